Background: an optimization exercise with open tools, aiming at small area, a short achievable clock period and few clock cycles per item. Do not read the settings as production practice. In this exercise RTL edits were held to simulation tests only and were not proved equivalent to the original. The runs stand in the order in which they began. Some may have run side by side, so a run need not build on the results above it, and the first need not be the original design. The series may have gaps, and a smaller design here may also do less where the tests do not look. Power and IR drop assume default switching activity.

==> flow/design.v <==
module mvm_seq_sat #(
    parameter int N      = 8,
    parameter int S      = 8,
    parameter int R      = 8,
    parameter int SIGNED = 1
) (
    input  logic             CLOCK_50,
    input  logic             reset_n,
    input  logic             in_valid,
    output logic             in_ready,
    input  logic [R*S*N-1:0] w,
    input  logic [S*N-1:0]   u,
    output logic             out_valid,
    input  logic             out_ready,
    output logic [R*N-1:0]   v
    ,
    output logic [R-1:0]     sat_flag
);
    function automatic logic [8:0] mulsat(input logic [7:0] a, input logic [7:0] b);
        logic signed [7:0]  sa, sb;
        logic signed [15:0] p;
        logic               o;
        sa = a;
        sb = b;
        p  = sa * sb;
        o = (p[15:7] != {9{p[15]}});
        mulsat = {o, o ? (p[15] ? 8'h80 : 8'h7F) : p[7:0]};
    endfunction
    function automatic logic [8:0] addsat(input logic [7:0] a, input logic [7:0] b);
        logic [8:0] s;
        logic       o;
        s = {a[7], a} + {b[7], b};
        o = s[8] ^ s[7];
        addsat = {o, o ? (s[8] ? 8'h80 : 8'h7F) : s[7:0]};
    endfunction
    logic [63:0] v_d, v_q;
    logic [7:0]  f_d, f_q;
    logic        ov_q;
    logic        acc_in;
    always_comb begin
        for (int r = 0; r < 8; r++) begin
            logic [8:0] m, a;
            logic       f;
            m = mulsat(w[(r * 8) * 8 +: 8], u[7:0]);
            a = m;
            f = m[8];
            for (int i = 1; i < 8; i++) begin
                m = mulsat(w[(r * 8 + i) * 8 +: 8], u[i * 8 +: 8]);
                a = addsat(a[7:0], m[7:0]);
                f = f | m[8] | a[8];
            end
            v_d[r * 8 +: 8] = a[7:0];
            f_d[r]          = f;
        end
    end
    assign in_ready = reset_n & (~ov_q | out_ready);
    assign acc_in   = in_valid & in_ready;
    always_ff @(posedge CLOCK_50 or negedge reset_n) begin
        if (!reset_n) begin
            ov_q <= 1'b0;
        end else if (acc_in) begin
            ov_q <= 1'b1;
        end else if (out_ready) begin
            ov_q <= 1'b0;
        end
    end
    always_ff @(posedge CLOCK_50) begin
        if (acc_in) begin
            v_q <= v_d;
            f_q <= f_d;
        end
    end
    assign out_valid = ov_q;
    assign v         = v_q;
    assign sat_flag  = f_q;
endmodule
module mvm_top (
    input  logic         CLOCK_50,
    input  logic         reset_n,
    input  logic         in_valid,
    output logic         in_ready,
    input  logic [511:0] w,
    input  logic [63:0]  u,
    output logic         out_valid,
    input  logic         out_ready,
    output logic [63:0]  v,
    output logic [7:0]   sat_flag
);
    mvm_seq_sat #(
        .N(8),
        .S(8),
        .R(8),
        .SIGNED(1)
    ) u_mvm (
        .CLOCK_50 (CLOCK_50),
        .reset_n  (reset_n),
        .in_valid (in_valid),
        .in_ready (in_ready),
        .w        (w),
        .u        (u),
        .out_valid(out_valid),
        .out_ready(out_ready),
        .v        (v),
        .sat_flag (sat_flag)
    );
endmodule
==> flow/run.sh <==
#!/bin/bash
# synth_recipe.tcl (not shown) runs the flow's synth.tcl, then flattens the netlist and writes it again
# the make line also repeats each setting of config.mk as NAME=value (left out here)
make -C /OpenROAD-flow-scripts/flow DESIGN_CONFIG=/design/flow/config.mk WORK_HOME=/design/flow/orfs CLKGATE_MAP_FILE= SYNTH_SCRIPT=/design/flow/synth_recipe.tcl finish
==> flow/config.mk <==
export PLATFORM = sky130hd
export DESIGN_NAME = mvm_top
export DESIGN_NICKNAME = mvm_top
export VERILOG_FILES = /design/flow/design.v
export SDC_FILE = /design/flow/constraint.sdc
export NUM_CORES = 4
export LEC_CHECK = 0
export CAP_MARGIN = 20
export CORE_MARGIN = 2
export CORE_UTILIZATION = 40
export SLEW_MARGIN = 20
==> flow/constraint.sdc <==
create_clock -name core_clock -period 32.0 [get_ports {CLOCK_50}]
set_input_delay 6.4000 -clock core_clock [delete_from_list [all_inputs] [get_ports {CLOCK_50}]]
set_output_delay 6.4000 -clock core_clock [all_outputs]
set_load 0.01 [all_outputs]
==> impl_metrics.json, run 1 <==
{
  "clk_pin_slew_worst_paths_ns": 0.09,
  "syn_area_sq_mm": 0.186,
  "max-cap-violations": 0,
  "cpMostUsedCell": "fa_1",
  "clock_insertion_delay_worst_skew_ns": 0.44,
  "crit_path_start_kind": "primary input",
  "slew_headroom_pct": 8.68,
  "synthCells": 21600,
  "period_share_pct": 93.9,
  "io_pins": 654,
  "synth_edf_count": 72,
  "die_height_um": 686,
  "nFillCells": 46400,
  "io_buffers": 653,
  "fmax_mhz": 33.3,
  "status": "no timing/DRC/antenna violations",
  "critPathArrivalTime_ns": 30.23,
  "post_drt_wl_per_cell_um": 19.6,
  "dr.pass1.iters": 6,
  "synth-async-reset-ratio_pct": 1.37,
  "max_stage_delay_ns": 0.75,
  "ys_top_cells_by_area": "fa_1, ha_1, inv_1",
  "synth_top_area_share_pct": 38.5,
  "finalSetupViolCount": 0,
  "syn2layout_area_growth_pct": 7.51,
  "cts_tree": "built",
  "wl_um": 553000,
  "ant_nets": 0,
  "grt_use_total_pct": 23.8,
  "syn-num-nets": 28000,
  "critPathBufInv": 8,
  "synth.distinct_cells": 108,
  "vias": 145000,
  "place.gp.congestion": 0.942,
  "ys_seq_elements": 73,
  "seq_area_frac_synth_pct": 1.18,
  "yosys_most_used_dff": "edfxtp_1",
  "cts_root_buf": "clkbuf_16",
  "hold_buffers": 0,
  "start_util_pct": 40.1,
  "rows": 250,
  "die_area_sq_mm": 0.471,
  "hpwl_um": 478000,
  "grt_max_degree": 65,
  "cp_slowest_cell": "mux2i_4",
  "path_delay_family": "compound AO/OA/AOI/OAI gates",
  "cts_made_buffers": 9,
  "htreeDepth": 3,
  "grt_pass1_vias": 149000,
  "worst_pin_slew_ns": 1.36,
  "nets": 28400,
  "ff_latch_area_sq_mm": 0.00219,
  "syn_avg_cell_area_sq_um": 8.62,
  "rsz0062_at_grt": "false",
  "min_path_type": "reg2reg",
  "grt_pass1_wl_um": 872000,
  "die_w_um": 686,
  "antenna_found_initial": 183,
  "cp_data_required_time_ns": 32.19,
  "period_needed_ns": 30.04,
  "cp-end-kind": "flop",
  "finalHoldViolCount": 0,
  "cts_max_path_buffers": 2,
  "criticalPathCategory": "in2reg",
  "drtIter0Drc": 8210,
  "drc": 0,
  "vias_per_cell": 5.14,
  "core_area_sq_mm": 0.464,
  "clkSinkCount": 73,
  "yosys_warnings": 1,
  "slew_violations": 0,
  "grt_overflow": 0,
  "skew_ns": 0.0218,
  "drive_gt1_share_pct": 2.17,
  "multi_input_area_sq_mm": 0.165,
  "yosysTopAreaCell": "fa_1",
  "finalSetupTns_ns": 0,
  "path_max_fanout": 36
}
-- through the flow --
stage / hold slack, ns / worst slack, ns / area, sq um / util (%) / cells
after floorplan: 0.526 / 4.90 / 186000 / - / 21600
after global placement: 0.477 / 1.19 / 199000 / 43.0 / 28100
after detailed placement: 0.486 / 1.27 / 199000 / 43.0 / 28100
after CTS: 0.505 / 1.73 / 200000 / 43.1 / 28100
after global routing: 0.542 / 0.0892 / 200000 / 43.1 / 28100
final: 0.498 / 1.96 / 200000 / 43.2 / 28200
-- final timing paths --
path / start / end / slack, ns / cells after the start
worst min register to register: u_mvm.ov_q$_DFFE_PN0P_ / u_mvm.ov_q$_DFFE_PN0P_ / 0.50 / 2
min in group asynchronous: reset_n / u_mvm.ov_q$_DFFE_PN0P_ / 6.10 / 1
worst min-delay path: u_mvm.ov_q$_DFFE_PN0P_ / u_mvm.ov_q$_DFFE_PN0P_ / 0.50 / 2
worst max-delay path: u[3] / u_mvm.f_q[3]$_DFFE_PP_ / 1.96 / 96
worst max register to register: u_mvm.ov_q$_DFFE_PN0P_ / u_mvm.v_q[26]$_DFFE_PP_ / 29.57 / 5
max in group asynchronous: reset_n / u_mvm.ov_q$_DFFE_PN0P_ / 25.79 / 1
-- sequential cells by signal (all words and copies together) (netlist names) --
register and count:
u_mvm.ov_q 1, u_mvm.f_q 8, u_mvm.v_q 64
-- synthesized netlist by cell type (68+ instances only) --
library cell	instances
a21o_1	359
and2_1	2290
ha_1	2304
nor2_1	572
a21oi_1	698
a31o_2	70
mux2i_1	125
nor3_1	258
o21bai_1	96
a31oi_1	71
nand2_1	1941
o21ai_0	595
clkbuf_1	475
nand4_1	68
fa_1	3576
nor2b_1	244
xnor2_1	955
o2111ai_1	92
nand2b_1	472
inv_1	4519
nor4_1	69
nand3_1	226
o21a_1	173
xor2_1	373
and3_1	71
edfxtp_1	72
-- cell type report --
class,count,area share [%]
Antenna cell,107,0.134
Sequential cell,73,1.09
Tap cell,6174,3.86
Timing Repair Buffer,791,3.64
Multi-Input combinational cell,16500,82.6
Clock inverter,6,0.0450
Inverter,4520,8.48
Clock buffer,10,0.114
-- cells by family (layout without fill, tap and decap cells) --
family	Yosys count	count (layout)	synth area share, %
compound gates	2609	2609	9.14
mux	175	175	0.975
other cells	0	107	0
fa+ha+maj	5881	5881	54.0
xor+xnor	1328	1328	6.25
flops	73	73	1.18
buf+inv	5008	5327	10.1
simple gates	6503	6503	18.4
-- worst reg2reg max path: stages, from the launching register on --
cell and delay (ns):
dfrtp_1 0.38, nand2b_1 0.08, and2_1 0.14, nand2_1 0.22, inv_4 0.48, buf_4 0.70
-- cell usage in the layout (no fill, tap or decap), types with 40 or more instances in the layout --
master	count
mux2_2	50
buf_2	60
and3_1	71
a21o_1	359
xor2_1	372
nor2_1	572
clkdlybuf4s50_1	589
o211ai_1	40
o21a_1	173
nor4_1	68
edfxtp_1	72
o2111ai_1	92
inv_1	4518
a31o_2	70
xnor2_1	948
or2_2	49
o21ai_0	591
nand2b_1	472
or3_1	51
nand4_1	68
a31oi_1	69
nor2b_1	244
nor3_1	257
nand3_1	226
a21oi_1	697
buf_4	140
ha_1	2304
fa_1	3576
mux2i_1	117
diode_2	107
a211oi_1	43
o21bai_1	96
nand2_1	1941
and2_1	2290
-- repair_timing --
action | in CTS | in global routing
gates resized for setup | 0 | 4
setup buffers | 0 | 0
setup endpoints to repair | 0 | 2
-- metal layers --
layer	vias up	track usage (%)	wire [um]
li1	68200	-	-
met1	72900	33.0	252000
met2	3072	37.5	245000
met3	566	4.42	35900
met4	108	7.39	19300
met5	-	0	701
Testbench counts, summed over its fixed seeds: cycles 1,608, items 1,600.
Power of run 1 is left out: the tool's default activity adds up to more than one toggle a clock period on the data nets, which glitch-free logic cannot reach.
==> inputs of run 2 (changes only) <==
--- a/flow/design.v
+++ b/flow/design.v
@@ -33,46 +33,70 @@
         o = s[8] ^ s[7];
         addsat = {o, o ? (s[8] ? 8'h80 : 8'h7F) : s[7:0]};
     endfunction
-    logic [63:0] v_d, v_q;
-    logic [7:0]  f_d, f_q;
-    logic        ov_q;
-    logic        acc_in;
+    logic [511:0] m_d, m_q;
+    logic [7:0]   pf_d, pf_q;
+    logic         s1_q;
     always_comb begin
         for (int r = 0; r < 8; r++) begin
-            logic [8:0] m, a;
-            logic       f;
-            m = mulsat(w[(r * 8) * 8 +: 8], u[7:0]);
-            a = m;
-            f = m[8];
-            for (int i = 1; i < 8; i++) begin
+            logic [8:0] m;
+            pf_d[r] = 1'b0;
+            for (int i = 0; i < 8; i++) begin
                 m = mulsat(w[(r * 8 + i) * 8 +: 8], u[i * 8 +: 8]);
-                a = addsat(a[7:0], m[7:0]);
-                f = f | m[8] | a[8];
+                m_d[(r * 8 + i) * 8 +: 8] = m[7:0];
+                pf_d[r] = pf_d[r] | m[8];
             end
-            v_d[r * 8 +: 8] = a[7:0];
-            f_d[r]          = f;
         end
     end
-    assign in_ready = reset_n & (~ov_q | out_ready);
+    logic [71:0] res;
+    always_comb begin
+        for (int r = 0; r < 8; r++) begin
+            logic [8:0] a;
+            logic       f;
+            a = {1'b0, m_q[(r * 8) * 8 +: 8]};
+            f = pf_q[r];
+            for (int i = 1; i < 8; i++) begin
+                a = addsat(a[7:0], m_q[(r * 8 + i) * 8 +: 8]);
+                f = f | a[8];
+            end
+            res[r * 8 +: 8] = a[7:0];
+            res[64 + r]     = f;
+        end
+    end
+    logic [71:0] e0_q, e1_q;
+    logic [1:0]  cnt_q, cnt_d;
+    logic        take, acc_in;
+    logic [1:0]  keep;
+    assign take     = cnt_q[0] | cnt_q[1];
+    assign keep     = cnt_q - {1'b0, take & out_ready};
+    assign in_ready = reset_n & ((keep == 2'd0) | ((keep == 2'd1) & ~s1_q));
     assign acc_in   = in_valid & in_ready;
+    assign cnt_d    = keep + {1'b0, s1_q};
     always_ff @(posedge CLOCK_50 or negedge reset_n) begin
         if (!reset_n) begin
-            ov_q <= 1'b0;
-        end else if (acc_in) begin
-            ov_q <= 1'b1;
-        end else if (out_ready) begin
-            ov_q <= 1'b0;
+            s1_q  <= 1'b0;
+            cnt_q <= 2'd0;
+        end else begin
+            s1_q  <= acc_in;
+            cnt_q <= cnt_d;
         end
     end
     always_ff @(posedge CLOCK_50) begin
-        if (acc_in) begin
-            v_q <= v_d;
-            f_q <= f_d;
+        m_q  <= m_d;
+        pf_q <= pf_d;
+    end
+    always_ff @(posedge CLOCK_50) begin
+        if (keep == 2'd0) begin
+            e0_q <= res;
+        end else if (take & out_ready) begin
+            e0_q <= e1_q;
+        end
+        if (keep == 2'd1) begin
+            e1_q <= res;
         end
     end
-    assign out_valid = ov_q;
-    assign v         = v_q;
-    assign sat_flag  = f_q;
+    assign out_valid = take;
+    assign v         = e0_q[63:0];
+    assign sat_flag  = e0_q[71:64];
 endmodule
 module mvm_top (
     input  logic         CLOCK_50,
==> run 2 against run 1 <==
Effect of this change: highest routed layer unchanged; clock skew rose by 0.035 ns; cell count up 2.4%; flip-flop and latch count grew 594; sequential share of layout area rose by 5.8 points; global-route usage fell by 0.48 points; final area increased by 7.1%; non-clock buffer count decreased by 32; core utilization increased by 0.31 points; still clean on timing, DRC and antenna; critical path type is now reg2reg; worst hold slack better by 0.018 ns.
==> impl_metrics.json, run 2 <==
{
  "status": "no timing/DRC/antenna violations",
  "dr.pass1.iters": 6,
  "cts_made_buffers": 84,
  "dpl_cell_area_sq_mm": 0.211,
  "synthCells": 21800,
  "finalSetupTns_ns": 0,
  "period_share_pct": 55.7,
  "synth_compound_area_share_pct": 9.47,
  "synth.distinct_cells": 117,
  "design_area_sq_mm": 0.214,
  "synth_top_area_share_pct": 36.2,
  "synthXorXnorAreaFrac_pct": 5.68,
  "synth-async-reset-ratio_pct": 0.450,
  "wl_um": 578000,
  "yosys_warnings": 1,
  "grt_overflow": 0,
  "yosys_most_used_dff": "dfxtp_1",
  "place.gp.congestion": 0.964,
  "synth.area.mux_share_pct": 0.814,
  "ant_nets": 0,
  "final_cell_mix": "inv_1, fa_1, ha_1, and2_1, nand2_1",
  "slew_violations": 0,
  "drive_gt1_share_pct": 2.71,
  "synth_adder_area_share_pct": 50.8,
  "antenna_found_initial": 190,
  "start_util_pct": 40.1,
  "largest_reg_flops": 512,
  "mostFrequentLayoutCell": "inv_1",
  "hold_depth": 2,
  "cp-end-kind": "flop",
  "syn-num-nets": 28300,
  "r2r-start": "u_mvm.m_q[448]$_DFF_P_",
  "hpwl_um": 490000,
  "synth_comb_area_leader": "adder cells",
  "drtIter0Drc": 8292,
  "die_w_um": 707,
  "htreeDepth": 3,
  "syn_area_sq_mm": 0.198,
  "ys_top_cells_by_area": "fa_1, ha_1, inv_1",
  "clkSinkCount": 667,
  "r2r_cells": 68,
  "dp.cells": 28600,
  "top_register": "u_mvm.m_q",
  "slew_headroom_pct": 14.2,
  "yosys.area_share.simple_pct": 17.0,
  "cts_max_path_buffers": 3,
  "nFillCells": 48300,
  "finalHoldViolCount": 0,
  "ff_latch_area_sq_mm": 0.0148,
  "grt_use_total_pct": 23.3,
  "synth.cells.most_frequent": "inv_1, fa_1, ha_1, and2_1, nand2_1",
  "die_height_um": 707,
  "crit_path_start_kind": "flop",
  "ff2ff_setup_slack_ns": 14.18,
  "r2r-end": "u_mvm.e0_q[60]$_DFFE_PP_",
  "criticalPathCategory": "reg2reg",
  "vias_per_cell": 5.15,
  "multi_input_area_sq_mm": 0.166,
  "grt_pass1_vias": 153000,
  "clk_pin_slew_worst_paths_ns": 0.06,
  "clock_insertion_delay_worst_skew_ns": 0.73,
  "period_needed_ns": 17.82,
  "max-cap-violations": 0,
  "syn_avg_cell_area_sq_um": 9.06,
  "die_area_sq_mm": 0.500,
  "max_stage_delay_ns": 0.82,
  "nets": 28600,
  "cts_tree": "built",
  "synth.most_common_cell": "inv_1",
  "grt_max_degree": 65,
  "reg_top3": "u_mvm.m_q: 512 flops, u_mvm.e0_q: 72 flops, u_mvm.e1_q: 72 flops",
  "rows": 258,
  "skew_ns": 0.0572,
  "synth_edf_count": 144,
  "holdCritStartpoint": "u_mvm.e1_q[7]$_DFFE_PN_",
  "cp_data_required_time_ns": 32.47,
  "io_buffers": 653,
  "cts_setup_buffers": 0,
  "drc": 0,
  "vias": 149000,
  "rsz0062_at_grt": "false",
  "cts.repair.resized": 0,
  "layoutNonFillerInstCount": 28900,
  "io_pins": 654,
  "critPathArrivalTime_ns": 18.30,
  "cts_root_buf": "clkbuf_16",
  "fmax_mhz": 56.1,
  "hold_buffers": 0,
  "finalSetupViolCount": 0,
  "syn2layout_area_growth_pct": 8.43,
  "path_max_fanout": 9,
  "post_drt_wl_per_cell_um": 20.0,
  "hold_path_end": "u_mvm.e0_q[7]$_DFFE_PP_",
  "yosysTopAreaCell": "fa_1",
  "worst_pin_slew_ns": 1.25,
  "cp_slowest_cell": "a31oi_1",
  "core_area_sq_mm": 0.493,
  "grt_pass1_wl_um": 904000,
  "seq_area_frac_synth_pct": 7.49,
  "min_path_type": "reg2reg",
  "ys_seq_elements": 667
}
## run 2: cell count changes after synthesis, sizes merged, moves of 61 or more
cell | before | now
nor2b | 244 | 179
edfxtp | 72 | 144
mux2i | 125 | 64
nand2b | 472 | 613
nor2 | 572 | 638
dfxtp | 0 | 520
a21o | 359 | 462
o21ai | 611 | 710
inv | 4519 | 4059
and2 | 2291 | 2159
## run 2: worst max path at each step
stage	startpoint	end	cells past startpoint
after detailed placement	u_mvm.m_q[128]$_DFF_P_	u_mvm.e0_q[66]$_DFFE_PP_	79
after floorplan	u_mvm.m_q[128]$_DFF_P_	u_mvm.e0_q[16]$_DFFE_PP_	79
after global placement	u_mvm.m_q[128]$_DFF_P_	u_mvm.e0_q[66]$_DFFE_PP_	79
after CTS	u_mvm.m_q[448]$_DFF_P_	u_mvm.e0_q[60]$_DFFE_PP_	68
final	u_mvm.m_q[448]$_DFF_P_	u_mvm.e0_q[60]$_DFFE_PP_	68
after global routing	u_mvm.m_q[129]$_DFF_P_	u_mvm.e0_q[66]$_DFFE_PP_	79
## run 2: kinds of logic after synthesis
kind of cell             after synthesis
AND/OR/NAND/NOR                     6415
adder cells (fa/ha/maj)             5882
buffers and inverters               4565
AO/OA/AOI/OAI                       2863
XOR/XNOR                            1280
flip-flops                           667
multiplexers                         150
## run 2: metrics by stage
| step | worst slack, ns | hold WS (ns) | util [%] |
|---|---|---|---|
| global placement | 14.88 | 0.500 | 42.8 |
| finish | 14.18 | 0.516 | 43.5 |
| detailed placement | 14.52 | 0.501 | 42.8 |
| global route | 12.80 | 0.531 | 43.4 |
| floorplan | 16.79 | 0.478 | - |
| CTS | 14.48 | 0.505 | 43.4 |
## run 2: routing by layer
metal	up-vias	GRT usage (%)	wire [um]
li1	69800	-	-
met1	74900	31.6	256000
met2	3229	38.0	267000
met3	642	3.66	33600
met4	104	7.76	20800
met5	-	0	699
## run 2: critical path: cells and delay by family, from the launching register on
family                     cells  cell delay (ns)
AOI/OAI and AO/OA             40            10.67
and+or+nand+nor               14             2.00
muxes                          3             1.37
buffers and inverters          1             0.06
adders and majority gates     10             3.14
DFF                            1             0.31
## run 2: final cells by class
| cell class | instances | share of cell area, % |
|---|---|---|
| diodes | 125 | 0.146 |
| clock buffers | 107 | 1.07 |
| clock inverters | 49 | 0.318 |
| inverters | 4059 | 7.11 |
| multi-input cells | 16600 | 77.4 |
| flip-flops and latches | 667 | 6.91 |
| well taps | 6500 | 3.80 |
| repair buffers | 759 | 3.27 |
Testbench counts for the RTL of run 2, summed over its fixed seeds: cycles 1,616, items 1,600.
Power of run 2 is left out for the same reason.
==> inputs of run 3 (changes only) <==
--- a/flow/design.v
+++ b/flow/design.v
@@ -16,36 +16,43 @@
     ,
     output logic [R-1:0]     sat_flag
 );
-    function automatic logic [8:0] mulsat(input logic [7:0] a, input logic [7:0] b);
-        logic signed [7:0]  sa, sb;
-        logic signed [15:0] p;
-        logic               o;
-        sa = a;
-        sb = b;
-        p  = sa * sb;
-        o = (p[15:7] != {9{p[15]}});
-        mulsat = {o, o ? (p[15] ? 8'h80 : 8'h7F) : p[7:0]};
-    endfunction
     function automatic logic [8:0] addsat(input logic [7:0] a, input logic [7:0] b);
         logic [8:0] s;
         logic       o;
         s = {a[7], a} + {b[7], b};
         o = s[8] ^ s[7];
-        addsat = {o, o ? (s[8] ? 8'h80 : 8'h7F) : s[7:0]};
+        addsat = {o, o ? {s[8], {7{~s[8]}}} : s[7:0]};
     endfunction
+    logic [3:0]   one [8];
+    logic [3:0]   two [8];
+    logic [3:0]   neg [8];
+    logic [6:1]   thr [8];
     logic [511:0] m_d, m_q;
+    logic [63:0]  o_d;
     logic [7:0]   pf_d, pf_q;
-    logic         s1_q;
+    for (genvar i = 0; i < 8; i++) begin : g_col
+        mvm_ucode u_code (
+            .u  (u[i * 8 +: 8]),
+            .one(one[i]),
+            .two(two[i]),
+            .neg(neg[i]),
+            .thr(thr[i])
+        );
+        for (genvar r = 0; r < 8; r++) begin : g_row
+            mvm_mulsat u_mul (
+                .a  (w[(r * 8 + i) * 8 +: 8]),
+                .one(one[i]),
+                .two(two[i]),
+                .neg(neg[i]),
+                .thr(thr[i]),
+                .us (u[i * 8 + 7]),
+                .m  (m_d[(r * 8 + i) * 8 +: 8]),
+                .o  (o_d[r * 8 + i])
+            );
+        end
+    end
     always_comb begin
-        for (int r = 0; r < 8; r++) begin
-            logic [8:0] m;
-            pf_d[r] = 1'b0;
-            for (int i = 0; i < 8; i++) begin
-                m = mulsat(w[(r * 8 + i) * 8 +: 8], u[i * 8 +: 8]);
-                m_d[(r * 8 + i) * 8 +: 8] = m[7:0];
-                pf_d[r] = pf_d[r] | m[8];
-            end
-        end
+        for (int r = 0; r < 8; r++) pf_d[r] = |o_d[r * 8 +: 8];
     end
     logic [71:0] res;
     always_comb begin
@@ -63,14 +70,14 @@
         end
     end
     logic [71:0] e0_q, e1_q;
-    logic [1:0]  cnt_q, cnt_d;
-    logic        take, acc_in;
-    logic [1:0]  keep;
-    assign take     = cnt_q[0] | cnt_q[1];
-    assign keep     = cnt_q - {1'b0, take & out_ready};
-    assign in_ready = reset_n & ((keep == 2'd0) | ((keep == 2'd1) & ~s1_q));
-    assign acc_in   = in_valid & in_ready;
-    assign cnt_d    = keep + {1'b0, s1_q};
+    logic [1:0]  cnt_q, cnt_d, keep;
+    logic        s1_q, take, acc_in;
+    assign out_valid = cnt_q[0] | cnt_q[1];
+    assign take      = out_valid & out_ready;
+    assign keep      = cnt_q - {1'b0, take};
+    assign in_ready  = reset_n & ((keep == 2'd0) | ((keep == 2'd1) & ~s1_q));
+    assign acc_in    = in_valid & in_ready;
+    assign cnt_d     = keep + {1'b0, s1_q};
     always_ff @(posedge CLOCK_50 or negedge reset_n) begin
         if (!reset_n) begin
             s1_q  <= 1'b0;
@@ -87,16 +94,168 @@
     always_ff @(posedge CLOCK_50) begin
         if (keep == 2'd0) begin
             e0_q <= res;
-        end else if (take & out_ready) begin
+        end else if (take) begin
             e0_q <= e1_q;
         end
         if (keep == 2'd1) begin
             e1_q <= res;
         end
     end
-    assign out_valid = take;
-    assign v         = e0_q[63:0];
-    assign sat_flag  = e0_q[71:64];
+    assign v = e0_q[63:0];
+    assign sat_flag = e0_q[71:64];
+endmodule
+module mvm_ucode (
+    input  logic [7:0] u,
+    output logic [3:0] one,
+    output logic [3:0] two,
+    output logic [3:0] neg,
+    output logic [6:1] thr
+);
+    logic [8:0] ue;
+    logic [6:0] uc;
+    logic [6:0] tu;    
+    assign ue = {u, 1'b0};
+    assign uc = u[6:0] ^ {7{u[7]}};
+    always_comb begin
+        for (int k = 0; k < 4; k++) begin
+            one[k] = ue[2*k] ^ ue[2*k+1];
+            two[k] = (ue[2*k+2] & ~ue[2*k+1] & ~ue[2*k]) | (~ue[2*k+2] & ue[2*k+1] & ue[2*k]);
+            neg[k] = ue[2*k+2];
+        end
+        for (int k = 0; k < 7; k++) tu[k] = |(uc >> k);
+        for (int j = 1; j < 7; j++) thr[j] = tu[7-j];
+    end
+endmodule
+module mvm_mulsat (
+    input  logic [7:0] a,       
+    input  logic [3:0] one,     
+    input  logic [3:0] two,     
+    input  logic [3:0] neg,     
+    input  logic [6:1] thr,     
+    input  logic       us,      
+    output logic [7:0] m,       
+    output logic       o        
+);
+    logic [9:0] ax;
+    assign ax = {a[7], a, 1'b0};
+    logic pp0_0;
+    assign pp0_0 = ((one[0] & ax[1]) | (two[0] & ax[0])) ^ neg[0];
+    logic pp0_1;
+    assign pp0_1 = ((one[0] & ax[2]) | (two[0] & ax[1])) ^ neg[0];
+    logic pp0_2;
+    assign pp0_2 = ((one[0] & ax[3]) | (two[0] & ax[2])) ^ neg[0];
+    logic pp0_3;
+    assign pp0_3 = ((one[0] & ax[4]) | (two[0] & ax[3])) ^ neg[0];
+    logic pp0_4;
+    assign pp0_4 = ((one[0] & ax[5]) | (two[0] & ax[4])) ^ neg[0];
+    logic pp0_5;
+    assign pp0_5 = ((one[0] & ax[6]) | (two[0] & ax[5])) ^ neg[0];
+    logic pp0_6;
+    assign pp0_6 = ((one[0] & ax[7]) | (two[0] & ax[6])) ^ neg[0];
+    logic pp0_7;
+    assign pp0_7 = ((one[0] & ax[8]) | (two[0] & ax[7])) ^ neg[0];
+    logic pp0_8;
+    assign pp0_8 = ((one[0] & ax[9]) | (two[0] & ax[8])) ^ neg[0];
+    logic pp1_0;
+    assign pp1_0 = ((one[1] & ax[1]) | (two[1] & ax[0])) ^ neg[1];
+    logic pp1_1;
+    assign pp1_1 = ((one[1] & ax[2]) | (two[1] & ax[1])) ^ neg[1];
+    logic pp1_2;
+    assign pp1_2 = ((one[1] & ax[3]) | (two[1] & ax[2])) ^ neg[1];
+    logic pp1_3;
+    assign pp1_3 = ((one[1] & ax[4]) | (two[1] & ax[3])) ^ neg[1];
+    logic pp1_4;
+    assign pp1_4 = ((one[1] & ax[5]) | (two[1] & ax[4])) ^ neg[1];
+    logic pp1_5;
+    assign pp1_5 = ((one[1] & ax[6]) | (two[1] & ax[5])) ^ neg[1];
+    logic pp1_6;
+    assign pp1_6 = ((one[1] & ax[7]) | (two[1] & ax[6])) ^ neg[1];
+    logic pp2_0;
+    assign pp2_0 = ((one[2] & ax[1]) | (two[2] & ax[0])) ^ neg[2];
+    logic pp2_1;
+    assign pp2_1 = ((one[2] & ax[2]) | (two[2] & ax[1])) ^ neg[2];
+    logic pp2_2;
+    assign pp2_2 = ((one[2] & ax[3]) | (two[2] & ax[2])) ^ neg[2];
+    logic pp2_3;
+    assign pp2_3 = ((one[2] & ax[4]) | (two[2] & ax[3])) ^ neg[2];
+    logic pp2_4;
+    assign pp2_4 = ((one[2] & ax[5]) | (two[2] & ax[4])) ^ neg[2];
+    logic pp3_0;
+    assign pp3_0 = ((one[3] & ax[1]) | (two[3] & ax[0])) ^ neg[3];
+    logic pp3_1;
+    assign pp3_1 = ((one[3] & ax[2]) | (two[3] & ax[1])) ^ neg[3];
+    logic pp3_2;
+    assign pp3_2 = ((one[3] & ax[3]) | (two[3] & ax[2])) ^ neg[3];
+    logic c1;
+    assign c1 = pp0_2 ^ pp1_0 ^ neg[1];
+    logic c2;
+    assign c2 = (pp0_2 & pp1_0) | (pp0_2 & neg[1]) | (pp1_0 & neg[1]);
+    logic c3;
+    assign c3 = pp0_3 ^ pp1_1 ^ c2;
+    logic c4;
+    assign c4 = (pp0_3 & pp1_1) | (pp0_3 & c2) | (pp1_1 & c2);
+    logic c5;
+    assign c5 = pp0_4 ^ pp1_2 ^ pp2_0;
+    logic c6;
+    assign c6 = (pp0_4 & pp1_2) | (pp0_4 & pp2_0) | (pp1_2 & pp2_0);
+    logic c7;
+    assign c7 = neg[2] ^ c4 ^ c5;
+    logic c8;
+    assign c8 = (neg[2] & c4) | (neg[2] & c5) | (c4 & c5);
+    logic c9;
+    assign c9 = pp0_5 ^ pp1_3 ^ pp2_1;
+    logic c10;
+    assign c10 = (pp0_5 & pp1_3) | (pp0_5 & pp2_1) | (pp1_3 & pp2_1);
+    logic c11;
+    assign c11 = c6 ^ c8 ^ c9;
+    logic c12;
+    assign c12 = (c6 & c8) | (c6 & c9) | (c8 & c9);
+    logic c13;
+    assign c13 = pp0_6 ^ pp1_4 ^ pp2_2;
+    logic c14;
+    assign c14 = (pp0_6 & pp1_4) | (pp0_6 & pp2_2) | (pp1_4 & pp2_2);
+    logic c15;
+    assign c15 = pp3_0 ^ neg[3] ^ c10;
+    logic c16;
+    assign c16 = (pp3_0 & neg[3]) | (pp3_0 & c10) | (neg[3] & c10);
+    logic c17;
+    assign c17 = c12 ^ c13 ^ c15;
+    logic c18;
+    assign c18 = (c12 & c13) | (c12 & c15) | (c13 & c15);
+    logic c19;
+    assign c19 = pp0_7 ^ pp1_5 ^ pp2_3;
+    logic c20;
+    assign c20 = (pp0_7 & pp1_5) | (pp0_7 & pp2_3) | (pp1_5 & pp2_3);
+    logic c21;
+    assign c21 = pp3_1 ^ c14 ^ c16;
+    logic c22;
+    assign c22 = (pp3_1 & c14) | (pp3_1 & c16) | (c14 & c16);
+    logic c23;
+    assign c23 = c18 ^ c19 ^ c21;
+    logic c24;
+    assign c24 = (c18 & c19) | (c18 & c21) | (c19 & c21);
+    logic c25;
+    assign c25 = pp0_8 ^ pp1_6 ^ pp2_4;
+    logic c26;
+    assign c26 = pp3_2 ^ c20 ^ c22;
+    logic c27;
+    assign c27 = c24 ^ c25 ^ c26;
+    logic [8:0] p, ra, rb;
+    assign ra = {c27, c23, c17, c11, c7, c3, c1, pp0_1, pp0_0};
+    assign rb = {1'b0, 1'b0, 1'b0, 1'b0, 1'b0, 1'b0, 1'b0, 1'b0, neg[0]};
+    logic [9:0] cr;
+    assign cr[0] = 1'b0;
+    for (genvar i = 0; i < 9; i++) begin : g_rc
+        assign p[i]    = ra[i] ^ rb[i] ^ cr[i];
+        assign cr[i+1] = (ra[i] & rb[i]) | (ra[i] & cr[i]) | (rb[i] & cr[i]);
+    end
+    logic t7, s;
+    logic [6:1] ac;
+    assign ac = a[6:1] ^ {6{a[7]}};
+    assign t7 = |(ac & thr);
+    assign o  = t7 | (p[8] ^ p[7]);
+    assign s  = a[7] ^ us;
+    assign m  = o ? {s, {7{~s}}} : p[7:0];
 endmodule
 module mvm_top (
     input  logic         CLOCK_50,
==> run 3 against run 2 <==
Effect of this change: still clean on timing, DRC and antenna; register-to-register slack gained 0.27 ns; critical endpoint is now u_mvm.e0_q[69]$_DFFE_PP_; synthesized cell count fell by 22%; routed wire length is 20% lower; first-iteration DRC count rose by 69%; core utilization about the same; critical path depth fell by 8; critical path type unchanged; flip-flop and latch count unchanged.
==> impl_metrics.json, run 3 <==
{
  "multi_input_area_sq_mm": 0.100,
  "top_register": "u_mvm.m_q",
  "slew_violations": 0,
  "start_util_pct": 40.2,
  "clk_pin_slew_worst_paths_ns": 0.06,
  "critPathBufInv": 1,
  "cp-end-kind": "flop",
  "reg_top3": "u_mvm.m_q: 512 flops, u_mvm.e0_q: 72 flops, u_mvm.e1_q: 72 flops",
  "ys_seq_elements": 667,
  "ant_nets": 0,
  "min_path_type": "reg2reg",
  "finalHoldViolCount": 0,
  "wl_um": 462000,
  "die_height_um": 564,
  "grt_use_total_pct": 28.0,
  "grt_pass1_wl_um": 696000,
  "grt_max_degree": 177,
  "drtIter0Drc": 14000,
  "post_drt_wl_per_cell_um": 22.3,
  "hold_buffers": 0,
  "skew_ns": 0.0364,
  "htreeDepth": 3,
  "cts_tree": "built",
  "synth.most_common_cell": "nand2_1",
  "rsz0062_at_grt": "false",
  "vias_per_cell": 5.91,
  "drc": 0,
  "max_stage_delay_ns": 0.92,
  "period_needed_ns": 17.56,
  "antenna_found_initial": 87,
  "cts_setup_buffers": 0,
  "max-cap-violations": 0,
  "die_area_sq_mm": 0.318,
  "yosys_warnings": 6,
  "syn2layout_area_growth_pct": 8.11,
  "die_w_um": 564,
  "hpwl_um": 355000,
  "cts_max_path_buffers": 3,
  "path_max_fanout": 8,
  "criticalPathCategory": "reg2reg",
  "synth_edf_count": 144,
  "synth-async-reset-ratio_pct": 0.450,
  "path_delay_family": "compound AO/OA/AOI/OAI gates",
  "slew_headroom_pct": 15.5,
  "yosysTopAreaCell": "fa_1",
  "final_cell_mix": "nand2_1, o21ai_0, nor2_1, a21oi_1, inv_1",
  "place.gp.congestion": 0.983,
  "io_buffers": 653,
  "yosys_most_used_dff": "dfxtp_1",
  "grt_overflow": 0,
  "cts.repair.resized": 0,
  "vias": 122000,
  "cts_root_buf": "clkbuf_16",
  "synthCells": 17100,
  "grt_pass1_vias": 109000,
  "ys_top_cells_by_area": "fa_1, ha_1, dfxtp_1",
  "seq_area_frac_synth_pct": 11.8,
  "synth_top_area_share_pct": 11.1,
  "finalSetupViolCount": 0,
  "nFillCells": 31600,
  "period_share_pct": 54.9,
  "clock_insertion_delay_worst_skew_ns": 0.73,
  "dr.pass1.iters": 9,
  "worst_pin_slew_ns": 1.25,
  "fmax_mhz": 57.0,
  "io_pins": 654,
  "finalWorstSetupSlack_ns": 14.44,
  "cp_slowest_cell": "o32ai_1",
  "syn_area_sq_mm": 0.126,
  "dp_slack_ns": 14.78,
  "drive_gt1_share_pct": 4.09,
  "nets": 18700,
  "largest_reg_flops": 512,
  "cts_made_buffers": 82,
  "ff_latch_area_sq_mm": 0.0148,
  "synth.cells.most_frequent": "nand2_1, o21ai_0, nor2_1, a21oi_1, clkbuf_1",
  "synth.distinct_cells": 119,
  "syn_avg_cell_area_sq_um": 7.33,
  "crit_path_start_kind": "flop",
  "rows": 205,
  "cp_data_required_time_ns": 32.43,
  "critPathArrivalTime_ns": 17.99,
  "syn-num-nets": 19400,
  "core_area_sq_mm": 0.312,
  "cpMostUsedCell": "a21oi_1",
  "mostFrequentLayoutCell": "nand2_1",
  "status": "no timing/DRC/antenna violations",
  "finalSetupTns_ns": 0,
  "clkSinkCount": 667
}
## run 3: cell count changes in the layout (fill, tap and decap cells not counted), sizes merged, moves of 366 or more
| cell | previous run | this run |
|---|---|---|
| fa | 3576 | 696 |
| maj3 | 0 | 380 |
| and2 | 2159 | 37 |
| inv | 4067 | 1178 |
| ha | 2306 | 978 |
| mux2i | 64 | 469 |
| nand2b | 613 | 247 |
| o21ai | 710 | 1548 |
| nor2 | 638 | 1355 |
| a21oi | 670 | 1350 |
## run 3: cell type report
class | count | area share, %
Antenna cell | 14 | 0.0258
Clock buffer | 109 | 1.73
Clock inverter | 42 | 0.402
Inverter | 1169 | 3.23
Multi-Input combinational cell | 13700 | 74.0
Sequential cell | 667 | 10.9
Tap cell | 4140 | 3.82
Timing Repair Buffer | 846 | 5.89
## run 3: cell families (layout without fill, tap and decap cells)
| kind of cell | count (synthesis) | count (layout) | share of synthesized area, % |
|---|---|---|---|
| xor gates and xnor gates | 1232 | 1232 | 8.79 |
| AOI/OAI and AO/OA | 5101 | 5101 | 25.4 |
| buffers and inverters | 2729 | 2166 | 8.35 |
| other | 0 | 14 | 0 |
| and+or+nand+nor | 4707 | 4707 | 16.6 |
| adders and majority gates | 2054 | 2054 | 23.9 |
| muxes | 630 | 630 | 5.18 |
| DFF | 667 | 667 | 11.8 |
## run 3: path summary, 6_finish.rpt
check / from / to / slack [ns] / cells past startpoint
setup / recovery: u_mvm.m_q[320]$_DFF_P_ / u_mvm.e0_q[69]$_DFFE_PP_ / 14.44 / 60
hold reg to reg: u_mvm.e1_q[27]$_DFFE_PN_ / u_mvm.e0_q[27]$_DFFE_PP_ / 0.51 / 2
setup reg to reg: u_mvm.m_q[320]$_DFF_P_ / u_mvm.e0_q[69]$_DFFE_PP_ / 14.44 / 60
max in group asynchronous: reset_n / u_mvm.cnt_q[1]$_DFF_PN0_ / 25.93 / 1
min in group asynchronous: reset_n / u_mvm.s1_q$_DFF_PN0_ / 5.87 / 1
hold / removal: u_mvm.e1_q[27]$_DFFE_PN_ / u_mvm.e0_q[27]$_DFFE_PP_ / 0.51 / 2
## run 3: routing by layer
| metal | track usage [%] | part of all wire, % | wire (um) | vias up |
|---|---|---|---|---|
| met4 | 6.71 | 2.5 | 11800 | 20 |
| met3 | 3.48 | 8.8 | 40600 | 494 |
| li1 | - | - | - | 58500 |
| met5 | 0 | 0.025 | 117 | - |
| met2 | 41.9 | 42 | 194000 | 5134 |
| met1 | 42.2 | 47 | 215000 | 58300 |
## run 3: worst min-delay path, stage by stage, from the launching register on
cell and delay [ns]:
edfxtp_1 0.32, nand2_1 0.04, nand2_1 0.05
## run 3: per-stage QoR
stage	hold slack [ns]	utilization [%]	cell area [sq um]	std cells
after global placement	0.493	42.5	133000	20500
after CTS	0.519	43.5	136000	20700
final	0.515	43.5	136000	20700
after global routing	0.542	43.5	136000	20700
after detailed placement	0.497	42.5	133000	20500
after floorplan	0.466	-	126000	17100
Testbench counts for the RTL of run 3, summed over its fixed seeds: cycles 1,616, items 1,600.
Power of run 3 is left out for the same reason.
==> inputs of run 4 (changes only) <==
--- a/flow/design.v
+++ b/flow/design.v
@@ -23,16 +23,21 @@
         o = s[8] ^ s[7];
         addsat = {o, o ? {s[8], {7{~s[8]}}} : s[7:0]};
     endfunction
+    logic [511:0] w_q;
+    logic [63:0]  u_q;
+    always_ff @(posedge CLOCK_50) begin
+        w_q <= w;
+        u_q <= u;
+    end
     logic [3:0]   one [8];
     logic [3:0]   two [8];
     logic [3:0]   neg [8];
     logic [6:1]   thr [8];
-    logic [511:0] m_d, m_q;
+    logic [511:0] m_d;
     logic [63:0]  o_d;
-    logic [7:0]   pf_d, pf_q;
     for (genvar i = 0; i < 8; i++) begin : g_col
         mvm_ucode u_code (
-            .u  (u[i * 8 +: 8]),
+            .u  (u_q[i * 8 +: 8]),
             .one(one[i]),
             .two(two[i]),
             .neg(neg[i]),
@@ -40,66 +45,142 @@
         );
         for (genvar r = 0; r < 8; r++) begin : g_row
             mvm_mulsat u_mul (
-                .a  (w[(r * 8 + i) * 8 +: 8]),
+                .a  (w_q[(r * 8 + i) * 8 +: 8]),
                 .one(one[i]),
                 .two(two[i]),
                 .neg(neg[i]),
                 .thr(thr[i]),
-                .us (u[i * 8 + 7]),
+                .us (u_q[i * 8 + 7]),
                 .m  (m_d[(r * 8 + i) * 8 +: 8]),
                 .o  (o_d[r * 8 + i])
             );
         end
     end
+    logic [7:0]   f1_q;
+    logic [511:0] mr1_q;
+    always_ff @(posedge CLOCK_50) begin
+        mr1_q <= m_d;
+        for (int r = 0; r < 8; r++) f1_q[r] <= |o_d[r * 8 +: 8];
+    end
+    logic [63:0]  a2_d, a2_q;
+    logic [7:0]   f2_d, f2_q;
+    logic [255:0] mr2_q;
     always_comb begin
-        for (int r = 0; r < 8; r++) pf_d[r] = |o_d[r * 8 +: 8];
+        for (int r = 0; r < 8; r++) begin
+            logic [8:0] a;
+            logic       f;
+            a = {1'b0, mr1_q[r * 64 + (0 - 0) * 8 +: 8]};
+            f = f1_q[r];
+            for (int i = 1; i < 4; i++) begin
+                a = addsat(a[7:0], mr1_q[r * 64 + (i - 0) * 8 +: 8]);
+                f = f | a[8];
+            end
+            a2_d[r * 8 +: 8] = a[7:0];
+            f2_d[r]          = f;
+        end
+    end
+    always_ff @(posedge CLOCK_50) begin
+        a2_q <= a2_d;
+        f2_q <= f2_d;
+        for (int r = 0; r < 8; r++) begin
+            mr2_q[r * 32 +: 32] <= mr1_q[r * 64 + 32 +: 32];
+        end
+    end
+    logic [63:0]  a3_d, a3_q;
+    logic [7:0]   f3_d, f3_q;
+    logic [127:0] mr3_q;
+    always_comb begin
+        for (int r = 0; r < 8; r++) begin
+            logic [8:0] a;
+            logic       f;
+            a = {1'b0, a2_q[r * 8 +: 8]};
+            f = f2_q[r];
+            for (int i = 4; i < 6; i++) begin
+                a = addsat(a[7:0], mr2_q[r * 32 + (i - 4) * 8 +: 8]);
+                f = f | a[8];
+            end
+            a3_d[r * 8 +: 8] = a[7:0];
+            f3_d[r]          = f;
+        end
+    end
+    always_ff @(posedge CLOCK_50) begin
+        a3_q <= a3_d;
+        f3_q <= f3_d;
+        for (int r = 0; r < 8; r++) begin
+            mr3_q[r * 16 +: 16] <= mr2_q[r * 32 + 16 +: 16];
+        end
     end
     logic [71:0] res;
     always_comb begin
         for (int r = 0; r < 8; r++) begin
             logic [8:0] a;
             logic       f;
-            a = {1'b0, m_q[(r * 8) * 8 +: 8]};
-            f = pf_q[r];
-            for (int i = 1; i < 8; i++) begin
-                a = addsat(a[7:0], m_q[(r * 8 + i) * 8 +: 8]);
+            a = {1'b0, a3_q[r * 8 +: 8]};
+            f = f3_q[r];
+            for (int i = 6; i < 8; i++) begin
+                a = addsat(a[7:0], mr3_q[r * 16 + (i - 6) * 8 +: 8]);
                 f = f | a[8];
             end
             res[r * 8 +: 8] = a[7:0];
             res[64 + r]     = f;
         end
     end
-    logic [71:0] e0_q, e1_q;
-    logic [1:0]  cnt_q, cnt_d, keep;
-    logic        s1_q, take, acc_in;
-    assign out_valid = cnt_q[0] | cnt_q[1];
-    assign take      = out_valid & out_ready;
-    assign keep      = cnt_q - {1'b0, take};
-    assign in_ready  = reset_n & ((keep == 2'd0) | ((keep == 2'd1) & ~s1_q));
-    assign acc_in    = in_valid & in_ready;
-    assign cnt_d     = keep + {1'b0, s1_q};
+    localparam int NS = 4;
+    localparam int QB = 5;
+    localparam int QD = 6;
+    logic [NS-1:0]       vld_q, vld_d;
+    logic [QB-1:0]       wp_q, rp_q;               
+    logic [QB-1:0][71:0] b_q;
+    logic [71:0]         e0_q, b_rd;
+    logic [3:0]          nb_q, nb_d, nb_t, nb_n, inflight_d;
+    logic                ov_q, ov_d, ov_t, ov_n, rdy_q, rdy_d, rdy_t, rdy_n;
+    logic                acc_in, load, load_t, load_n, last, have;
+    assign out_valid = ov_q;
+    assign in_ready  = rdy_q;
+    assign acc_in    = in_valid & rdy_q;
+    assign vld_d     = {vld_q[NS-2:0], acc_in};
+    assign last      = vld_q[NS-1];
+    assign have      = (nb_q != '0) | last;
+    assign load_t    = have;
+    assign load_n    = have & ~ov_q;
+    assign ov_t      = have;
+    assign ov_n      = have | ov_q;
+    assign nb_t      = nb_q + 4'(last) - 4'(load_t);
+    assign nb_n      = nb_q + 4'(last) - 4'(load_n);
+    assign rdy_t     = (nb_t + 4'(ov_t) + inflight_d) < 4'(QD);
+    assign rdy_n     = (nb_n + 4'(ov_n) + inflight_d) < 4'(QD);
+    assign load      = out_ready ? load_t : load_n;
+    assign ov_d      = out_ready ? ov_t : ov_n;
+    assign nb_d      = out_ready ? nb_t : nb_n;
+    assign rdy_d     = out_ready ? rdy_t : rdy_n;
+    always_comb begin
+        inflight_d = '0;
+        for (int k = 0; k < NS; k++) inflight_d = inflight_d + 4'(vld_d[k]);
+        b_rd = '0;
+        for (int k = 0; k < QB; k++) b_rd = b_rd | (b_q[k] & {72{rp_q[k]}});
+    end
     always_ff @(posedge CLOCK_50 or negedge reset_n) begin
         if (!reset_n) begin
-            s1_q  <= 1'b0;
-            cnt_q <= 2'd0;
+            vld_q <= '0;
+            nb_q  <= '0;
+            ov_q  <= 1'b0;
+            rdy_q <= 1'b0;
+            wp_q  <= 5'(1);
+            rp_q  <= 5'(1);
         end else begin
-            s1_q  <= acc_in;
-            cnt_q <= cnt_d;
+            vld_q <= vld_d;
+            nb_q  <= nb_d;
+            ov_q  <= ov_d;
+            rdy_q <= rdy_d;
+            if (last) wp_q <= {wp_q[QB-2:0], wp_q[QB-1]};
+            if (load) rp_q <= {rp_q[QB-2:0], rp_q[QB-1]};
         end
     end
     always_ff @(posedge CLOCK_50) begin
-        m_q  <= m_d;
-        pf_q <= pf_d;
-    end
-    always_ff @(posedge CLOCK_50) begin
-        if (keep == 2'd0) begin
-            e0_q <= res;
-        end else if (take) begin
-            e0_q <= e1_q;
-        end
-        if (keep == 2'd1) begin
-            e1_q <= res;
+        for (int k = 0; k < QB; k++) begin
+            if (last && wp_q[k]) b_q[k] <= res;
         end
+        if (load) e0_q <= (nb_q != '0) ? b_rd : res;
     end
     assign v = e0_q[63:0];
     assign sat_flag = e0_q[71:64];
@@ -191,57 +272,57 @@
     logic c2;
     assign c2 = (pp0_2 & pp1_0) | (pp0_2 & neg[1]) | (pp1_0 & neg[1]);
     logic c3;
-    assign c3 = pp0_3 ^ pp1_1 ^ c2;
+    assign c3 = pp0_4 ^ pp1_2 ^ pp2_0;
     logic c4;
-    assign c4 = (pp0_3 & pp1_1) | (pp0_3 & c2) | (pp1_1 & c2);
+    assign c4 = (pp0_4 & pp1_2) | (pp0_4 & pp2_0) | (pp1_2 & pp2_0);
     logic c5;
-    assign c5 = pp0_4 ^ pp1_2 ^ pp2_0;
+    assign c5 = pp0_5 ^ pp1_3 ^ pp2_1;
     logic c6;
-    assign c6 = (pp0_4 & pp1_2) | (pp0_4 & pp2_0) | (pp1_2 & pp2_0);
+    assign c6 = (pp0_5 & pp1_3) | (pp0_5 & pp2_1) | (pp1_3 & pp2_1);
     logic c7;
-    assign c7 = neg[2] ^ c4 ^ c5;
+    assign c7 = pp0_6 ^ pp1_4 ^ pp2_2;
     logic c8;
-    assign c8 = (neg[2] & c4) | (neg[2] & c5) | (c4 & c5);
+    assign c8 = (pp0_6 & pp1_4) | (pp0_6 & pp2_2) | (pp1_4 & pp2_2);
     logic c9;
-    assign c9 = pp0_5 ^ pp1_3 ^ pp2_1;
+    assign c9 = pp0_7 ^ pp1_5 ^ pp2_3;
     logic c10;
-    assign c10 = (pp0_5 & pp1_3) | (pp0_5 & pp2_1) | (pp1_3 & pp2_1);
+    assign c10 = (pp0_7 & pp1_5) | (pp0_7 & pp2_3) | (pp1_5 & pp2_3);
     logic c11;
-    assign c11 = c6 ^ c8 ^ c9;
+    assign c11 = pp0_8 ^ pp1_6 ^ pp2_4;
     logic c12;
-    assign c12 = (c6 & c8) | (c6 & c9) | (c8 & c9);
+    assign c12 = c2 ^ pp0_3 ^ pp1_1;
     logic c13;
-    assign c13 = pp0_6 ^ pp1_4 ^ pp2_2;
+    assign c13 = (c2 & pp0_3) | (c2 & pp1_1) | (pp0_3 & pp1_1);
     logic c14;
-    assign c14 = (pp0_6 & pp1_4) | (pp0_6 & pp2_2) | (pp1_4 & pp2_2);
+    assign c14 = c6 ^ c7 ^ pp3_0;
     logic c15;
-    assign c15 = pp3_0 ^ neg[3] ^ c10;
+    assign c15 = (c6 & c7) | (c6 & pp3_0) | (c7 & pp3_0);
     logic c16;
-    assign c16 = (pp3_0 & neg[3]) | (pp3_0 & c10) | (neg[3] & c10);
+    assign c16 = c8 ^ c9 ^ pp3_1;
     logic c17;
-    assign c17 = c12 ^ c13 ^ c15;
+    assign c17 = (c8 & c9) | (c8 & pp3_1) | (c9 & pp3_1);
     logic c18;
-    assign c18 = (c12 & c13) | (c12 & c15) | (c13 & c15);
+    assign c18 = c10 ^ c11 ^ pp3_2;
     logic c19;
-    assign c19 = pp0_7 ^ pp1_5 ^ pp2_3;
+    assign c19 = c13 ^ c3 ^ neg[2];
     logic c20;
-    assign c20 = (pp0_7 & pp1_5) | (pp0_7 & pp2_3) | (pp1_5 & pp2_3);
+    assign c20 = (c13 & c3) | (c13 & neg[2]) | (c3 & neg[2]);
     logic c21;
-    assign c21 = pp3_1 ^ c14 ^ c16;
+    assign c21 = c20 ^ c4 ^ c5;
     logic c22;
-    assign c22 = (pp3_1 & c14) | (pp3_1 & c16) | (c14 & c16);
+    assign c22 = (c20 & c4) | (c20 & c5) | (c4 & c5);
     logic c23;
-    assign c23 = c18 ^ c19 ^ c21;
+    assign c23 = c22 ^ c14 ^ neg[3];
     logic c24;
-    assign c24 = (c18 & c19) | (c18 & c21) | (c19 & c21);
+    assign c24 = (c22 & c14) | (c22 & neg[3]) | (c14 & neg[3]);
     logic c25;
-    assign c25 = pp0_8 ^ pp1_6 ^ pp2_4;
+    assign c25 = c24 ^ c15 ^ c16;
     logic c26;
-    assign c26 = pp3_2 ^ c20 ^ c22;
+    assign c26 = (c24 & c15) | (c24 & c16) | (c15 & c16);
     logic c27;
-    assign c27 = c24 ^ c25 ^ c26;
+    assign c27 = c26 ^ c17 ^ c18;
     logic [8:0] p, ra, rb;
-    assign ra = {c27, c23, c17, c11, c7, c3, c1, pp0_1, pp0_0};
+    assign ra = {c27, c25, c23, c21, c19, c12, c1, pp0_1, pp0_0};
     assign rb = {1'b0, 1'b0, 1'b0, 1'b0, 1'b0, 1'b0, 1'b0, 1'b0, neg[0]};
     logic [9:0] cr;
     assign cr[0] = 1'b0;
==> run 4 against run 3 <==
Effect of this change: still clean on timing, DRC and antenna; cell count is 11% higher; via count is 7.1% higher; clock skew is 0.052 ns higher; flip-flop and latch count is 1409 higher; highest routed layer unchanged.
==> impl_metrics.json, run 4 <==
{
  "critPathArrivalTime_ns": 9.40,
  "grt_pass1_vias": 121000,
  "ant_nets": 0,
  "die_area_sq_mm": 0.398,
  "crit_path_start_kind": "primary input",
  "vias_per_cell": 5.69,
  "synth.cells.most_frequent": "nand2_1, dfxtp_1, o21ai_0, a21oi_1, clkbuf_1",
  "rows": 230,
  "design_area_sq_mm": 0.175,
  "cts_root_buf": "clkbuf_16",
  "final_cell_mix": "nand2_1, dfxtp_1, o21ai_0, a21oi_1, nor2_1",
  "path_delay_family": "adder cells",
  "ff2ff_setup_slack_ns": 23.78,
  "criticalPathCategory": "in2reg",
  "grt_use_total_pct": 25.7,
  "peakVddDrop_mv": 0.173,
  "status": "no timing/DRC/antenna violations",
  "drtIter0Drc": 13200,
  "ys_top_cells_by_area": "dfxtp_1, fa_1, edfxtp_1",
  "multi_input_area_sq_mm": 0.102,
  "htreeDepth": 4,
  "synth_top_area_share_pct": 20.7,
  "dr.pass1.iters": 9,
  "hpwl_um": 393000,
  "clk_pin_slew_worst_paths_ns": 0.06,
  "cp_data_required_time_ns": 32.85,
  "slew_violations": 0,
  "hold_buffers": 0,
  "cpMostUsedCell": "inv_1",
  "hold_path_end": "u_mvm.mr2_q[128]$_DFF_P_",
  "yosys_warnings": 6,
  "yosys_most_used_dff": "dfxtp_1",
  "power.density_mw_per_mm2": 108,
  "syn-num-nets": 20400,
  "synth_edf_count": 432,
  "drive_gt1_share_pct": 6.21,
  "r2r-start": "u_mvm.u_q[43]$_DFF_P_",
  "cts_tree": "built",
  "min_path_type": "reg2reg",
  "reg_top3": "u_mvm.mr1_q: 512 flops, u_mvm.w_q: 512 flops, u_mvm.b_q: 360 flops",
  "finalHoldViolCount": 0,
  "synth.area.mux_share_pct": 4.45,
  "nFillCells": 37800,
  "holdCritStartpoint": "u_mvm.mr1_q[288]$_DFF_P_",
  "cp_slowest_cell": "fa_1",
  "synth_comb_area_leader": "compound AO/OA/AOI/OAI gates",
  "synthCells": 18000,
  "finalSetupViolCount": 0,
  "max_stage_delay_ns": 0.56,
  "vias": 131000,
  "io_buffers": 653,
  "synth_adder_area_share_pct": 19.9,
  "period_share_pct": 26.7,
  "nets": 19900,
  "seq_area_frac_synth_pct": 29.2,
  "dpl_cell_area_sq_mm": 0.166,
  "clkSinkCount": 2076,
  "period_needed_ns": 8.55,
  "mostFrequentLayoutCell": "nand2_1",
  "drc": 0,
  "fmax_mhz": 117,
  "start_util_pct": 40.1,
  "rsz0062_at_grt": "false",
  "synth_compound_area_share_pct": 20.0,
  "io_pins": 654,
  "yosysTopAreaCell": "dfxtp_1",
  "finalSetupTns_ns": 0,
  "skew_ns": 0.0888,
  "p_leak_uw": 0.0694,
  "cts_made_buffers": 230,
  "synthXorXnorAreaFrac_pct": 7.86,
  "cts.repair.resized": 0,
  "max-cap-violations": 0,
  "place.gp.congestion": 0.959,
  "yosys.area_share.simple_pct": 12.8,
  "synth.distinct_cells": 109,
  "path_max_fanout": 2,
  "cts_setup_buffers": 0,
  "crit_path_cell_trace": "clkdlybuf4s50_1 -> and2_1 -> ha_1 -> inv_1 -> fa_1 -> inv_1 -> ha_1 -> o21ai_0 -> nand2b_1 -> inv_1 -> fa_1 -> o22ai_1 -> a211o_1 -> o21ai_1",
  "clock_insertion_delay_worst_skew_ns": 0.98,
  "antenna_found_initial": 58,
  "grt_overflow": 0,
  "syn_avg_cell_area_sq_um": 8.72,
  "post_drt_wl_per_cell_um": 23.0,
  "r2r_cells": 19,
  "ff_latch_area_sq_mm": 0.0462,
  "ys_seq_elements": 2076,
  "cp-end-kind": "flop",
  "syn_area_sq_mm": 0.157,
  "core_area_sq_mm": 0.392,
  "synth.most_common_cell": "nand2_1",
  "wl_um": 529000,
  "slew_headroom_pct": 21.1,
  "synth-async-reset-ratio_pct": 0.963,
  "cts_max_path_buffers": 4,
  "worst_pin_slew_ns": 1.18,
  "grt_pass1_wl_um": 785000,
  "critPathBufInv": 4,
  "r2r-end": "u_mvm.f1_q[3]$_DFF_P_",
  "die_height_um": 631,
  "syn2layout_area_growth_pct": 11.0,
  "die_w_um": 631,
  "hold_depth": 0,
  "grt_max_degree": 193
}
-- run 4: changes by cell type in the layout (fill, tap and decap cells not counted), sizes merged, moves of 70 or more --
cell / change
edfxtp: +288
inv: -304
dfxtp: +1104
mux2: +152
a22oi: +76
nor2: -152
mux2i: -121
a21oi: -91
a222oi: +75
nand2: -155
a211oi: -70
clkbuf: +181
o21ai: -82
-- run 4: metal layers --
layer | track usage (%) | up-vias | part of all wire [%]
li1 | - | 62500 | -
met3 | 3.37 | 806 | 7.2
met4 | 9.77 | 8 | 4.2
met2 | 38.6 | 4980 | 43
met1 | 37.2 | 62800 | 46
met5 | 0 | - | 0.0093
-- run 4: how the worst max path moves through the flow --
stage	end	cells after the start	start	slack, ns
global placement	u_mvm.rdy_q$_DFF_PN0_	14	in_valid	22.43
finish	u_mvm.rdy_q$_DFF_PN0_	14	in_valid	23.45
CTS	u_mvm.rdy_q$_DFF_PN0_	14	in_valid	23.51
floorplan	u_mvm.rdy_q$_DFF_PN0_	13	in_valid	23.10
detailed placement	u_mvm.rdy_q$_DFF_PN0_	14	in_valid	22.52
global route	u_mvm.rdy_q$_DFF_PN0_	14	in_valid	23.32
-- run 4: cell families (layout without fill, tap and decap cells) --
| kind of cell | after synthesis | in the layout |
|---|---|---|
| XOR/XNOR | 1325 | 1325 |
| AO/OA/AOI/OAI | 4978 | 4978 |
| adder cells (fa/ha/maj) | 2115 | 2115 |
| AND/OR/NAND/NOR | 4471 | 4471 |
| flip-flops | 2076 | 2076 |
| buffers and inverters | 2419 | 2150 |
| multiplexers | 661 | 661 |
| other | 0 | 37 |
-- run 4: metrics by stage --
step | setup WS [ns] | hold WS (ns) | power [uW] | std cells | util [%]
finish | 23.45 | 0.292 | 18900 | 23000 | 44.6
global route | 23.32 | 0.309 | 20200 | 23000 | 44.6
CTS | 23.51 | 0.295 | 18700 | 23000 | 44.5
global placement | 22.43 | 0.310 | 15700 | 22600 | 42.4
floorplan | 23.10 | 0.310 | 11900 | 18000 | -
detailed placement | 22.52 | 0.312 | 15700 | 22600 | 42.5
-- run 4: layout make-up --
cell class / count / area share (%)
multi-input combinational: 13600 / 58.6
sequential: 2076 / 26.4
timing repair buffer: 867 / 4.71
tap: 5220 / 3.74
clock buffer: 298 / 3.67
inverter: 849 / 1.82
clock inverter: 136 / 1.01
antenna: 37 / 0.0530
-- run 4: power breakdown --
group / internal [uW] / switching (uW) / total, uW
sequential: 3690 / 408 / 4090
clock: 1650 / 1210 / 2860
combinational: 4470 / 7460 / 11900
total: 9800 / 9080 / 18900
Testbench counts for the RTL of run 4, summed over its fixed seeds: cycles 1,648, items 1,600.
==> inputs of run 5 (changes only) <==
--- a/flow/design.v
+++ b/flow/design.v
@@ -132,8 +132,8 @@
     logic [QB-1:0]       wp_q, rp_q;               
     logic [QB-1:0][71:0] b_q;
     logic [71:0]         e0_q, b_rd;
-    logic [3:0]          nb_q, nb_d, nb_t, nb_n, inflight_d;
-    logic                ov_q, ov_d, ov_t, ov_n, rdy_q, rdy_d, rdy_t, rdy_n;
+    logic [3:0]          nb_q, nb_d, nb_t, nb_n, tot_q, tot_d, tot_up, tot_dn;
+    logic                ov_q, ov_d, ov_t, ov_n, rdy_q, rdy_d, rdy_up, rdy_eq, rdy_dn, take;
     logic                acc_in, load, load_t, load_n, last, have;
     assign out_valid = ov_q;
     assign in_ready  = rdy_q;
@@ -147,15 +147,23 @@
     assign ov_n      = have | ov_q;
     assign nb_t      = nb_q + 4'(last) - 4'(load_t);
     assign nb_n      = nb_q + 4'(last) - 4'(load_n);
-    assign rdy_t     = (nb_t + 4'(ov_t) + inflight_d) < 4'(QD);
-    assign rdy_n     = (nb_n + 4'(ov_n) + inflight_d) < 4'(QD);
     assign load      = out_ready ? load_t : load_n;
     assign ov_d      = out_ready ? ov_t : ov_n;
     assign nb_d      = out_ready ? nb_t : nb_n;
-    assign rdy_d     = out_ready ? rdy_t : rdy_n;
+    assign take      = ov_q & out_ready;
+    assign tot_up    = tot_q + 4'(1);
+    assign tot_dn    = tot_q - 4'(1);
+    assign rdy_up    = tot_up < 4'(QD);
+    assign rdy_eq    = tot_q < 4'(QD);
+    assign rdy_dn    = tot_dn < 4'(QD);
+    always_comb begin
+        case ({acc_in, take})
+            2'b10:   begin tot_d = tot_up; rdy_d = rdy_up; end
+            2'b01:   begin tot_d = tot_dn; rdy_d = rdy_dn; end
+            default: begin tot_d = tot_q;  rdy_d = rdy_eq; end
+        endcase
+    end
     always_comb begin
-        inflight_d = '0;
-        for (int k = 0; k < NS; k++) inflight_d = inflight_d + 4'(vld_d[k]);
         b_rd = '0;
         for (int k = 0; k < QB; k++) b_rd = b_rd | (b_q[k] & {72{rp_q[k]}});
     end
@@ -163,6 +171,7 @@
         if (!reset_n) begin
             vld_q <= '0;
             nb_q  <= '0;
+            tot_q <= '0;
             ov_q  <= 1'b0;
             rdy_q <= 1'b0;
             wp_q  <= 5'(1);
@@ -170,6 +179,7 @@
         end else begin
             vld_q <= vld_d;
             nb_q  <= nb_d;
+            tot_q <= tot_d;
             ov_q  <= ov_d;
             rdy_q <= rdy_d;
             if (last) wp_q <= {wp_q[QB-2:0], wp_q[QB-1]};
--- a/flow/config.mk
+++ b/flow/config.mk
@@ -5,6 +5,7 @@
 export SDC_FILE = /design/flow/constraint.sdc
 export NUM_CORES = 4
 export LEC_CHECK = 0
+export ABC_AREA = 1
 export CAP_MARGIN = 20
 export CORE_MARGIN = 2
 export CORE_UTILIZATION = 40
==> run 5 against run 4 <==
Effect of this change: die area down 8.7%; worst hold slack better by 0.0073 ns; sequential share of layout area rose by 2.0 points; worst setup slack better by 0.23 ns; routed wire length fell by 10%; critical path depth shrank 4; synthesized cell count down 3.8%.
==> impl_metrics.json, run 5 <==
{
  "status": "no timing/DRC/antenna violations",
  "finalSetupViolCount": 0,
  "synth.distinct_cells": 64,
  "syn_avg_cell_area_sq_um": 8.28,
  "synth_compound_area_share_pct": 11.8,
  "cp-end-kind": "flop",
  "antenna_found_initial": 21,
  "synth-async-reset-ratio_pct": 1.15,
  "criticalPathCategory": "in2reg",
  "vias": 119000,
  "slew_headroom_pct": 16.1,
  "cp_data_required_time_ns": 32.89,
  "grt_use_total_pct": 25.4,
  "ys_seq_elements": 2080,
  "post_drt_wl_per_cell_um": 20.8,
  "die_height_um": 603,
  "fmax_mhz": 120,
  "nFillCells": 35300,
  "rows": 220,
  "reg_top3": "u_mvm.mr1_q: 512 flops, u_mvm.w_q: 512 flops, u_mvm.b_q: 360 flops",
  "holdCritStartpoint": "u_mvm.mr1_q[236]$_DFF_P_",
  "worst_pin_slew_ns": 1.25,
  "yosys.area_share.simple_pct": 16.8,
  "cts_made_buffers": 224,
  "syn-num-nets": 19700,
  "yosys_most_used_dff": "dfxtp_1",
  "clock_insertion_delay_worst_skew_ns": 0.96,
  "yosys_warnings": 6,
  "synth.most_common_cell": "nand2_1",
  "io_pins": 654,
  "die_w_um": 603,
  "nets": 20100,
  "core_area_sq_mm": 0.358,
  "synth_comb_area_leader": "adder cells",
  "rsz0062_at_grt": "false",
  "cts_setup_buffers": 0,
  "cts_max_path_buffers": 4,
  "vias_per_cell": 5.23,
  "crit_path_start_kind": "primary input",
  "drc": 0,
  "io_buffers": 653,
  "max-cap-violations": 0,
  "drtIter0Drc": 10300,
  "synth.cells.most_frequent": "nand2_1, inv_1, xor2_1, dfxtp_1, o21ai_0",
  "clkSinkCount": 2080,
  "die_area_sq_mm": 0.364,
  "cp-endpoint": "u_mvm.nb_q[3]$_DFF_PN0_",
  "hold_depth": 0,
  "dr.pass1.iters": 7,
  "yosysTopAreaCell": "dfxtp_1",
  "grt_max_degree": 60,
  "ant_nets": 0,
  "finalSetupTns_ns": 0,
  "finalHoldViolCount": 0,
  "seq_area_frac_synth_pct": 32.1,
  "clk_pin_slew_worst_paths_ns": 0.07,
  "ff_latch_area_sq_mm": 0.0461,
  "final_cell_mix": "nand2_1, inv_1, xor2_1, dfxtp_1, o22ai_1",
  "min_path_type": "reg2reg",
  "htreeDepth": 4,
  "period_share_pct": 26.0,
  "grt_overflow": 0,
  "r2r-end": "u_mvm.f1_q[7]$_DFF_P_",
  "ys_top_cells_by_area": "dfxtp_1, fa_1, xor2_1",
  "cp-startpoint": "out_ready",
  "slew_violations": 0,
  "synthCells": 17400,
  "period_needed_ns": 8.32,
  "r2r-start": "u_mvm.u_q[49]$_DFF_P_",
  "grt_pass1_wl_um": 706000,
  "hold_buffers": 0,
  "hpwl_um": 362000,
  "synth_edf_count": 432,
  "wl_um": 474000,
  "critPathArrivalTime_ns": 9.20,
  "path_max_fanout": 45,
  "drive_gt1_share_pct": 4.18,
  "synth_top_area_share_pct": 22.6,
  "synth_adder_area_share_pct": 19.2,
  "cts_root_buf": "clkbuf_16",
  "r2r_cells": 27,
  "fin_util_pct": 45.3,
  "start_util_pct": 40.1,
  "skew_ns": 0.0448,
  "place.gp.congestion": 0.951,
  "multi_input_area_sq_mm": 0.0868,
  "ff2ff_setup_slack_ns": 24.51,
  "mostFrequentLayoutCell": "nand2_1",
  "cts.repair.resized": 0,
  "grt_pass1_vias": 114000,
  "synth.area.mux_share_pct": 0.223,
  "syn2layout_area_growth_pct": 13.1,
  "syn_area_sq_mm": 0.144,
  "synthXorXnorAreaFrac_pct": 12.4,
  "cts_tree": "built"
}
[run 5: worst max-delay path, stage by stage]
cell	delay, ns
clkdlybuf4s50_1	0.51
inv_1	0.06
nand2_1	0.09
nand2_1	0.27
inv_4	0.46
buf_4	0.73
ha_1	0.31
nand2_1	0.06
nor2_1	0.13
xnor2_1	0.12
[run 5: how the worst min path moves through the flow]
stage / end / slack (ns)
floorplan: u_mvm.mr2_q[0]$_DFF_P_ / 0.31
global placement: u_mvm.mr3_q[106]$_DFF_P_ / 0.31
detailed placement: u_mvm.mr2_q[115]$_DFF_P_ / 0.31
CTS: u_mvm.mr2_q[108]$_DFF_P_ / 0.31
global route: u_mvm.mr2_q[99]$_DFF_P_ / 0.31
finish: u_mvm.mr2_q[108]$_DFF_P_ / 0.30
[run 5: kinds of logic (layout without fill, tap and decap cells)]
kind of cell | count (synthesis) | in the layout
AO/OA/AOI/OAI | 2920 | 2920
XOR/XNOR | 2037 | 2037
adder cells (fa/ha/maj) | 1744 | 1744
buffers and inverters | 2765 | 3405
flip-flops | 2080 | 2080
multiplexers | 32 | 32
other | 0 | 16
AND/OR/NAND/NOR | 5778 | 5778
[run 5: layer usage]
| layer | up-vias | track usage (%) | routed length (um) |
|---|---|---|---|
| li1 | 57700 | - | - |
| met1 | 56300 | 33.5 | 202000 |
| met2 | 4432 | 40.8 | 212000 |
| met3 | 813 | 3.27 | 32400 |
| met4 | 6 | 13.0 | 27400 |
| met5 | - | 0 | 47 |
[run 5: final cells by class]
cell class	instances	share of cell area [%]
Inverter	2183	5.05
Tap cell	4773	3.68
Timing Repair Buffer	802	4.71
Antenna cell	16	0.0246
Clock buffer	310	3.94
Multi-Input combinational cell	12500	53.4
Clock inverter	110	0.782
Sequential cell	2080	28.4
[run 5: stage by stage]
step                      cell area, sq um  worst slack, ns  std cells  hold WS [ns]
final                               162000            23.68      22800         0.300
after detailed placement            155000            22.70      22300         0.312
after global routing                162000            23.48      22800         0.310
after CTS                           162000            23.64      22800         0.310
after global placement              155000            22.72      22300         0.310
after floorplan                     144000            23.14      17400         0.310
Testbench counts for the RTL of run 5, summed over its fixed seeds: cycles 1,648, items 1,600.
Power of run 5 is not shown: the default activity estimate is doubtful for this run.
==> inputs of run 6 (changes only) <==
--- a/flow/design.v
+++ b/flow/design.v
@@ -29,26 +29,35 @@
         w_q <= w;
         u_q <= u;
     end
-    logic [3:0]   one [8];
-    logic [3:0]   two [8];
-    logic [3:0]   neg [8];
+    logic [8:0]   u1 [8];
+    logic [8:0]   u2 [8];
+    logic [8:0]   u3 [8];
+    logic [2:0]   t1 [8];
+    logic [2:0]   t2 [8];
+    logic [2:0]   t3 [8];
     logic [6:1]   thr [8];
     logic [511:0] m_d;
     logic [63:0]  o_d;
     for (genvar i = 0; i < 8; i++) begin : g_col
         mvm_ucode u_code (
             .u  (u_q[i * 8 +: 8]),
-            .one(one[i]),
-            .two(two[i]),
-            .neg(neg[i]),
+            .u1 (u1[i]),
+            .u2 (u2[i]),
+            .u3 (u3[i]),
+            .t1 (t1[i]),
+            .t2 (t2[i]),
+            .t3 (t3[i]),
             .thr(thr[i])
         );
         for (genvar r = 0; r < 8; r++) begin : g_row
             mvm_mulsat u_mul (
                 .a  (w_q[(r * 8 + i) * 8 +: 8]),
-                .one(one[i]),
-                .two(two[i]),
-                .neg(neg[i]),
+                .u1 (u1[i]),
+                .u2 (u2[i]),
+                .u3 (u3[i]),
+                .t1 (t1[i]),
+                .t2 (t2[i]),
+                .t3 (t3[i]),
                 .thr(thr[i]),
                 .us (u_q[i * 8 + 7]),
                 .m  (m_d[(r * 8 + i) * 8 +: 8]),
@@ -197,143 +206,136 @@
 endmodule
 module mvm_ucode (
     input  logic [7:0] u,
-    output logic [3:0] one,
-    output logic [3:0] two,
-    output logic [3:0] neg,
+    output logic [8:0] u1,
+    output logic [8:0] u2,
+    output logic [8:0] u3,
+    output logic [2:0] t1,
+    output logic [2:0] t2,
+    output logic [2:0] t3,
     output logic [6:1] thr
 );
-    logic [8:0] ue;
     logic [6:0] uc;
     logic [6:0] tu;    
-    assign ue = {u, 1'b0};
+    assign u1 = {u[7], u};
+    assign u2 = {u, 1'b0};
+    assign u3 = u1 + u2;
+    assign t1 = u[2:0];
+    assign t2 = 3'd0 - {u[1:0], 1'b0};
+    assign t3 = 3'd0 - u[2:0];
     assign uc = u[6:0] ^ {7{u[7]}};
     always_comb begin
-        for (int k = 0; k < 4; k++) begin
-            one[k] = ue[2*k] ^ ue[2*k+1];
-            two[k] = (ue[2*k+2] & ~ue[2*k+1] & ~ue[2*k]) | (~ue[2*k+2] & ue[2*k+1] & ue[2*k]);
-            neg[k] = ue[2*k+2];
-        end
         for (int k = 0; k < 7; k++) tu[k] = |(uc >> k);
         for (int j = 1; j < 7; j++) thr[j] = tu[7-j];
     end
 endmodule
 module mvm_mulsat (
     input  logic [7:0] a,       
-    input  logic [3:0] one,     
-    input  logic [3:0] two,     
-    input  logic [3:0] neg,     
+    input  logic [8:0] u1,      
+    input  logic [8:0] u2,
+    input  logic [8:0] u3,
+    input  logic [2:0] t1,      
+    input  logic [2:0] t2,
+    input  logic [2:0] t3,
     input  logic [6:1] thr,     
     input  logic       us,      
     output logic [7:0] m,       
     output logic       o        
 );
-    logic [9:0] ax;
-    assign ax = {a[7], a, 1'b0};
+    logic s01, s02, s03;
+    assign s01 = ~a[1] &  a[0];
+    assign s02 =  a[1] & ~a[0];
+    assign s03 =  a[1] &  a[0];
+    logic s11, s12, s13;
+    assign s11 = ~a[3] &  a[2];
+    assign s12 =  a[3] & ~a[2];
+    assign s13 =  a[3] &  a[2];
+    logic s21, s22, s23;
+    assign s21 = ~a[5] &  a[4];
+    assign s22 =  a[5] & ~a[4];
+    assign s23 =  a[5] &  a[4];
+    logic s31, s32, s33;
+    assign s31 = ~a[7] &  a[6];
+    assign s32 =  a[7] & ~a[6];
+    assign s33 =  a[7] &  a[6];
     logic pp0_0;
-    assign pp0_0 = ((one[0] & ax[1]) | (two[0] & ax[0])) ^ neg[0];
+    assign pp0_0 = (s01 & u1[0]) | (s02 & u2[0]) | (s03 & u3[0]);
     logic pp0_1;
-    assign pp0_1 = ((one[0] & ax[2]) | (two[0] & ax[1])) ^ neg[0];
+    assign pp0_1 = (s01 & u1[1]) | (s02 & u2[1]) | (s03 & u3[1]);
     logic pp0_2;
-    assign pp0_2 = ((one[0] & ax[3]) | (two[0] & ax[2])) ^ neg[0];
+    assign pp0_2 = (s01 & u1[2]) | (s02 & u2[2]) | (s03 & u3[2]);
     logic pp0_3;
-    assign pp0_3 = ((one[0] & ax[4]) | (two[0] & ax[3])) ^ neg[0];
+    assign pp0_3 = (s01 & u1[3]) | (s02 & u2[3]) | (s03 & u3[3]);
     logic pp0_4;
-    assign pp0_4 = ((one[0] & ax[5]) | (two[0] & ax[4])) ^ neg[0];
+    assign pp0_4 = (s01 & u1[4]) | (s02 & u2[4]) | (s03 & u3[4]);
     logic pp0_5;
-    assign pp0_5 = ((one[0] & ax[6]) | (two[0] & ax[5])) ^ neg[0];
+    assign pp0_5 = (s01 & u1[5]) | (s02 & u2[5]) | (s03 & u3[5]);
     logic pp0_6;
-    assign pp0_6 = ((one[0] & ax[7]) | (two[0] & ax[6])) ^ neg[0];
+    assign pp0_6 = (s01 & u1[6]) | (s02 & u2[6]) | (s03 & u3[6]);
     logic pp0_7;
-    assign pp0_7 = ((one[0] & ax[8]) | (two[0] & ax[7])) ^ neg[0];
+    assign pp0_7 = (s01 & u1[7]) | (s02 & u2[7]) | (s03 & u3[7]);
     logic pp0_8;
-    assign pp0_8 = ((one[0] & ax[9]) | (two[0] & ax[8])) ^ neg[0];
+    assign pp0_8 = (s01 & u1[8]) | (s02 & u2[8]) | (s03 & u3[8]);
     logic pp1_0;
-    assign pp1_0 = ((one[1] & ax[1]) | (two[1] & ax[0])) ^ neg[1];
+    assign pp1_0 = (s11 & u1[0]) | (s12 & u2[0]) | (s13 & u3[0]);
     logic pp1_1;
-    assign pp1_1 = ((one[1] & ax[2]) | (two[1] & ax[1])) ^ neg[1];
+    assign pp1_1 = (s11 & u1[1]) | (s12 & u2[1]) | (s13 & u3[1]);
     logic pp1_2;
-    assign pp1_2 = ((one[1] & ax[3]) | (two[1] & ax[2])) ^ neg[1];
+    assign pp1_2 = (s11 & u1[2]) | (s12 & u2[2]) | (s13 & u3[2]);
     logic pp1_3;
-    assign pp1_3 = ((one[1] & ax[4]) | (two[1] & ax[3])) ^ neg[1];
+    assign pp1_3 = (s11 & u1[3]) | (s12 & u2[3]) | (s13 & u3[3]);
     logic pp1_4;
-    assign pp1_4 = ((one[1] & ax[5]) | (two[1] & ax[4])) ^ neg[1];
+    assign pp1_4 = (s11 & u1[4]) | (s12 & u2[4]) | (s13 & u3[4]);
     logic pp1_5;
-    assign pp1_5 = ((one[1] & ax[6]) | (two[1] & ax[5])) ^ neg[1];
+    assign pp1_5 = (s11 & u1[5]) | (s12 & u2[5]) | (s13 & u3[5]);
     logic pp1_6;
-    assign pp1_6 = ((one[1] & ax[7]) | (two[1] & ax[6])) ^ neg[1];
+    assign pp1_6 = (s11 & u1[6]) | (s12 & u2[6]) | (s13 & u3[6]);
     logic pp2_0;
-    assign pp2_0 = ((one[2] & ax[1]) | (two[2] & ax[0])) ^ neg[2];
+    assign pp2_0 = (s21 & u1[0]) | (s22 & u2[0]) | (s23 & u3[0]);
     logic pp2_1;
-    assign pp2_1 = ((one[2] & ax[2]) | (two[2] & ax[1])) ^ neg[2];
+    assign pp2_1 = (s21 & u1[1]) | (s22 & u2[1]) | (s23 & u3[1]);
     logic pp2_2;
-    assign pp2_2 = ((one[2] & ax[3]) | (two[2] & ax[2])) ^ neg[2];
+    assign pp2_2 = (s21 & u1[2]) | (s22 & u2[2]) | (s23 & u3[2]);
     logic pp2_3;
-    assign pp2_3 = ((one[2] & ax[4]) | (two[2] & ax[3])) ^ neg[2];
+    assign pp2_3 = (s21 & u1[3]) | (s22 & u2[3]) | (s23 & u3[3]);
     logic pp2_4;
-    assign pp2_4 = ((one[2] & ax[5]) | (two[2] & ax[4])) ^ neg[2];
+    assign pp2_4 = (s21 & u1[4]) | (s22 & u2[4]) | (s23 & u3[4]);
     logic pp3_0;
-    assign pp3_0 = ((one[3] & ax[1]) | (two[3] & ax[0])) ^ neg[3];
+    assign pp3_0 = (s31 & t1[0]) | (s32 & t2[0]) | (s33 & t3[0]);
     logic pp3_1;
-    assign pp3_1 = ((one[3] & ax[2]) | (two[3] & ax[1])) ^ neg[3];
+    assign pp3_1 = (s31 & t1[1]) | (s32 & t2[1]) | (s33 & t3[1]);
     logic pp3_2;
-    assign pp3_2 = ((one[3] & ax[3]) | (two[3] & ax[2])) ^ neg[3];
+    assign pp3_2 = (s31 & t1[2]) | (s32 & t2[2]) | (s33 & t3[2]);
     logic c1;
-    assign c1 = pp0_2 ^ pp1_0 ^ neg[1];
+    assign c1 = pp0_4 ^ pp1_2 ^ pp2_0;
     logic c2;
-    assign c2 = (pp0_2 & pp1_0) | (pp0_2 & neg[1]) | (pp1_0 & neg[1]);
+    assign c2 = (pp0_4 & pp1_2) | (pp0_4 & pp2_0) | (pp1_2 & pp2_0);
     logic c3;
-    assign c3 = pp0_4 ^ pp1_2 ^ pp2_0;
+    assign c3 = pp0_5 ^ pp1_3 ^ pp2_1;
     logic c4;
-    assign c4 = (pp0_4 & pp1_2) | (pp0_4 & pp2_0) | (pp1_2 & pp2_0);
+    assign c4 = (pp0_5 & pp1_3) | (pp0_5 & pp2_1) | (pp1_3 & pp2_1);
     logic c5;
-    assign c5 = pp0_5 ^ pp1_3 ^ pp2_1;
+    assign c5 = pp0_6 ^ pp1_4 ^ pp2_2;
     logic c6;
-    assign c6 = (pp0_5 & pp1_3) | (pp0_5 & pp2_1) | (pp1_3 & pp2_1);
+    assign c6 = (pp0_6 & pp1_4) | (pp0_6 & pp2_2) | (pp1_4 & pp2_2);
     logic c7;
-    assign c7 = pp0_6 ^ pp1_4 ^ pp2_2;
+    assign c7 = pp0_7 ^ pp1_5 ^ pp2_3;
     logic c8;
-    assign c8 = (pp0_6 & pp1_4) | (pp0_6 & pp2_2) | (pp1_4 & pp2_2);
+    assign c8 = (pp0_7 & pp1_5) | (pp0_7 & pp2_3) | (pp1_5 & pp2_3);
     logic c9;
-    assign c9 = pp0_7 ^ pp1_5 ^ pp2_3;
+    assign c9 = pp0_8 ^ pp1_6 ^ pp2_4;
     logic c10;
-    assign c10 = (pp0_7 & pp1_5) | (pp0_7 & pp2_3) | (pp1_5 & pp2_3);
+    assign c10 = c4 ^ c5 ^ pp3_0;
     logic c11;
-    assign c11 = pp0_8 ^ pp1_6 ^ pp2_4;
+    assign c11 = (c4 & c5) | (c4 & pp3_0) | (c5 & pp3_0);
     logic c12;
-    assign c12 = c2 ^ pp0_3 ^ pp1_1;
+    assign c12 = c6 ^ c7 ^ pp3_1;
     logic c13;
-    assign c13 = (c2 & pp0_3) | (c2 & pp1_1) | (pp0_3 & pp1_1);
+    assign c13 = (c6 & c7) | (c6 & pp3_1) | (c7 & pp3_1);
     logic c14;
-    assign c14 = c6 ^ c7 ^ pp3_0;
-    logic c15;
-    assign c15 = (c6 & c7) | (c6 & pp3_0) | (c7 & pp3_0);
-    logic c16;
-    assign c16 = c8 ^ c9 ^ pp3_1;
-    logic c17;
-    assign c17 = (c8 & c9) | (c8 & pp3_1) | (c9 & pp3_1);
-    logic c18;
-    assign c18 = c10 ^ c11 ^ pp3_2;
-    logic c19;
-    assign c19 = c13 ^ c3 ^ neg[2];
-    logic c20;
-    assign c20 = (c13 & c3) | (c13 & neg[2]) | (c3 & neg[2]);
-    logic c21;
-    assign c21 = c20 ^ c4 ^ c5;
-    logic c22;
-    assign c22 = (c20 & c4) | (c20 & c5) | (c4 & c5);
-    logic c23;
-    assign c23 = c22 ^ c14 ^ neg[3];
-    logic c24;
-    assign c24 = (c22 & c14) | (c22 & neg[3]) | (c14 & neg[3]);
-    logic c25;
-    assign c25 = c24 ^ c15 ^ c16;
-    logic c26;
-    assign c26 = (c24 & c15) | (c24 & c16) | (c15 & c16);
-    logic c27;
-    assign c27 = c26 ^ c17 ^ c18;
+    assign c14 = c8 ^ c9 ^ pp3_2;
     logic [8:0] p, ra, rb;
-    assign ra = {c27, c25, c23, c21, c19, c12, c1, pp0_1, pp0_0};
-    assign rb = {1'b0, 1'b0, 1'b0, 1'b0, 1'b0, 1'b0, 1'b0, 1'b0, neg[0]};
+    assign ra = {c13, c11, c10, c2, c1, pp0_3, pp0_2, pp0_1, pp0_0};
+    assign rb = {c14, c12, 1'b0, c3, 1'b0, pp1_1, pp1_0, 1'b0, 1'b0};
     logic [9:0] cr;
     assign cr[0] = 1'b0;
     for (genvar i = 0; i < 9; i++) begin : g_rc
==> run 6 against run 5 <==
Effect of this change: still clean on timing, DRC and antenna; worst hold slack improved by 0.0051 ns; routed wire length is 5.9% higher; cell count shrank 2.6%; synthesized cell count fell by 1.7%; register-to-register slack improved by 0.15 ns; fmax is 1.0% higher; global-route usage rose by 3.1 points; via count rose by 0.89%; clock skew increased by 0.024 ns; final area fell by 5.4%; non-clock buffer count rose by 32; critical path type is now reg2out; critical endpoint is now v[52]; highest routed layer unchanged.
==> impl_metrics.json, run 6 <==
{
  "status": "no timing/DRC/antenna violations",
  "cp-end-kind": "output pin",
  "whs_ns": 0.305,
  "rows": 212,
  "ys_seq_elements": 2080,
  "syn_avg_cell_area_sq_um": 7.88,
  "syn_area_sq_mm": 0.134,
  "crit_path_start_kind": "flop",
  "hold_depth": 0,
  "slew_headroom_pct": 17.3,
  "synth_top_area_share_pct": 24.2,
  "max_stage_delay_ns": 0.54,
  "vias": 120000,
  "synth-async-reset-ratio_pct": 1.15,
  "drive_gt1_share_pct": 4.47,
  "synthCells": 17100,
  "ys_top_cells_by_area": "dfxtp_1, nand2_1, edfxtp_1",
  "cp_data_required_time_ns": 25.60,
  "grt_use_total_pct": 28.5,
  "cts_setup_buffers": 0,
  "ff2ff_setup_slack_ns": 24.66,
  "period_needed_ns": 8.23,
  "grt_pass1_vias": 112000,
  "crit_path_cell_trace": "clkdlybuf4s50_1",
  "cts_made_buffers": 223,
  "cts_root_buf": "clkbuf_16",
  "cts_max_path_buffers": 4,
  "die_height_um": 584,
  "syn-num-nets": 19200,
  "nFillCells": 32700,
  "final_cell_mix": "nand2_1, inv_1, dfxtp_1, ha_1, a21oi_1",
  "drc": 0,
  "finalSetupViolCount": 0,
  "htreeDepth": 4,
  "yosys_warnings": 9,
  "period_share_pct": 25.7,
  "cts_tree": "built",
  "die_area_sq_mm": 0.341,
  "syn2layout_area_growth_pct": 14.3,
  "synth_edf_count": 432,
  "min_path_type": "reg2reg",
  "reg_top3": "u_mvm.mr1_q: 512 flops, u_mvm.w_q: 512 flops, u_mvm.b_q: 360 flops",
  "antenna_found_initial": 30,
  "yosys_most_used_dff": "dfxtp_1",
  "start_util_pct": 40.3,
  "path_max_fanout": 1,
  "r2r_cells": 23,
  "grt_pass1_wl_um": 724000,
  "worst_pin_slew_ns": 1.23,
  "critPathBufInv": 1,
  "yosysTopAreaCell": "dfxtp_1",
  "place.gp.congestion": 1.00,
  "synth.distinct_cells": 74,
  "grt_max_degree": 78,
  "mostFrequentLayoutCell": "nand2_1",
  "finalSetupTns_ns": 0,
  "io_pins": 654,
  "skew_ns": 0.0684,
  "vias_per_cell": 5.42,
  "slew_violations": 0,
  "ant_nets": 0,
  "finalHoldViolCount": 0,
  "hold_buffers": 0,
  "clock_insertion_delay_worst_skew_ns": 0.95,
  "io_buffers": 653,
  "criticalPathCategory": "reg2out",
  "dr.pass1.iters": 7,
  "die_w_um": 584,
  "clk_pin_slew_worst_paths_ns": 0.06,
  "nets": 19700,
  "path_delay_family": "buffers and inverters",
  "synth.cells.most_frequent": "nand2_1, inv_1, dfxtp_1, ha_1, a21oi_1",
  "drtIter0Drc": 13500,
  "clkSinkCount": 2080,
  "wl_um": 502000,
  "fin_util_pct": 46.0,
  "critPathArrivalTime_ns": 1.83,
  "core_area_sq_mm": 0.334,
  "rsz0062_at_grt": "false",
  "cts.repair.resized": 0,
  "post_drt_wl_per_cell_um": 22.6,
  "max-cap-violations": 0,
  "crit_cells": 1,
  "synth.most_common_cell": "nand2_1",
  "grt_overflow": 0,
  "cp_slowest_cell": "clkdlybuf4s50_1",
  "hpwl_um": 379000,
  "seq_area_frac_synth_pct": 34.3,
  "fmax_mhz": 122
}
-- run 6: cell count changes in the layout (fill, tap and decap cells not counted), moves of 63 or more --
| cell | delta |
|---|---|
| a21oi_1 | +305 |
| a31oi_1 | +97 |
| fa_1 | -120 |
| ha_1 | -80 |
| inv_1 | +438 |
| nand2_1 | +902 |
| o21ai_0 | -298 |
| o221ai_1 | +708 |
| o22ai_1 | -607 |
| or2_2 | +63 |
| xnor2_1 | -90 |
| xor2_1 | -1371 |
-- run 6: layer usage --
metal	routed length, um	up-vias	GRT usage [%]
met3	50400	1137	5.62
met4	29600	4	14.7
met2	216000	5868	43.9
met1	206000	55900	37.7
li1	-	57400	-
met5	25	-	0
-- run 6: metrics by stage --
| stage | cells | area (sq um) | worst slack (ns) |
|---|---|---|---|
| finish | 22200 | 154000 | 23.77 |
| global route | 22200 | 154000 | 23.71 |
| CTS | 22200 | 154000 | 23.70 |
| detailed placement | 21800 | 146000 | 23.59 |
| global placement | 21800 | 146000 | 23.59 |
| floorplan | 17100 | 134000 | 23.14 |
-- run 6: path summary, 6_finish.rpt --
check / to / startpoint
max: v[52] / u_mvm.e0_q[52]$_DFFE_PP_
max reg2reg: u_mvm.f1_q[0]$_DFF_P_ / u_mvm.u_q[43]$_DFF_P_
max in group asynchronous: u_mvm.wp_q[0]$_DFFE_PN1P_ / reset_n
min: u_mvm.mr3_q[125]$_DFF_P_ / u_mvm.mr2_q[253]$_DFF_P_
min in group asynchronous: u_mvm.rp_q[1]$_DFFE_PN0P_ / reset_n
min reg2reg: u_mvm.mr3_q[125]$_DFF_P_ / u_mvm.mr2_q[253]$_DFF_P_
-- run 6: kinds of logic after synthesis --
| group | count (synthesis) | share of synthesized area [%] |
|---|---|---|
| compound gates | 3174 | 15.3 |
| xor+xnor | 581 | 3.78 |
| fa+ha+maj | 1544 | 17.9 |
| buf+inv | 3133 | 8.82 |
| flops | 2080 | 34.3 |
| simple gates | 6547 | 19.9 |
-- run 6: area by class of cell --
type / count / area (sq um) / area share (%)
Tap cell: 4387 / 5490 / 3.57
Inverter: 2606 / 9800 / 6.37
Clock buffer: 305 / 6400 / 4.16
Clock inverter: 115 / 1360 / 0.886
Sequential cell: 2080 / 46100 / 30.0
Multi-Input combinational cell: 11800 / 76600 / 49.8
Antenna cell: 22 / 55.1 / 0.0358
Timing Repair Buffer: 834 / 7900 / 5.14
Testbench counts for the RTL of run 6, summed over its fixed seeds: cycles 1,648, items 1,600.
Power of run 6 is not shown: the default activity estimate is doubtful for this run.
==> inputs of run 7 (changes only) <==
==> flow/flow/run.sh (new file) <==
#!/bin/bash
# The standard layout (standard.sh, ORFS synthesis to finish, unchanged), except that the
# buffers ORFS puts on every input and output port are buf_4 cells instead of the delay buffers
# it picks by itself. Each tool's output is logged in this folder (ORFS's own per-step logs
# stay under orfs/logs/).
set -euo pipefail
export BUFFER_PORTS_ARGS="-buffer_cell sky130_fd_sc_hd__buf_4"
bash standard.sh > standard_sh.log 2>&1
==> flow/standard.sh (new file) <==
#!/bin/bash
# synth_recipe.tcl (not shown) runs the flow's synth.tcl, then flattens the netlist and writes it again
# the make line also repeats each setting of config.mk as NAME=value (left out here)
make -C /OpenROAD-flow-scripts/flow DESIGN_CONFIG=/design/flow/config.mk WORK_HOME=/design/flow/orfs CLKGATE_MAP_FILE= SYNTH_SCRIPT=/design/flow/synth_recipe.tcl "${@:-finish}"
removed: flow/run.sh
==> run 7 against run 6 <==
Effect of this change: register-to-register slack got worse by 0.13 ns; global-route usage rose by 0.21 points; worst hold slack got worse by 0.018 ns; critical path type unchanged; largest cell class unchanged.
==> impl_metrics.json, run 7 <==
{
  "status": "no timing/DRC/antenna violations",
  "seq_area_frac_synth_pct": 34.3,
  "clkSinkCount": 2080,
  "hold_path_end": "u_mvm.mr2_q[133]$_DFF_P_",
  "r2r-start": "u_mvm.u_q[19]$_DFF_P_",
  "holdCritStartpoint": "u_mvm.mr1_q[293]$_DFF_P_",
  "ys_top_cells_by_area": "dfxtp_1, nand2_1, edfxtp_1",
  "reg_top3": "u_mvm.mr1_q: 512 flops, u_mvm.w_q: 512 flops, u_mvm.b_q: 360 flops",
  "die_area_sq_mm": 0.341,
  "dr.pass1.iters": 7,
  "clk_pin_slew_worst_paths_ns": 0.06,
  "clock_insertion_delay_worst_skew_ns": 0.98,
  "crit_path_cell_trace": "buf_4",
  "drc": 0,
  "htreeDepth": 4,
  "grt_overflow": 0,
  "hold_depth": 0,
  "cp_slowest_cell": "edfxtp_1",
  "mostFrequentLayoutCell": "nand2_1",
  "synth_top_area_share_pct": 24.2,
  "synth.cells.most_frequent": "nand2_1, inv_1, dfxtp_1, ha_1, a21oi_1",
  "cts_setup_buffers": 0,
  "core_area_sq_mm": 0.334,
  "final_cell_mix": "nand2_1, inv_1, dfxtp_1, ha_1, a21oi_1",
  "io_buffers": 653,
  "worst_pin_slew_ns": 1.33,
  "drtIter0Drc": 13700,
  "yosys_most_used_dff": "dfxtp_1",
  "min_path_type": "reg2reg",
  "yosysTopAreaCell": "dfxtp_1",
  "synth.distinct_cells": 74,
  "post_drt_wl_per_cell_um": 22.8,
  "critPathBufInv": 1,
  "start_util_pct": 40.3,
  "grt_pass1_vias": 112000,
  "synth.most_common_cell": "nand2_1",
  "nets": 19700,
  "r2r_cells": 24,
  "grt_use_total_pct": 28.7,
  "crit_path_start_kind": "flop",
  "max_stage_delay_ns": 0.38,
  "synth-async-reset-ratio_pct": 1.15,
  "finalSetupViolCount": 0,
  "grt_pass1_wl_um": 728000,
  "max-cap-violations": 0,
  "rsz0062_at_grt": "false",
  "skew_ns": 0.0738,
  "cts_root_buf": "clkbuf_16",
  "yosys_warnings": 9,
  "syn-num-nets": 19200,
  "grt_max_degree": 78,
  "finalSetupTns_ns": 0,
  "path_max_fanout": 1,
  "cp_data_required_time_ns": 25.60,
  "period_share_pct": 24.7,
  "cts_max_path_buffers": 4,
  "nFillCells": 32900,
  "period_needed_ns": 7.91,
  "synthCells": 17100,
  "vias_per_cell": 5.45,
  "syn2layout_area_growth_pct": 13.1,
  "synth_edf_count": 432,
  "drive_gt1_share_pct": 8.13,
  "criticalPathCategory": "reg2out",
  "cp-end-kind": "output pin",
  "syn_area_sq_mm": 0.134,
  "syn_avg_cell_area_sq_um": 7.88,
  "fmax_mhz": 126,
  "cts.repair.resized": 0,
  "ff2ff_setup_slack_ns": 24.53,
  "cts_made_buffers": 225,
  "ys_seq_elements": 2080,
  "die_w_um": 584,
  "place.gp.congestion": 0.975,
  "die_height_um": 584,
  "critPathArrivalTime_ns": 1.51,
  "vias": 121000,
  "slew_headroom_pct": 10.4,
  "antenna_found_initial": 28,
  "path_delay_family": "flip-flops",
  "slew_violations": 0,
  "hold_buffers": 0,
  "wl_um": 505000,
  "cts_tree": "built",
  "hpwl_um": 382000,
  "rows": 212,
  "finalHoldViolCount": 0,
  "r2r-end": "u_mvm.f1_q[3]$_DFF_P_",
  "io_pins": 654,
  "ant_nets": 0
}
[run 7: how the worst max path moves through the flow]
stage,startpoint,cells after the start,endpoint
finish,u_mvm.e0_q[61]$_DFFE_PP_,1,v[61]
global route,u_mvm.e0_q[62]$_DFFE_PP_,1,v[62]
CTS,u_mvm.e0_q[62]$_DFFE_PP_,1,v[62]
detailed placement,out_ready,6,u_mvm.e0_q[49]$_DFFE_PP_
global placement,out_ready,6,u_mvm.e0_q[49]$_DFFE_PP_
floorplan,out_ready,8,u_mvm.nb_q[3]$_DFF_PN0_
[run 7: metal layers]
layer,vias up,global-route usage (%),share of wire (%)
met5,-,0,0.0053
met4,4,14.0,5.7
met3,1121,5.82,9.9
met2,5851,44.3,43
met1,56500,38.1,41
li1,57400,-,-
[run 7: cell type report]
class                      count  area, sq um  area share, %
tap                         4387         5490           3.61
clock inverter               134         1670           1.10
timing repair buffer         827         6230           4.10
multi-input combinational  11800        76600           50.4
clock buffer                 282         6160           4.05
sequential                  2080        46100           30.3
antenna                        8         20.0         0.0132
inverter                    2606         9800           6.44
[run 7: through the flow]
step / cells / setup slack (ns) / utilization (%) / hold slack [ns] / cell area, sq um
finish: 22200 / 24.09 / 45.5 / 0.287 / 152000
global route: 22200 / 24.01 / 45.5 / 0.304 / 152000
floorplan: 17100 / 23.14 / - / 0.310 / 134000
detailed placement: 21700 / 24.02 / 43.2 / 0.312 / 144000
CTS: 22200 / 24.02 / 45.5 / 0.290 / 152000
global placement: 21700 / 24.05 / 43.2 / 0.310 / 144000
[run 7: logic make-up after synthesis]
logic type	after synthesis	synth area share (%)
AND/OR/NAND/NOR	6547	19.9
AO/OA/AOI/OAI	3174	15.3
buffers and inverters	3133	8.82
flip-flops	2080	34.3
adder cells (fa/ha/maj)	1544	17.9
XOR/XNOR	581	3.78
[run 7: worst reg2reg max path, cell delays in order (launching register included)]
cell      delay (ns)
dfxtp_1         0.78
ha_1            0.41
a21oi_1         0.22
nand2_1         0.12
nand2_1         0.09
nand3b_1        0.48
nand2_1         0.27
clkinv_1        0.55
nand2_1         0.24
o221ai_1        0.18
fa_1            0.60
fa_1            0.47
ha_1            0.25
fa_1            0.56
xnor2_1         0.15
xor2_1          0.20
nand3_1         0.10
nand2_1         0.07
inv_1           0.05
nand2_1         0.07
nand2_1         0.05
nor2_1          0.66
nand3_1         0.39
nor2_1          0.25
nand3_1         0.11
Power of run 7 is not shown: the default activity estimate is doubtful for this run.
==> inputs of run 8 (changes only) <==
==> flow/flow/run.sh (replaced) <==
#!/bin/bash
# The standard layout (standard.sh, ORFS synthesis to finish, unchanged), except that the
# buffers ORFS puts on every input and output port are buf_2 cells instead of the delay buffers
# it picks by itself. Each tool's output is logged in this folder (ORFS's own per-step logs
# stay under orfs/logs/).
set -euo pipefail
export BUFFER_PORTS_ARGS="-buffer_cell sky130_fd_sc_hd__buf_2"
bash standard.sh > standard_sh.log 2>&1
==> run 8 against run 7 <==
Effect of this change: via count decreased by 0.42%; critical path depth unchanged; clock skew up 0.018 ns; worst hold slack better by 0.015 ns; area after synthesis is the same; die area did not move; flip-flop and latch count is the same; core utilization is 0.49 points lower; global-route usage down 0.16 points; routed wire length fell by 0.43%; clock-buffer cell count is 27 higher; worst setup slack gained 0.022 ns; critical path type unchanged; critical endpoint is now v[37].
==> impl_metrics.json, run 8 <==
{
  "post_drt_wl_per_cell_um": 22.7,
  "vias_per_cell": 5.43,
  "finalSetupViolCount": 0,
  "synth-async-reset-ratio_pct": 1.15,
  "core_area_sq_mm": 0.334,
  "grt_use_total_pct": 28.5,
  "syn_area_sq_mm": 0.134,
  "finalHoldViolCount": 0,
  "synth_edf_count": 432,
  "wl_met1_um": 207000,
  "top_layer_used": "met5",
  "grt_max_degree": 78,
  "mostFrequentLayoutCell": "nand2_1",
  "slew_headroom_pct": 14.2,
  "rsz0062_at_grt": "false",
  "ff_latch_area_sq_mm": 0.0461,
  "cp-end-kind": "output pin",
  "cts_tree": "built",
  "wl_met3_um": 50100,
  "yosys_warnings": 9,
  "crit_path_cell_trace": "buf_2",
  "die_area_sq_mm": 0.341,
  "critPathArrivalTime_ns": 1.49,
  "yosysTopAreaCell": "dfxtp_1",
  "dr.pass1.iters": 9,
  "nFillCells": 33000,
  "synth_top_area_share_pct": 24.2,
  "critPathBufInv": 1,
  "ys_top_cells_by_area": "dfxtp_1, nand2_1, edfxtp_1",
  "cp_data_required_time_ns": 25.60,
  "cts.repair.resized": 0,
  "worst_pin_slew_ns": 1.28,
  "skew_ns": 0.0917,
  "place.gp.congestion": 1.01,
  "nets": 19700,
  "synth.most_common_cell": "nand2_1",
  "antenna_found_initial": 33,
  "max-cap-violations": 0,
  "start_util_pct": 40.3,
  "grt_pass1_vias": 111000,
  "wl_um": 503000,
  "multi_input_area_sq_mm": 0.0766,
  "period_share_pct": 24.7,
  "synthCells": 17100,
  "vias": 120000,
  "ant_nets": 0,
  "grt_overflow": 0,
  "die_height_um": 584,
  "path_max_fanout": 1,
  "synth.cells.most_frequent": "nand2_1, inv_1, dfxtp_1, ha_1, a21oi_1",
  "hold_buffers": 0,
  "slew_violations": 0,
  "seq_area_frac_synth_pct": 34.3,
  "reg_top3": "u_mvm.mr1_q: 512 flops, u_mvm.w_q: 512 flops, u_mvm.b_q: 360 flops",
  "cts_made_buffers": 227,
  "criticalPathCategory": "reg2out",
  "max_stage_delay_ns": 0.38,
  "hpwl_um": 380000,
  "fmax_mhz": 127,
  "cts_setup_buffers": 0,
  "path_delay_family": "flip-flops",
  "yosys_most_used_dff": "dfxtp_1",
  "period_needed_ns": 7.89,
  "clock_insertion_delay_worst_skew_ns": 0.99,
  "cp_slowest_cell": "edfxtp_1",
  "met2RoutedLength_um": 217000,
  "drc": 0,
  "finalSetupTns_ns": 0,
  "htreeDepth": 4,
  "status": "no timing/DRC/antenna violations",
  "min_path_type": "reg2reg",
  "synth.distinct_cells": 74,
  "clk_pin_slew_worst_paths_ns": 0.06,
  "cts_root_buf": "clkbuf_16",
  "syn-num-nets": 19200,
  "syn2layout_area_growth_pct": 11.9,
  "io_pins": 654,
  "rows": 212,
  "io_buffers": 653,
  "drive_gt1_share_pct": 8.05,
  "drtIter0Drc": 13200,
  "crit_path_start_kind": "flop",
  "cts_max_path_buffers": 4,
  "die_w_um": 584,
  "clkSinkCount": 2080,
  "syn_avg_cell_area_sq_um": 7.88,
  "grt_pass1_wl_um": 723000,
  "ys_seq_elements": 2080,
  "final_cell_mix": "nand2_1, inv_1, dfxtp_1, ha_1, a21oi_1"
}
## run 8: cell counts after synthesis
Identical to the previous run, type by type.
## run 8: final timing paths
check	start	to	slack [ns]	depth (start not counted)
setup / recovery	u_mvm.e0_q[37]$_DFFE_PP_	v[37]	24.11	1
hold / removal	u_mvm.mr2_q[242]$_DFF_P_	u_mvm.mr3_q[114]$_DFF_P_	0.30	0
setup reg to reg	u_mvm.u_q[17]$_DFF_P_	u_mvm.f1_q[3]$_DFF_P_	24.58	24
hold reg to reg	u_mvm.mr2_q[242]$_DFF_P_	u_mvm.mr3_q[114]$_DFF_P_	0.30	0
max in group asynchronous	reset_n	u_mvm.rp_q[1]$_DFFE_PN0P_	26.13	1
min in group asynchronous	reset_n	u_mvm.wp_q[4]$_DFFE_PN0P_	5.47	1
## run 8: kinds of logic after synthesis
kind of cell / count (synthesis) / synth area share [%]
simple gates: 6547 / 19.9
compound gates: 3174 / 15.3
buf+inv: 3133 / 8.82
flops: 2080 / 34.3
fa+ha+maj: 1544 / 17.9
xor+xnor: 581 / 3.78
## run 8: area by class of cell
type,count,share of cell area [%]
multi-input combinational,11800,50.9
sequential,2080,30.6
inverter,2606,6.51
clock buffer,309,4.23
tap,4387,3.65
timing repair buffer,826,3.04
clock inverter,113,0.974
antenna,17,0.0283
## run 8: metrics by stage
stage	area (sq um)	hold slack, ns	utilization (%)	worst slack, ns	std cells
2_1_floorplan	134000	0.310	-	23.14	17100
3_3_place_gp	143000	0.311	42.7	24.04	21700
3_5_place_dp	143000	0.312	42.7	24.02	21700
4_1_cts	150000	0.312	45.0	24.04	22200
5_1_grt	150000	0.317	45.0	24.06	22200
6_report	150000	0.302	45.0	24.11	22200
## run 8: per-layer routing
metal | track usage, % | up-vias
met5 | 0 | -
met4 | 13.6 | 8
li1 | - | 57400
met3 | 5.94 | 1110
met1 | 37.9 | 56100
met2 | 44.1 | 5710
Power of run 8 is not shown: the default activity estimate is doubtful for this run.
==> inputs of run 9 (changes only) <==
--- a/flow/config.mk
+++ b/flow/config.mk
@@ -9,4 +9,6 @@
 export CAP_MARGIN = 20
 export CORE_MARGIN = 2
 export CORE_UTILIZATION = 40
+export CTS_CLUSTER_DIAMETER = 100
+export CTS_CLUSTER_SIZE = 20
 export SLEW_MARGIN = 20
==> run 9 against run 8 <==
Effect of this change: still clean on timing, DRC and antenna; global-route usage fell by 0.082 points; clock-buffer cell count fell by 132; fmax rose by 0.74%; critical path type unchanged; largest cell class unchanged.
==> impl_metrics.json, run 9 <==
{
  "status": "no timing/DRC/antenna violations",
  "hold_depth": 0,
  "grt_pass1_wl_um": 721000,
  "cp_slowest_cell": "edfxtp_1",
  "critPathBufInv": 1,
  "cp_data_required_time_ns": 25.60,
  "syn_avg_cell_area_sq_um": 7.88,
  "wl_met3_um": 49800,
  "start_util_pct": 40.3,
  "syn2layout_area_growth_pct": 9.29,
  "die_w_um": 584,
  "cts_setup_buffers": 0,
  "grt_use_total_pct": 28.4,
  "synth.most_common_cell": "nand2_1",
  "slew_headroom_pct": 12.9,
  "path_max_fanout": 1,
  "wl_um": 502000,
  "clk_pin_slew_worst_paths_ns": 0.08,
  "finalSetupViolCount": 0,
  "rsz0062_at_grt": "false",
  "cts_tree": "built",
  "die_area_sq_mm": 0.341,
  "core_area_sq_mm": 0.334,
  "vias_per_cell": 5.45,
  "max_stage_delay_ns": 0.38,
  "htreeDepth": 4,
  "finalSetupTns_ns": 0,
  "seq_area_frac_synth_pct": 34.3,
  "crit_path_start_kind": "flop",
  "cts_made_buffers": 143,
  "ys_top_cells_by_area": "dfxtp_1, nand2_1, edfxtp_1",
  "yosys_warnings": 9,
  "wl_met1_um": 207000,
  "syn_area_sq_mm": 0.134,
  "io_buffers": 653,
  "met2RoutedLength_um": 216000,
  "ys_seq_elements": 2080,
  "antenna_found_initial": 33,
  "criticalPathCategory": "reg2out",
  "reg_top3": "u_mvm.mr1_q: 512 flops, u_mvm.w_q: 512 flops, u_mvm.b_q: 360 flops",
  "r2r_cells": 24,
  "worst_pin_slew_ns": 1.30,
  "max-cap-violations": 0,
  "yosysTopAreaCell": "dfxtp_1",
  "yosys_most_used_dff": "dfxtp_1",
  "min_path_type": "reg2reg",
  "period_needed_ns": 7.83,
  "hold_buffers": 0,
  "skew_ns": 0.0708,
  "period_share_pct": 24.5,
  "place.gp.congestion": 1.01,
  "final_cell_mix": "nand2_1, inv_1, dfxtp_1, ha_1, a21oi_1",
  "dr.pass1.iters": 7,
  "synth-async-reset-ratio_pct": 1.15,
  "synth.cells.most_frequent": "nand2_1, inv_1, dfxtp_1, ha_1, a21oi_1",
  "crit_path_cell_trace": "buf_2",
  "cts.repair.resized": 0,
  "fmax_mhz": 128,
  "grt_max_degree": 78,
  "crit_cells": 1,
  "synthCells": 17100,
  "nets": 19600,
  "cp-end-kind": "output pin",
  "post_drt_wl_per_cell_um": 22.8,
  "synth.distinct_cells": 74,
  "synth_edf_count": 432,
  "vias": 120000,
  "die_height_um": 584,
  "drtIter0Drc": 13000,
  "grt_overflow": 0,
  "clock_insertion_delay_worst_skew_ns": 0.95,
  "clkSinkCount": 2080,
  "ant_nets": 0,
  "mostFrequentLayoutCell": "nand2_1",
  "synth_top_area_share_pct": 24.2,
  "finalHoldViolCount": 0,
  "path_delay_family": "flip-flops",
  "hpwl_um": 380000,
  "cts_root_buf": "clkbuf_16",
  "grt_pass1_vias": 110000,
  "critPathArrivalTime_ns": 1.43,
  "cts_max_path_buffers": 4,
  "syn-num-nets": 19200,
  "drc": 0,
  "drive_gt1_share_pct": 7.11,
  "rows": 212,
  "io_pins": 654,
  "top_layer_used": "met5",
  "slew_violations": 0
}
run 9: kinds of logic (layout without fill, tap and decap cells):
kind of cell | count (synthesis) | after routing | synth area share (%)
flops | 2080 | 2080 | 34.3
buf+inv | 3133 | 3649 | 8.82
fa+ha+maj | 1544 | 1544 | 17.9
xor+xnor | 581 | 581 | 3.78
other cells | 0 | 17 | 0
compound gates | 3174 | 3174 | 15.3
simple gates | 6547 | 6547 | 19.9
run 9: final cells by class:
type	count	area, sq um
antenna	17	42.5
inverter	2606	9800
fill	33400	187000
sequential	2080	46100
clock inverter	40	569
multi-input combinational	11800	76600
clock buffer	177	3770
tap	4387	5490
timing repair buffer	826	4570
run 9: path summary, 6_finish.rpt:
| path | slack (ns) | to | start |
|---|---|---|---|
| worst min-delay path | 0.30 | u_mvm.mr3_q[35]$_DFF_P_ | u_mvm.mr2_q[83]$_DFF_P_ |
| worst min register to register | 0.30 | u_mvm.mr3_q[35]$_DFF_P_ | u_mvm.mr2_q[83]$_DFF_P_ |
| min in group asynchronous | 5.49 | u_mvm.wp_q[2]$_DFFE_PN0P_ | reset_n |
| max in group asynchronous | 26.10 | u_mvm.rp_q[2]$_DFFE_PN0P_ | reset_n |
| worst max register to register | 24.63 | u_mvm.f1_q[3]$_DFF_P_ | u_mvm.u_q[17]$_DFF_P_ |
| worst max-delay path | 24.17 | v[4] | u_mvm.e0_q[4]$_DFFE_PP_ |
run 9: per-stage QoR:
stage                     hold slack, ns  util, %  setup WS (ns)  std cells  cell area (sq um)
final                              0.300     44.0          24.17      22000             147000
after floorplan                    0.310        -          23.14      17100             134000
after detailed placement           0.312     42.7          24.02      21700             143000
after global routing               0.317     44.0          24.11      22000             147000
after global placement             0.311     42.7          24.04      21700             143000
after CTS                          0.309     44.0          24.10      22000             147000
run 9: metal layers:
| layer | track usage (%) | vias to the layer above |
|---|---|---|
| met2 | 43.8 | 5792 |
| met1 | 38.1 | 55900 |
| met4 | 14.0 | 12 |
| li1 | - | 57100 |
| met5 | 0 | - |
| met3 | 5.51 | 1067 |
Power of run 9 is not shown: the default activity estimate is doubtful for this run.

==> separate check: timing with driven ports <==
The flow's constraints put no driver on any port. The routed layouts listed below were extracted and timed again, unchanged, in two steps. Step 1 assumes that a clkbuf_16 drives the clock port and a buf_2 every other input. Step 2 adds t to the input delays and takes it off the output delays; t is the mean of the earliest and latest rising clock arrival at the registers after step 1. Input paths then give back, and output paths get back, about the clock's delay inside the block. Three values: ideal, step 1, step 2; two values: the first two.
run	t, ns	setup slack, ns	worst hold slack (ns)	worst register clock-pin slew, ns	cell pins on the clock port's net
run 1	0.516	1.964 / 1.960 / 1.445	0.498 / 0.498 / 0.498	0.09 / 0.09	1
run 2	0.804	14.178 / 14.178 / 14.178	0.516 / 0.516 / 0.516	0.07 / 0.07	1
run 3	0.775	14.444 / 14.444 / 14.444	0.515 / 0.515 / 0.515	0.08 / 0.08	1
run 4	1.051	23.452 / 23.545 / 22.494	0.292 / 0.292 / 0.292	0.08 / 0.08	1
run 5	1.053	23.685 / 23.585 / 22.723	0.300 / 0.300 / 0.300	0.08 / 0.08	1
run 6	1.028	23.770 / 23.661 / 23.563	0.305 / 0.305 / 0.305	0.07 / 0.07	1
run 7	1.053	24.088 / 23.982 / 23.997	0.287 / 0.287 / 0.287	0.07 / 0.07	1
run 8	1.048	24.110 / 24.003 / 24.030	0.302 / 0.302 / 0.302	0.08 / 0.08	1
run 9	1.015	24.168 / 24.061 / 23.986	0.300 / 0.300 / 0.300	0.10 / 0.10	1
After both steps setup and hold are still met in every run listed. For run 5, which loses most, drivers alone change the setup slack by -0.100 ns; drivers and shift together by -0.962 ns.
